This is an optimization exercise on Yosys and OpenROAD, whose aim is small area and a short achievable clock period, not a production implementation.
RTL that was checked went through simulation tests only; none was proved equivalent to the original.
Runs are listed by start time; runs that overlapped did not see each other's results, and the first one shown may already differ from the original design.
Not every run is shown, and edits may drop behaviour that the tests do not exercise.
The RTL of runs 2 to 4 and 6 was laid out without a check of its function.
The clock port is modelled as an ideal driver; clocking choices that lean on that would not hold on a real chip.
Power figures rest on the tool's default switching activity, not on a simulated workload.

### run.sh
#!/bin/bash
# synth_recipe.tcl (not shown) runs the flow's synth.tcl, then flattens the netlist and writes it again
# the make line also repeats each setting of config.mk as NAME=value (left out here)
make -C /OpenROAD-flow-scripts/flow DESIGN_CONFIG=/design/flow/config.mk WORK_HOME=/design/flow/orfs CLKGATE_MAP_FILE= SYNTH_SCRIPT=/design/flow/synth_recipe.tcl finish
### config.mk
export PLATFORM = sky130hd
export DESIGN_NAME = trace_buffer
export DESIGN_NICKNAME = trace_buffer
export VERILOG_FILES = /design/flow/design.v
export SDC_FILE = /design/flow/constraint.sdc
export NUM_CORES = 4
export LEC_CHECK = 0
export CAP_MARGIN = 20
export CORE_MARGIN = 2
export CORE_UTILIZATION = 40
export SLEW_MARGIN = 20
### constraint.sdc
create_clock -name core_clock -period 5.0 [get_ports {clock}]
set_input_delay 1.0000 -clock core_clock [delete_from_list [all_inputs] [get_ports {clock}]]
set_output_delay 1.0000 -clock core_clock [all_outputs]
set_load 0.01 [all_outputs]
### design.v
module trace_buffer #(
  parameter int XLEN    = 32,
  parameter int DEPTH   = 16,
  parameter int STAMP_W = 16,
  parameter int WRAP    = 0
) (
  input  logic                       clock,
  input  logic                       reset,
  input  logic                       arm,
  input  logic                       stop,
  input  logic                       trig_en,
  input  logic [XLEN-1:0]            trig_pc,
  input  logic                       in_valid,
  input  logic [31:0]                in_instr,
  input  logic [XLEN-1:0]            in_pc,
  input  logic [XLEN-1:0]            in_alu,
  output logic                       rd_valid,
  input  logic                       rd_ready,
  output logic [31:0]                rd_instr,
  output logic [XLEN-1:0]            rd_pc,
  output logic [XLEN-1:0]            rd_alu,
  output logic [STAMP_W-1:0]         rd_stamp,
  output logic [$clog2(DEPTH+1)-1:0] count,
  output logic [1:0]                 state,
  output logic                       overflow
);
  localparam int PW = $clog2(DEPTH);
  localparam int CW = $clog2(DEPTH+1);
  localparam logic [CW-1:0] FULL_CNT = CW'(DEPTH);
  typedef enum logic [1:0] {IDLE = 2'd0, ARMED = 2'd1, CAPTURE = 2'd2, DONE = 2'd3} state_t;
  state_t             st;
  logic [PW-1:0]      wr_ptr, rd_ptr;
  logic [STAMP_W-1:0] stamp;
  logic               started;
  logic [31:0]        mem_instr [DEPTH];
  logic [XLEN-1:0]    mem_pc    [DEPTH];
  logic [XLEN-1:0]    mem_alu   [DEPTH];
  logic [STAMP_W-1:0] mem_stamp [DEPTH];
  logic full, trig_hit, push, pop, wr_en;
  always_comb begin
    full     = (count == FULL_CNT);
    trig_hit = (st == ARMED) && trig_en && in_valid && (in_pc == trig_pc);
    push     = !arm && !stop && (((st == CAPTURE) && in_valid) || trig_hit);
    pop      = rd_valid && rd_ready && !arm;
    wr_en    = push && (!full || pop || (WRAP != 0));
  end
  always_ff @(posedge clock or posedge reset) begin
    if (reset) begin
      st       <= IDLE;
      count    <= '0;
      wr_ptr   <= '0;
      rd_ptr   <= '0;
      stamp    <= '0;
      started  <= 1'b0;
      overflow <= 1'b0;
    end else if (arm) begin
      st       <= ARMED;
      count    <= '0;
      wr_ptr   <= '0;
      rd_ptr   <= '0;
      stamp    <= '0;
      started  <= 1'b0;
      overflow <= 1'b0;
    end else begin
      case (st)
        ARMED: begin
          if (stop)                     st <= DONE;
          else if (!trig_en || trig_hit) st <= CAPTURE;
        end
        CAPTURE: if (stop) st <= DONE;
        default: ;
      endcase
      if (wr_en) wr_ptr <= wr_ptr + PW'(1);
      if (pop || (wr_en && full)) rd_ptr <= rd_ptr + PW'(1);
      if (push && full && !pop) overflow <= 1'b1;
      if (wr_en && !pop && !full)  count <= count + CW'(1);
      else if (pop && !wr_en)      count <= count - CW'(1);
      if (push) started <= 1'b1;
      if (push || ((st == CAPTURE) && started)) stamp <= stamp + STAMP_W'(1);
    end
  end
  always_ff @(posedge clock) begin
    if (wr_en) begin
      mem_instr[wr_ptr] <= in_instr;
      mem_pc[wr_ptr]    <= in_pc;
      mem_alu[wr_ptr]   <= in_alu;
      mem_stamp[wr_ptr] <= stamp;
    end
  end
  assign rd_valid = (count != '0);
  assign rd_instr = mem_instr[rd_ptr];
  assign rd_pc    = mem_pc[rd_ptr];
  assign rd_alu   = mem_alu[rd_ptr];
  assign rd_stamp = mem_stamp[rd_ptr];
  assign state    = st;
endmodule
==> results of run 1 <==
## power by group
group          switching, mW  leakage, nW  internal, mW
sequential            0.0912         16.7          16.8
combinational           3.06         7.53          3.08
clock                   5.92         2.88          7.54
## state kept, by name (all words and copies together), names as in the netlist
name,count
wr_ptr,4
overflow,1
count,5
st,2
mem_pc,512
mem_stamp,256
started,1
stamp,16
mem_instr,512
rd_ptr,4
mem_alu,512
## timing repair
item                                    CTS  global route
hold buffers                              0             0
gates resized for setup                   1             1
endpoints found under the setup margin   16             2
setup buffers                             2             1
## cells by family after synthesis
kind of cell / count (synthesis) / share of synthesized area (%)
simple gates: 221 / 1.45
mux: 677 / 13.8
compound gates: 613 / 5.46
xor+xnor: 44 / 0.545
fa+ha+maj: 11 / 0.205
buf+inv: 216 / 1.25
flops: 1825 / 77.3
## stage by stage
step | power (mW) | worst slack (ns) | area (µm²) | hold slack, ns | util (%)
final | 36.5 | 0.164 | 85200 | 0.496 | 48.5
after global routing | 37.7 | 0.0133 | 85200 | 0.527 | 48.5
after CTS | 36.9 | 0.0705 | 85200 | 0.502 | 48.4
after detailed placement | 23.4 | -0.296 | 79300 | 0.486 | 45.1
after global placement | 23.4 | -0.500 | 79300 | 0.488 | 45.1
after floorplan | 21.1 | -1.32 | 70900 | 0.454 | -
## area by class of cell
| type | count | area [µm²] |
|---|---|---|
| Antenna cell | 3 | 7.51 |
| Clock buffer | 231 | 4870 |
| Clock inverter | 118 | 1060 |
| Fill cell | 14470 | 90700 |
| Inverter | 19 | 71.3 |
| Multi-Input combinational cell | 1566 | 15400 |
| Sequential cell | 1825 | 54700 |
| Tap cell | 2340 | 2930 |
| Timing Repair Buffer | 556 | 6300 |
## final timing paths
kind / end / slack, ns / depth (start not counted)
max reg2reg: mem_alu[13][23] / 1.88 / 11
min reg2reg: started / 0.50 / 1
max: rd_alu[29] / 0.16 / 6
min in group asynchronous: count[2] / 0.56 / 3
min: started / 0.50 / 1
max in group asynchronous: rd_ptr[2] / 4.03 / 3
## per-layer routing
layer / GRT usage (%) / share of wire, % / up-vias
li1: - / - / 16018
met1: 27.3 / 43 / 19315
met2: 31.4 / 48 / 1111
met3: 3.46 / 5.6 / 289
met4: 7.22 / 3.3 / 10
met5: 0 / 0.032 / -
## cells in the final DEF, fill, tap and decap left out, types with 20 or more instances in the layout
master	n
clkdlybuf4s50_1	255
nor2_1	20
a22oi_1	112
dfrtp_1	29
clkinv_2	37
a221oi_1	112
nand2_1	127
edfxtp_1	1792
buf_12	119
mux2_2	112
xnor2_1	34
clkbuf_1	43
o21ai_0	237
a21oi_1	124
clkinv_1	47
mux2i_1	340
clkbuf_16	188
buf_4	181
mux4_2	224
==> out/results.ini, run 1 <==
[outcome]
status=finished clean

[clocking]
htreeDepth=4
cts.path.max_buffers=3
cts_root_buffer=clkbuf_16
insertion_delay_ns=0.84
cts_sinks=1825
cts_tree=built
clk_pin_slew_worst_paths_ns=0.06
cts_buffers=187

[synth]
async_flop_share_pct=1.81
ys_warn_count=1
ys_seq_area_share_pct=77.3
synth_edf_count=1792
synth_ff_type=edfxtp_1
synth_most_common_cell=edfxtp_1
synth_top_area_cell=edfxtp_1
syn_area_mm2=0.0707
ys_ff_latch=1825
yosysTopAreaCellShare_pct=76.2
synthCells=3607
synth_common_cells=1,792 x edfxtp_1, 340 x mux2i_1, 237 x o21ai_0
synth_cell_types=54
synth_area_leaders=edfxtp_1 76%, mux4_2 7.1%, mux2i_1 4.8%
syn_avg_cell_area_um2=19.6

[global_routing]
antenna_found_initial=11
grt_pass1_vias=37612
grt_start_max_net_pins=114
grt_pass1_wl_um=259000
grt_util_all_layers_pct=19.7
grt_remaining_overflow=0

[routing]
drc=0
vias=36743
wire_per_inst_um=26.9
wl_um=179000
final_antenna_net_count=0
drt_iter0_drc=3279
viasPerCell=5.52
dr.pass1.iters=5

[placement]
io_buffers=255
dp_cells=6303
place.gp.congestion=0.781
hpwl_um=110000

[final_layout]
drive_gt1_share_pct=21.5
fin_cells=6658
num-nets-final=4301
syn2layout_area_growth_pct=20.6

[setup_path]
crit_chain=buf_12 -> buf_4 -> mux4_2 -> a22oi_1 -> nand2_1 -> clkdlybuf4s50_1
cp-end-kind=primary output
cp.buffers_inverters=3
crit_family=buffers and inverters
worstSetupStartpointType=register
r2r-start=st[0]
critical_path_class=reg -> out
required_ns=4.00
critPathSlowestCell=dfrtp_4
crit_start=rd_ptr[1]
critPathMaxFanout=44
cpPeakStageDelay_ns=0.70
arrival_ns=3.84

[floorplan]
start_util_pct=40.2
fp.dieArea_mm2=0.180
io_pins=256
placementRows=154
fp.dieW_um=424
core_area_mm2=0.176
die_h_um=424

[power]
power_leakage_nw=27.1
ir_worst_vdd_uv=306
power_density_mw_per_mm2=428

[timing]
final.min_clock_period_ns=4.84
fin_tns_setup_ns=0
fin_skew_ns=0.0320
slew_headroom_pct=36.8
hold_violations=0
tightest_slew_ns=0.941
rsz0062_at_grt=no
fmax_ghz=0.207
min_period_over_period_pct=96.7
slew_violations=0
setup_viol=0

[job]
drv_cap=0

[worst_hold_path]
hp-class=reg -> reg
hold_start=started

==> run 2: changes to the inputs <==
==> design.v (replaced) <==
module trace_buffer #(
  parameter int XLEN    = 32,
  parameter int DEPTH   = 16,
  parameter int STAMP_W = 16,
  parameter int WRAP    = 0
) (
  input  logic                       clock,
  input  logic                       reset,
  input  logic                       arm,
  input  logic                       stop,
  input  logic                       trig_en,
  input  logic [XLEN-1:0]            trig_pc,
  input  logic                       in_valid,
  input  logic [31:0]                in_instr,
  input  logic [XLEN-1:0]            in_pc,
  input  logic [XLEN-1:0]            in_alu,
  output logic                       rd_valid,
  input  logic                       rd_ready,
  output logic [31:0]                rd_instr,
  output logic [XLEN-1:0]            rd_pc,
  output logic [XLEN-1:0]            rd_alu,
  output logic [STAMP_W-1:0]         rd_stamp,
  output logic [$clog2(DEPTH+1)-1:0] count,
  output logic [1:0]                 state,
  output logic                       overflow
);
  localparam int W = 32 + 2*XLEN + STAMP_W;    
  logic [1:0]         st;
  logic [4:0]         cnt;
  logic               ovf;
  logic [3:0]         wr_ptr;
  logic [15:0]        rd_oh;
  logic [STAMP_W-1:0] stamp;
  logic               started;
  logic [W-1:0]       mem [16];
  wire s_idle  = (st == 2'd0);
  wire s_armed = (st == 2'd1);
  wire s_capt  = (st == 2'd2);
  wire full    = cnt[4];
  wire nempty  = |cnt;
  wire hit     = s_armed && trig_en && in_valid && (in_pc == trig_pc);
  wire hitp    = hit && !stop;                       
  wire push_c  = s_capt && in_valid && !stop;        
  wire pop     = nempty && rd_ready;
  wire wr_c    = push_c && (!full || pop);
  always_ff @(posedge clock or posedge reset) begin
    if (reset) begin
      st  <= 2'd0;
      cnt <= '0;
      ovf <= 1'b0;
    end else if (arm) begin
      st  <= 2'd1;
      cnt <= '0;
      ovf <= 1'b0;
    end else begin
      case (st)
        2'd1: begin
          if (stop)                  st <= 2'd3;
          else if (!trig_en || hit)  st <= 2'd2;
        end
        2'd2: if (stop) st <= 2'd3;
        default: ;
      endcase
      if (s_armed)            cnt <= {4'd0, hitp};
      else if (wr_c && !pop)  cnt <= cnt + 5'd1;
      else if (pop && !wr_c)  cnt <= cnt - 5'd1;
      if (push_c && full && !pop) ovf <= 1'b1;
    end
  end
  always_ff @(posedge clock) begin
    if (arm) begin
      wr_ptr  <= '0;
      rd_oh   <= 16'd1;
      stamp   <= '0;
      started <= 1'b0;
    end else begin
      if (s_armed) begin
        wr_ptr  <= {3'd0, hitp};
        stamp   <= {{(STAMP_W-1){1'b0}}, hitp};
        started <= hitp;
      end else begin
        if (wr_c) wr_ptr <= wr_ptr + 4'd1;
        if (s_capt && (push_c || started)) stamp <= stamp + STAMP_W'(1);
        if (push_c) started <= 1'b1;
      end
      if (pop) rd_oh <= {rd_oh[14:0], rd_oh[15]};
    end
  end
  wire wr_ok = !full || rd_ready;
  wire [W-1:0] wdata = {in_instr, in_pc, in_alu, stamp};
  always_ff @(posedge clock) begin
    for (int i = 0; i < 16; i++)
      if (wr_ok && wr_ptr == 4'(i)) mem[i] <= wdata;
  end
  logic [W-1:0] rdata;
  always_comb begin
    rdata = '0;
    for (int i = 0; i < 16; i++)
      rdata = rdata | (mem[i] & {W{rd_oh[i]}});
  end
  assign {rd_instr, rd_pc, rd_alu, rd_stamp} = rdata;
  assign rd_valid = nempty;
  assign count    = cnt;
  assign state    = st;
  assign overflow = ovf;
endmodule
==> run 2 against run 1 <==
  * Synthesized cell count down 7.9%
  * Wire length up 7.1%
  * Critical endpoint is now rd_stamp[14]
  * Critical path depth down 1
  * Worst setup slack better by 0.43 ns
  * Sequential share of layout area up 6.4 points
  * Clock skew up 0.0039 ns
  * Largest power group unchanged
  * Sequential power about the same
==> out/results.ini, run 2 <==
[outcome]
status=finished clean

[routing]
drt_iter0_drc=4199
final_antenna_net_count=0
vias=36361
drc=0
viasPerCell=6.08
wl_um=192000
wire_per_inst_um=32.1
dr.pass1.iters=6

[final_layout]
layout_common_cells=1,792 x edfxtp_1, 448 x a22o_1, 448 x a221oi_1, 255 x clkdlybuf4s50_1, 181 x clkbuf_16
largest-register=mem
largest_reg_flops=1792
utilization_pct=47.7
syn2layout_area_growth_pct=18.2
drive_gt1_share_pct=11.0
n_fill_cell=13597
fin_area_mm2=0.0777
final_common_cell=edfxtp_1
num-nets-final=3798
fin_cells=5984
multi_input_area_mm2=0.0102
reg_top3=mem x1792, rd_oh x16, stamp x16
regArea_mm2=0.0548

[clocking]
cts_tree=built
cts_buffers=181
insertion_delay_ns=0.82
cts.path.max_buffers=3
cts_root_buffer=clkbuf_16
ctsHoldBuffers=0
cts_sinks=1837
post_cts_buffers=0
clk_pin_slew_worst_paths_ns=0.07
htreeDepth=4
cts_resized=0

[placement]
placed_cell_area_mm2=0.0719
hpwl_um=95700
dp_cells=5645
place_ws_ns=-0.176
io_buffers=255
place.gp.congestion=0.743

[job]
drv_cap=0

[timing]
tightest_slew_ns=1.10
setup_ws_ns=0.595
fin_skew_ns=0.0360
final.min_clock_period_ns=4.40
slew_violations=0
setup_viol=0
slew_headroom_pct=26.6
hold_violations=0
fmax_ghz=0.227
min_period_over_period_pct=88.1
rsz0062_at_grt=no

[setup_path]
r2r-start=cnt[4]
cp.buffers_inverters=2
cpPeakStageDelay_ns=0.92
required_ns=4.00
critical_path_class=reg -> out
worstSetupStartpointType=register
crit_family=buffers and inverters
critPathSlowestCell=dfxtp_4
critPathMaxFanout=37
crit_start=rd_oh[1]
arrival_ns=3.40
cp-end-kind=primary output
crit_chain=buf_4 -> a22o_1 -> a221oi_1 -> nand4_1 -> clkdlybuf4s50_1

[synth]
synth_most_common_cell=edfxtp_1
synth_common_cells=1,792 x edfxtp_1, 448 x a221oi_1, 448 x a22o_1
ys_seq_area_share_pct=83.3
async_flop_share_pct=0.435
synth_edf_count=1792
syn_avg_cell_area_um2=19.8
synth_top_area_cell=edfxtp_1
ys_ff_latch=1837
synth_area_leaders=edfxtp_1 82%, a221oi_1 6.0%, a22o_1 6.0%
synth_ff_type=edfxtp_1
syn_area_mm2=0.0657
ys_warn_count=2
synthCells=3322
synth_cell_types=47
yosysTopAreaCellShare_pct=81.8

[floorplan]
start_util_pct=40.3
io_pins=256
core_area_mm2=0.163
fp.dieW_um=409
die_h_um=409
fp.dieArea_mm2=0.168
placementRows=148

[global_routing]
grt_remaining_overflow=0
grt_pass1_vias=35955
grt_util_all_layers_pct=22.5
antenna_found_initial=21
grt_pass1_wl_um=270000
grt_start_max_net_pins=101

[power]
fin_total_pwr_mw=31.9
power_density_mw_per_mm2=410
power_leakage_nw=24.2
ir_worst_vdd_uv=374

[worst_hold_path]
hp-class=in -> async

-- run 2: area by class of cell --
type	count	area share [%]
inverters	9	0.0435
clock buffers	221	6.06
diodes	10	0.0322
flip-flops and latches	1837	70.5
clock inverters	108	1.42
multi-input cells	1253	13.1
repair buffers	371	5.27
well taps	2175	3.50
-- run 2: layer usage --
| layer | share of wire [%] | wire length, µm | GRT usage, % |
|---|---|---|---|
| met4 | 2.5 | 4840 | 6.93 |
| met2 | 49 | 93700 | 36.8 |
| met3 | 8.1 | 15600 | 4.59 |
| met1 | 41 | 77900 | 30.4 |
| met5 | 0.051 | 97 | 0 |
-- run 2: kinds of logic after synthesis --
logic type                 synth area share, %
DFF                                       83.3
AOI/OAI and AO/OA                         12.3
muxes                                   0.0457
xor gates and xnor gates                 0.639
adders and majority gates                0.202
buffers and inverters                     1.39
and+or+nand+nor                           2.11
-- run 2: worst reg2reg max path: stages (launching register included) --
cell     delay (ns)
dfrtp_1        0.46
nor3_1         0.21
nand2_1        0.12
and2_1         0.19
buf_4          0.19
inv_2          0.26
ha_1           0.29
inv_1          0.11
ha_1           0.32
nor2b_1        0.16
o21a_1         0.18
or3_1          0.30
a21oi_1        0.20
xnor2_1        0.14
nor2_1         0.05
-- run 2: through the flow --
step	hold WS [ns]	setup TNS, ns
floorplan	0.526	-2618.33
global placement	0.504	-0.176
detailed placement	0.541	-0.328
CTS	0.441	0
global route	0.470	0
finish	0.472	0
-- run 2: where the power goes --
part | internal, mW | switching [mW] | total [mW] | leakage [nW]
sequential | 16.9 | 0.0857 | 17.0 | 16.8
clock | 7.60 | 5.80 | 13.4 | 2.85
combinational | 0.640 | 0.807 | 1.45 | 4.54
total | 25.2 | 6.69 | 31.9 | 24.2
-- run 2: worst paths after layout --
check / to / slack, ns / cells after the start
worst max-delay path: rd_stamp[14] / 0.60 / 5
worst min-delay path: cnt[3] / 0.47 / 2
worst max register to register: cnt[4] / 1.67 / 14
worst min register to register: ovf / 0.54 / 2
max in group asynchronous: cnt[0] / 4.27 / 2
min in group core_clock: ovf / 0.54 / 2
==> run 3: changes to the inputs <==
--- a/design.v
+++ b/design.v
@@ -26,17 +26,18 @@
 );
   localparam int W = 32 + 2*XLEN + STAMP_W;    
+  localparam int R = 15;                        
   logic [1:0]         st;
   logic [4:0]         cnt;
+  logic               nempty;                   
   logic               ovf;
-  logic [3:0]         wr_ptr;
-  logic [15:0]        rd_oh;
+  logic [R-1:0]       wr_oh, rd_oh;
   logic [STAMP_W-1:0] stamp;
   logic               started;
-  logic [W-1:0]       mem [16];
-  wire s_idle  = (st == 2'd0);
+  logic [W-1:0]       head;
+  logic [W-1:0]       ring [R];
   wire s_armed = (st == 2'd1);
   wire s_capt  = (st == 2'd2);
   wire full    = cnt[4];
-  wire nempty  = |cnt;
+  wire le1     = (cnt[4:1] == 4'd0);              
   wire hit     = s_armed && trig_en && in_valid && (in_pc == trig_pc);
   wire hitp    = hit && !stop;                       
@@ -44,13 +45,23 @@
   wire pop     = nempty && rd_ready;
   wire wr_c    = push_c && (!full || pop);
+  wire wr_ring = wr_c && !(cnt == 5'd0) && !((cnt == 5'd1) && pop);
+  logic [4:0] cnt_n;
+  always_comb begin
+    cnt_n = cnt;
+    if (s_armed)            cnt_n = {4'd0, hitp};
+    else if (wr_c && !pop)  cnt_n = cnt + 5'd1;
+    else if (pop && !wr_c)  cnt_n = cnt - 5'd1;
+  end
   always_ff @(posedge clock or posedge reset) begin
     if (reset) begin
-      st  <= 2'd0;
-      cnt <= '0;
-      ovf <= 1'b0;
+      st     <= 2'd0;
+      cnt    <= '0;
+      nempty <= 1'b0;
+      ovf    <= 1'b0;
     end else if (arm) begin
-      st  <= 2'd1;
-      cnt <= '0;
-      ovf <= 1'b0;
+      st     <= 2'd1;
+      cnt    <= '0;
+      nempty <= 1'b0;
+      ovf    <= 1'b0;
     end else begin
       case (st)
@@ -62,7 +73,6 @@
         default: ;
       endcase
-      if (s_armed)            cnt <= {4'd0, hitp};
-      else if (wr_c && !pop)  cnt <= cnt + 5'd1;
-      else if (pop && !wr_c)  cnt <= cnt - 5'd1;
+      cnt    <= cnt_n;
+      nempty <= (cnt_n != 5'd0);
       if (push_c && full && !pop) ovf <= 1'b1;
     end
@@ -70,34 +80,36 @@
   always_ff @(posedge clock) begin
     if (arm) begin
-      wr_ptr  <= '0;
-      rd_oh   <= 16'd1;
+      wr_oh   <= R'(1);
+      rd_oh   <= R'(1);
       stamp   <= '0;
       started <= 1'b0;
     end else begin
       if (s_armed) begin
-        wr_ptr  <= {3'd0, hitp};
         stamp   <= {{(STAMP_W-1){1'b0}}, hitp};
         started <= hitp;
       end else begin
-        if (wr_c) wr_ptr <= wr_ptr + 4'd1;
+        if (wr_ring) wr_oh <= {wr_oh[R-2:0], wr_oh[R-1]};
         if (s_capt && (push_c || started)) stamp <= stamp + STAMP_W'(1);
         if (push_c) started <= 1'b1;
       end
-      if (pop) rd_oh <= {rd_oh[14:0], rd_oh[15]};
+      if (pop && !le1) rd_oh <= {rd_oh[R-2:0], rd_oh[R-1]};
     end
   end
+  wire [W-1:0] wdata = {in_instr, in_pc, in_alu, stamp};
   wire wr_ok = !full || rd_ready;
-  wire [W-1:0] wdata = {in_instr, in_pc, in_alu, stamp};
   always_ff @(posedge clock) begin
-    for (int i = 0; i < 16; i++)
-      if (wr_ok && wr_ptr == 4'(i)) mem[i] <= wdata;
+    for (int i = 0; i < R; i++)
+      if (wr_ok && wr_oh[i]) ring[i] <= wdata;
   end
   logic [W-1:0] rdata;
   always_comb begin
     rdata = '0;
-    for (int i = 0; i < 16; i++)
-      rdata = rdata | (mem[i] & {W{rd_oh[i]}});
+    for (int i = 0; i < R; i++)
+      rdata = rdata | (ring[i] & {W{rd_oh[i]}});
   end
-  assign {rd_instr, rd_pc, rd_alu, rd_stamp} = rdata;
+  always_ff @(posedge clock) begin
+    if (!nempty || rd_ready) head <= le1 ? wdata : rdata;
+  end
+  assign {rd_instr, rd_pc, rd_alu, rd_stamp} = head;
   assign rd_valid = nempty;
   assign count    = cnt;
--- a/config.mk
+++ b/config.mk
@@ -9,3 +9,4 @@
 export CORE_MARGIN = 2
 export CORE_UTILIZATION = 40
+export SETUP_SLACK_MARGIN = 2.6
 export SLEW_MARGIN = 20
==> run 3 against run 2 <==
  * Sequential power about the same
  * Global-route usage up 0.99 points
  * Cell count up 4.0%
  * Via count up 5.0%
  * Largest cell class unchanged
  * Largest power group unchanged
==> out/results.ini, run 3 <==
[clocking]
insertion_delay_ns=0.84
cts_sinks=1848
cts_buffers=188
htreeDepth=4
cts.path.max_buffers=3
ctsHoldBuffers=0
cts_root_buffer=clkbuf_16
clk_pin_slew_worst_paths_ns=0.06
cts_tree=built

[setup_path]
required_ns=5.70
r2r-start=st[1]
r2r_setup_slack_ns=2.33
critical_path_class=in -> reg
worstSetupStartpointType=primary input
r2r_cells=7
critPathMaxFanout=3
arrival_ns=3.45
cp-end-kind=register
rr_endpoint=st[0]

[floorplan]
die_h_um=412
placementRows=149
io_pins=256
fp.dieArea_mm2=0.169
fp.dieW_um=412
start_util_pct=40.3
core_area_mm2=0.165

[synth]
ys_ff_latch=1848
synth_compound_area_share_pct=12.1
synth_cell_types=51
synth-xor-area-share_pct=0.488
synthMuxAreaShare_pct=0.226
ys_seq_area_share_pct=82.7
synth_common_cells=1,792 x edfxtp_1, 224 x a221oi_1, 224 x a22o_1, 224 x a22oi_1, 184 x clkbuf_1
ys_warn_count=2
synth_area_leaders=edfxtp_1 81%, a221oi_1 3.0%, a22o_1 3.0%
synth_ff_type=edfxtp_1
synth_top_area_cell=edfxtp_1
yosys.area_share.simple_pct=2.89
syn_avg_cell_area_um2=19.1
syn_area_mm2=0.0665
synth_comb_area_leader=compound AO/OA/AOI/OAI gates
synth_most_common_cell=edfxtp_1
synthCells=3477
async_flop_share_pct=0.487
synthAdderAreaFrac_pct=0.0941
yosysTopAreaCellShare_pct=81.0
synth_edf_count=1792

[final_layout]
syn2layout_area_growth_pct=19.2
final_common_cell=edfxtp_1
layout_common_cells=1,792 x edfxtp_1, 224 x a22o_1, 224 x a221oi_1, 224 x a22oi_1, 192 x clkbuf_16
num-nets-final=4011
largest-register=ring
fin_area_mm2=0.0792
fin_cells=6222
drive_gt1_share_pct=17.1
utilization_pct=48.0
reg_top3=ring x1680, head x112, stamp x16
largest_reg_flops=1680

[timing]
final.min_clock_period_ns=2.75
fmax_ghz=0.364
min_period_over_period_pct=54.9
slew_headroom_pct=28.3
rsz0062_at_grt=yes
tightest_slew_ns=1.08
fin_skew_ns=0.0648
hold_violations=0
setup_viol=0
slew_violations=0
setup_ws_ns=2.25

[placement]
place_ws_ns=0.203
io_buffers=255
hpwl_um=99300
placed_cell_area_mm2=0.0723
place.gp.congestion=0.770
dp_cells=5800

[routing]
final_antenna_net_count=0
viasPerCell=6.14
dr.pass1.iters=9
wl_um=205000
wire_per_inst_um=33.0
drc=0
drt_iter0_drc=5422
vias=38180

[global_routing]
gr-usage-met1_pct=32.1
grt_start_max_net_pins=62
gr-usage-met2_pct=37.0
grt_pass1_vias=37322
antenna_found_initial=21
grt_pass1_wl_um=282000
grt_util_all_layers_pct=23.5
busiest_layer=met2
grt_remaining_overflow=0
use_met3_pct=5.60

[worst_hold_path]
hold_start=in_pc[12]
min_to=ring[14][60]
hp-class=in -> reg
holdPathStages=1

[power]
ir_worst_vdd_uv=367
power_leakage_nw=25.0
power_density_mw_per_mm2=399

[outcome]
status=finished clean

[job]
drv_cap=0

## run 3: changes by cell type in the layout (fill, tap and decap cells not counted), moves of 31 or more
cell             change
a221oi_1           -224
a222oi_1           +112
a22o_1             -224
a22oi_1            +224
a41oi_1             +98
and3_1             +113
buf_2              +122
buf_4               +36
buf_6               +31
clkdlybuf4s50_1    -185
nand4_1            -115
nor2_1             +115
xnor2_1             -32
## run 3: worst max-delay path by stage
stage | slack, ns | startpoint | depth (start not counted) | to
floorplan | 2.47 | rd_ready | 3 | ring[1][0]
detailed placement | 0.20 | in_pc[12] | 8 | st[0]
global route | 2.27 | rd_ready | 4 | ring[10][70]
finish | 2.25 | in_pc[9] | 9 | st[0]
CTS | 2.35 | rd_ready | 4 | ring[1][51]
global placement | -0.15 | in_pc[28] | 8 | st[0]
## run 3: where the power goes
group	total (mW)	internal (mW)	switching [mW]
combinational	0.742	0.274	0.468
sequential	17.1	17.1	0.0417
clock	13.8	7.77	6.00
total	31.6	25.1	6.51
## run 3: final cells by class
class	instances	area [µm²]
Fill cell	13591	85800
Sequential cell	1848	55000
Multi-Input combinational cell	1390	11100
Clock buffer	245	4990
Timing Repair Buffer	432	4230
Tap cell	2189	2740
Clock inverter	99	1090
Inverter	11	41.3
Antenna cell	8	20.0
## run 3: metal layers
metal  vias to the layer above  wire (µm)
met4                        14       6460
met5                         -         85
met2                      2141      96600
li1                      15651          -
met3                       350      21600
met1                     20024      80500
## run 3: per-stage QoR
stage / power (mW) / TNS [ns] / hold slack, ns
6_report: 31.6 / 0 / 0.455
5_1_grt: 32.4 / 0 / 0.444
4_1_cts: 31.8 / 0 / 0.409
3_5_place_dp: 18.2 / 0 / 0.490
3_3_place_gp: 18.2 / -0.562 / 0.469
2_1_floorplan: 17.7 / 0 / 0.459
## run 3: timing repair
action | CTS | global route
gates resized for setup | 754 | 38
gates cloned | 2 | 6
setup endpoints to repair | 880 | 1075
pin swaps | 28 | 13
setup buffers | 37 | 25
## run 3: kinds of logic (layout without fill, tap and decap cells)
logic type               count (synthesis)  in the layout
multiplexers                            15             15
AO/OA/AOI/OAI                          948            948
other                                    0              8
buffers and inverters                  245            787
AND/OR/NAND/NOR                        379            385
XOR/XNOR                                37             37
adder cells (fa/ha/maj)                  5              5
flip-flops                            1848           1848
## run 3: critical path: stages
cell	delay, ns
buf_6	0.09
buf_6	0.12
xor2_4	0.15
nor4_4	0.45
nand4_1	0.26
nor4_4	0.83
buf_4	0.29
o21ai_1	0.07
a21o_1	0.17
==> run 4: changes to the inputs <==
--- a/design.v
+++ b/design.v
@@ -32,4 +32,5 @@
   logic               ovf;
   logic [R-1:0]       wr_oh, rd_oh;
+  logic [R-1:0]       wr_ohn;                   
   logic [STAMP_W-1:0] stamp;
   logic               started;
@@ -74,5 +75,5 @@
       endcase
       cnt    <= cnt_n;
-      nempty <= (cnt_n != 5'd0);
+      nempty <= !le1 || hitp || push_c || (nempty && !rd_ready);
       if (push_c && full && !pop) ovf <= 1'b1;
     end
@@ -81,4 +82,5 @@
     if (arm) begin
       wr_oh   <= R'(1);
+      wr_ohn  <= ~R'(1);
       rd_oh   <= R'(1);
       stamp   <= '0;
@@ -89,5 +91,8 @@
         started <= hitp;
       end else begin
-        if (wr_ring) wr_oh <= {wr_oh[R-2:0], wr_oh[R-1]};
+        if (wr_ring) begin
+          wr_oh  <= {wr_oh[R-2:0], wr_oh[R-1]};
+          wr_ohn <= {wr_ohn[R-2:0], wr_ohn[R-1]};
+        end
         if (s_capt && (push_c || started)) stamp <= stamp + STAMP_W'(1);
         if (push_c) started <= 1'b1;
@@ -99,16 +104,21 @@
   wire wr_ok = !full || rd_ready;
   always_ff @(posedge clock) begin
+    for (int i = 0; i < R; i++) begin
+      logic ld_i, hd_i;
+      ld_i = wr_ok && wr_oh[i];
+      hd_i = wr_ohn[i] || (full && !rd_ready);
+      ring[i] <= (wdata & {W{ld_i}}) | (ring[i] & {W{hd_i}});
+    end
+  end
+  wire ld   = !nempty || rd_ready;
+  wire h_in = ld && le1;
+  wire h_rg = ld && !le1;
+  logic [W-1:0] hdata;
+  always_comb begin
+    hdata = (head & {W{!ld}}) | (wdata & {W{h_in}});
     for (int i = 0; i < R; i++)
-      if (wr_ok && wr_oh[i]) ring[i] <= wdata;
+      hdata = hdata | (ring[i] & {W{rd_oh[i] && h_rg}});
   end
-  logic [W-1:0] rdata;
-  always_comb begin
-    rdata = '0;
-    for (int i = 0; i < R; i++)
-      rdata = rdata | (ring[i] & {W{rd_oh[i]}});
-  end
-  always_ff @(posedge clock) begin
-    if (!nempty || rd_ready) head <= le1 ? wdata : rdata;
-  end
+  always_ff @(posedge clock) head <= hdata;
   assign {rd_instr, rd_pc, rd_alu, rd_stamp} = head;
   assign rd_valid = nempty;
==> flow/run.sh (new file) <==
#!/bin/bash
# Standard ORFS layout (standard.sh, unchanged synthesis), with the
# port buffers made from plain buf_2 cells instead of the default delay-cell
# choice, so timing repair can size them like any other buffer.
set -euo pipefail
bash standard.sh "BUFFER_PORTS_ARGS=-buffer_cell sky130_fd_sc_hd__buf_2" finish > standard.log 2>&1
==> standard.sh (new file) <==
#!/bin/bash
# synth_recipe.tcl (not shown) runs the flow's synth.tcl, then flattens the netlist and writes it again
# the make line also repeats each setting of config.mk as NAME=value (left out here)
make -C /OpenROAD-flow-scripts/flow DESIGN_CONFIG=/design/flow/config.mk WORK_HOME=/design/flow/orfs CLKGATE_MAP_FILE= SYNTH_SCRIPT=/design/flow/synth_recipe.tcl "${@:-finish}"
--- a/config.mk
+++ b/config.mk
@@ -8,5 +8,8 @@
 export CAP_MARGIN = 20
 export CORE_MARGIN = 2
-export CORE_UTILIZATION = 40
-export SETUP_SLACK_MARGIN = 2.6
+export CORE_UTILIZATION = 60
+export CTS_BUF_LIST = sky130_fd_sc_hd__clkbuf_16
+export CTS_CLUSTER_DIAMETER = 100
+export CTS_CLUSTER_SIZE = 30
+export SETUP_SLACK_MARGIN = 2.8
 export SLEW_MARGIN = 20
removed: run.sh
==> run 4 against run 3 <==
  * Still clean on timing, DRC and antenna
  * Synthesized cell count up 73%
  * Core utilization increased by 18 points
  * Global-route usage grew 19 points
  * Total power fell by 24%
  * Register-to-register slack better by 0.38 ns
  * Critical path depth down 8
  * Via count grew 50%
  * Cell area is 6.1% lower
  * Sequential share of layout area is 19 points lower
  * Hold slack lost 0.20 ns
  * First-iteration DRC count is 94% higher
  * Clock skew fell by 0.038 ns
  * Largest power group unchanged
==> out/results.ini, run 4 <==
[global_routing]
gr-usage-met1_pct=58.6
grt_pass1_vias=52834
grt_pass1_wl_um=372000
grt_util_all_layers_pct=42.8
gr-usage-met2_pct=65.7
grt_remaining_overflow=0
grt_start_max_net_pins=115
busiest_layer=met2
use_met3_pct=7.55
antenna_found_initial=17

[synth]
yosys.area_share.simple_pct=4.74
synth_common_cells=1,903 x a22o_1, 1,854 x dfxtp_1, 530 x clkbuf_1
synth_most_common_cell=a22o_1
synth-xor-area-share_pct=0.453
synth_cell_types=53
synthAdderAreaFrac_pct=0.111
ys_seq_area_share_pct=55.2
syn_area_mm2=0.0676
synth_top_area_cell=dfxtp_1
async_flop_share_pct=0.483
synthCells=6022
synthMuxAreaShare_pct=0.444
ys_warn_count=2
syn_avg_cell_area_um2=11.2
synth_area_leaders=dfxtp_1 55%, a22o_1 25%, clkbuf_1 2.9%
synth_edf_count=0
ys_ff_latch=1863
synth_ff_type=dfxtp_1
synth_compound_area_share_pct=34.0
yosysTopAreaCellShare_pct=54.9
synth_comb_area_leader=compound AO/OA/AOI/OAI gates

[floorplan]
fp.dieW_um=340
die_h_um=340
io_pins=256
core_area_mm2=0.112
start_util_pct=60.3
placementRows=123
fp.dieArea_mm2=0.115

[final_layout]
layout_common_cells=1,903 x a22o_1, 1,721 x dfxtp_1, 226 x a22oi_1, 223 x a221oi_1, 177 x buf_2
largest_reg_flops=1680
num-nets-final=5961
largest-register=ring
n_fill_cell=8688
reg_top3=ring x1680, head x112, stamp x16
syn2layout_area_growth_pct=9.99
drive_gt1_share_pct=15.9
utilization_pct=66.3
final_common_cell=a22o_1

[power]
p_sw_share_pct=23.8
power_density_mw_per_mm2=323
combPwrFrac_pct=6.0
internal_power_mw=18.3
p_switching_mw=5.71
seqPwrFrac_pct=62.8
power_leakage_nw=27.6
fin_total_pwr_mw=24.0
power_frac_clock_pct=31.1
ir_worst_vdd_uv=253

[timing]
slew_headroom_pct=25.7
min_period_over_period_pct=47.1
fin_skew_ns=0.0267
slew_violations=0
setup_viol=0
fmax_ghz=0.425
hold_violations=0
final.min_clock_period_ns=2.35
tightest_slew_ns=1.11
rsz0062_at_grt=yes
fin_tns_setup_ns=0

[clocking]
cts_root_buffer=clkbuf_16
clk_pin_slew_worst_paths_ns=0.12
ctsHoldBuffers=0
cts_sinks=1863
insertion_delay_ns=0.72
htreeDepth=3
cts.path.max_buffers=3
cts_tree=built
cts_buffers=72

[setup_path]
cp-end-kind=primary output
arrival_ns=1.35
cp.buffers_inverters=1
cpPeakStageDelay_ns=0.52
required_ns=4.00
critPathMaxFanout=4
crit_chain=buf_6
worstSetupStartpointType=register
critPathSlowestCell=dfrtp_4
crit_family=flip-flops
critical_path_class=reg -> out

[outcome]
status=finished clean

[routing]
drc=0
drt_iter0_drc=10497
dr.pass1.iters=8
final_antenna_net_count=0
wire_per_inst_um=37.0
vias=57440
wl_um=272000
viasPerCell=7.82

[placement]
io_buffers=255
hpwl_um=123000
place.gp.congestion=0.817

[worst_hold_path]
hp-class=in -> async

[job]
drv_cap=0

-- run 4: cell types whose count changed in the layout (fill, tap and decap cells not counted), moves of 62 or more --
cell             previous run  this run
o21ai_1                     2        64
clkbuf_16                 192        87
dfxtp_1                    31      1721
clkdlybuf4s50_1            70         0
edfxtp_1                 1792         0
dfxtp_2                     1       117
a22o_1                    224      1903
a41oi_1                    98         0
a21oi_1                    21       111
-- run 4: power by group through the flow --
stage                     registers, mW  clock network (mW)  logic [mW]
final                              15.1                7.48        1.45
after detailed placement           15.4                   0        1.08
after floorplan                    15.5                   0       0.519
after CTS                          15.1                7.44        1.24
after global routing               15.1                7.94        1.49
after global placement             15.4                   0        1.07
-- run 4: cells by family (layout without fill, tap and decap cells) --
logic type,count (synthesis),in the layout
AOI/OAI and AO/OA,2740,2740
DFF,1863,1863
buffers and inverters,815,598
and+or+nand+nor,533,560
xor gates and xnor gates,35,35
muxes,30,30
adders and majority gates,6,6
other,0,10
-- run 4: per-stage QoR --
stage | std cells | worst slack [ns] | hold WS [ns] | area (µm²)
finish | 7342 | 2.65 | 0.252 | 74400
global route | 7336 | 2.63 | 0.259 | 74300
CTS | 7259 | 2.57 | 0.247 | 72800
detailed placement | 7109 | 1.45 | 0.463 | 69400
global placement | 7108 | 1.49 | 0.460 | 69400
floorplan | 6022 | 2.69 | 0.449 | 67700
-- run 4: final timing paths --
| path | depth (start not counted) | end | slack (ns) | from |
|---|---|---|---|---|
| worst max-delay path | 1 | count[4] | 2.65 | cnt[4] |
| worst min-delay path | 2 | st[0] | 0.25 | reset |
| worst max register to register | 6 | head[73] | 2.71 | rd_oh[11] |
| worst min register to register | 2 | head[69] | 0.49 | head[69] |
| max in group asynchronous | 2 | cnt[4] | 4.43 | reset |
| min in group core_clock | 2 | head[69] | 0.49 | head[69] |
-- run 4: layout make-up --
cell class	count	area [µm²]	share of cell area, %
Tap cell	1500	1880	2.52
Inverter	15	56.3	0.0757
Multi-Input combinational cell	3371	27600	37.2
Clock inverter	10	76.3	0.103
Clock buffer	76	1900	2.56
Sequential cell	1863	37600	50.5
Antenna cell	10	25.0	0.0337
Timing Repair Buffer	497	5220	7.02
-- run 4: layer usage --
layer / vias to the layer above / share of wire, %
li1: 23240 / -
met1: 28700 / 38
met2: 4669 / 43
met3: 807 / 13
met4: 24 / 5.6
met5: - / 0.067
-- run 4: what timing repair did --
action,CTS,global route
setup buffers,51,42
resized for setup,183,168
endpoints found under the setup margin,1882,1321
pin swaps,8,34
gates cloned,13,31
==> run 5: changes to the inputs <==
--- a/design.v
+++ b/design.v
@@ -32,5 +32,4 @@
   logic               ovf;
   logic [R-1:0]       wr_oh, rd_oh;
-  logic [R-1:0]       wr_ohn;                   
   logic [STAMP_W-1:0] stamp;
   logic               started;
@@ -75,5 +74,5 @@
       endcase
       cnt    <= cnt_n;
-      nempty <= !le1 || hitp || push_c || (nempty && !rd_ready);
+      nempty <= (cnt_n != 5'd0);
       if (push_c && full && !pop) ovf <= 1'b1;
     end
@@ -82,5 +81,4 @@
     if (arm) begin
       wr_oh   <= R'(1);
-      wr_ohn  <= ~R'(1);
       rd_oh   <= R'(1);
       stamp   <= '0;
@@ -91,8 +89,5 @@
         started <= hitp;
       end else begin
-        if (wr_ring) begin
-          wr_oh  <= {wr_oh[R-2:0], wr_oh[R-1]};
-          wr_ohn <= {wr_ohn[R-2:0], wr_ohn[R-1]};
-        end
+        if (wr_ring) wr_oh <= {wr_oh[R-2:0], wr_oh[R-1]};
         if (s_capt && (push_c || started)) stamp <= stamp + STAMP_W'(1);
         if (push_c) started <= 1'b1;
@@ -104,10 +99,6 @@
   wire wr_ok = !full || rd_ready;
   always_ff @(posedge clock) begin
-    for (int i = 0; i < R; i++) begin
-      logic ld_i, hd_i;
-      ld_i = wr_ok && wr_oh[i];
-      hd_i = wr_ohn[i] || (full && !rd_ready);
-      ring[i] <= (wdata & {W{ld_i}}) | (ring[i] & {W{hd_i}});
-    end
+    for (int i = 0; i < R; i++)
+      if (wr_ok && wr_oh[i]) ring[i] <= wdata;
   end
   wire ld   = !nempty || rd_ready;
==> run.sh (new file) <==
#!/bin/bash
# synth_recipe.tcl (not shown) runs the flow's synth.tcl, then flattens the netlist and writes it again
# the make line also repeats each setting of config.mk as NAME=value (left out here)
make -C /OpenROAD-flow-scripts/flow DESIGN_CONFIG=/design/flow/config.mk WORK_HOME=/design/flow/orfs CLKGATE_MAP_FILE= SYNTH_SCRIPT=/design/flow/synth_recipe.tcl finish
removed: flow/run.sh
removed: standard.sh
==> run 5 against run 4 <==
  * Clock power fell by 2.8%
  * Hold slack improved by 0.24 ns
  * Via count fell by 29%
  * Non-clock buffer count fell by 35
  * Sequential power rose by 14%
  * Total power rose by 8.0%
  * Critical endpoint is now stamp[0]
==> out/results.ini, run 5 <==
[power]
p_switching_mw=5.51
p_sw_share_pct=21.3
combPwrFrac_pct=5.8
ir_worst_vdd_uv=301
seqPwrFrac_pct=66.2
internal_power_mw=20.4
power_density_mw_per_mm2=344
power_leakage_nw=24.3
power_frac_clock_pct=28.0

[setup_path]
critPathSlowestCell=or4_4
critical_path_class=in -> reg
arrival_ns=3.29
r2r_cells=8
cp.depth=7
crit_family=simple AND/OR/NAND/NOR gates
cpPeakStageDelay_ns=0.63
cp-end-kind=register
critPathMaxFanout=17
worstSetupStartpointType=primary input
required_ns=5.61
crit_chain=clkdlybuf4s15_2 -> xor2_2 -> nor4_4 -> nand4_1 -> or4_4 -> o21a_4 -> a2111oi_4
cp.buffers_inverters=1

[timing]
fin_skew_ns=0.0323
min_period_over_period_pct=53.6
setup_viol=0
rsz0062_at_grt=yes
tightest_slew_ns=1.01
slew_violations=0
final.min_clock_period_ns=2.68
slew_headroom_pct=32.8
fin_tns_setup_ns=0
fmax_ghz=0.373
hold_violations=0

[floorplan]
die_h_um=336
core_area_mm2=0.109
io_pins=256
fp.dieArea_mm2=0.113
placementRows=121
start_util_pct=60.7
fp.dieW_um=336

[routing]
final_antenna_net_count=0
dr.pass1.iters=8
viasPerCell=7.21
wl_um=210000
vias=40779
drc=0
drt_iter0_drc=7592
wire_per_inst_um=37.2

[synth]
synth_edf_count=1680
synth_ff_type=edfxtp_1
syn_avg_cell_area_um2=17.3
ys_warn_count=2
synth_area_leaders=edfxtp_1 76%, a22oi_1 7.1%, dfxtp_1 4.8%
synth_common_cells=1,680 x edfxtp_1, 624 x a22oi_1, 219 x clkbuf_1
yosysTopAreaCellShare_pct=76.2
ys_seq_area_share_pct=81.3
synth_top_area_cell=edfxtp_1
ys_ff_latch=1848
synth_cell_types=57
async_flop_share_pct=0.487
syn_area_mm2=0.0662
synth_most_common_cell=edfxtp_1
synthCells=3824

[placement]
hpwl_um=94200
place.gp.congestion=0.787
io_buffers=255
dp_cells=5385
placed_cell_area_mm2=0.0710

[clocking]
htreeDepth=3
cts_root_buffer=clkbuf_16
cts.path.max_buffers=3
cts_sinks=1848
cts_tree=built
clk_pin_slew_worst_paths_ns=0.12
ctsHoldBuffers=0
insertion_delay_ns=0.72
cts_buffers=71

[global_routing]
antenna_found_initial=18
grt_start_max_net_pins=65
grt_pass1_vias=39145
grt_pass1_wl_um=287000
grt_remaining_overflow=0
grt_util_all_layers_pct=36.3

[final_layout]
largest-register=ring
largest_reg_flops=1680
num-nets-final=4254
final_common_cell=edfxtp_1
syn2layout_area_growth_pct=13.8
layout_common_cells=1,680 x edfxtp_1, 624 x a22oi_1, 151 x nor2_1, 131 x a21oi_1, 117 x nand4_1
reg_top3=ring x1680, head x112, stamp x16
fin_area_mm2=0.0754
drive_gt1_share_pct=15.9
fin_cells=5655

[worst_hold_path]
holdPathStages=2
hp-class=reg -> reg

[outcome]
status=finished clean

[job]
drv_cap=0

[run 5: kinds of logic after synthesis]
logic type	count (synthesis)	synth area share [%]
multiplexers	16	0.244
flip-flops	1848	81.3
AND/OR/NAND/NOR	588	4.66
buffers and inverters	270	1.54
XOR/XNOR	40	0.529
adder cells (fa/ha/maj)	5	0.0945
AO/OA/AOI/OAI	1057	11.6
[run 5: final cells by class]
| cell class | instances | area (µm²) |
|---|---|---|
| fillers | 7091 | 33800 |
| repair buffers | 462 | 5320 |
| inverters | 9 | 36.3 |
| well taps | 1476 | 1850 |
| clock buffers | 75 | 1880 |
| flip-flops and latches | 1848 | 54100 |
| diodes | 9 | 22.5 |
| clock inverters | 54 | 224 |
| multi-input cells | 1722 | 11900 |
[run 5: repair_timing]
| action | CTS | global route |
|---|---|---|
| pin swaps | 29 | 6 |
| setup buffers | 87 | 15 |
| resized for setup | 906 | 77 |
| setup endpoints to repair | 1656 | 195 |
| cloned | 23 | 7 |
[run 5: metrics by stage]
step                      setup WS (ns)  hold slack (ns)  total power, mW  util (%)
after detailed placement          0.810            0.478             18.8      65.1
after CTS                          2.35            0.492             25.8      68.5
after global routing               2.27            0.509             26.5      69.0
after floorplan                    2.19            0.459             17.9         -
final                              2.32            0.489             25.9      69.0
after global placement            0.832            0.475             18.8      65.1
[run 5: routing by layer]
| layer | track usage [%] | wire [µm] | vias to the layer above | share of wire [%] |
|---|---|---|---|---|
| met1 | 53.5 | 77300 | 20951 | 37 |
| met4 | 11.7 | 8170 | 18 | 3.9 |
| met5 | 0 | 123 | - | 0.058 |
| li1 | - | - | 16297 | - |
| met2 | 55.8 | 96300 | 3108 | 46 |
| met3 | 6.59 | 28500 | 405 | 14 |
[run 5: final timing paths]
kind,from,to,slack [ns]
setup / recovery,in_pc[10],stamp[0],2.32
hold / removal,head[80],head[80],0.49
setup reg to reg,st[1],stamp[0],2.33
hold reg to reg,head[80],head[80],0.49
max in group asynchronous,reset,cnt[2],4.12
min in group asynchronous,reset,st[0],0.57
[run 5: power by group through the flow]
| stage | clock network [mW] | registers, mW | logic, mW |
|---|---|---|---|
| 2_1_floorplan | 0 | 17.5 | 0.399 |
| 3_3_place_gp | 0 | 17.5 | 1.28 |
| 3_5_place_dp | 0 | 17.5 | 1.31 |
| 4_1_cts | 7.29 | 17.2 | 1.36 |
| 5_1_grt | 7.77 | 17.2 | 1.58 |
| 6_report | 7.27 | 17.2 | 1.50 |
[run 5: worst min-delay path, cell delays in order, from the launching register on]
cell	delay [ns]
dfxtp_2	0.33
nor2_1	0.09
a21oi_1	0.04
==> run 6: changes to the inputs <==
--- a/design.v
+++ b/design.v
@@ -74,5 +74,5 @@
       endcase
       cnt    <= cnt_n;
-      nempty <= (cnt_n != 5'd0);
+      nempty <= !le1 || hitp || push_c || (nempty && !rd_ready);
       if (push_c && full && !pop) ovf <= 1'b1;
     end
==> flow/run.sh (new file) <==
#!/bin/bash
# Standard ORFS layout (standard.sh, unchanged synthesis), with the
# port buffers made from plain buf_2 cells instead of the default delay-cell
# choice, so timing repair can size them like any other buffer.
set -euo pipefail
bash standard.sh "BUFFER_PORTS_ARGS=-buffer_cell sky130_fd_sc_hd__buf_2" finish > standard.log 2>&1
==> standard.sh (new file) <==
#!/bin/bash
# synth_recipe.tcl (not shown) runs the flow's synth.tcl, then flattens the netlist and writes it again
# the make line also repeats each setting of config.mk as NAME=value (left out here)
make -C /OpenROAD-flow-scripts/flow DESIGN_CONFIG=/design/flow/config.mk WORK_HOME=/design/flow/orfs CLKGATE_MAP_FILE= SYNTH_SCRIPT=/design/flow/synth_recipe.tcl "${@:-finish}"
removed: run.sh
==> run 6 against run 5 <==
  * Sequential share of layout area up 1.5 points
  * Count of clock-buffer cells in the layout up 1
  * Wire length down 4.8%
  * Largest power group unchanged
  * Still clean
  * Synthesized cell count down 2.7%
  * Largest cell class unchanged
==> out/results.ini, run 6 <==
[outcome]
status=finished clean

[final_layout]
final_common_cell=edfxtp_1
fin_cells=5469
largest-register=ring
layout_common_cells=1,680 x edfxtp_1, 226 x a22oi_1, 225 x a221oi_1, 224 x a22o_1, 148 x nor2_1
largest_reg_flops=1680
reg_top3=ring x1680, head x112, stamp x16
num-nets-final=4071
syn2layout_area_growth_pct=11.5
fin_area_mm2=0.0738
utilization_pct=67.6
drive_gt1_share_pct=16.8

[synth]
synthCells=3719
synth_top_area_cell=edfxtp_1
synth_ff_type=edfxtp_1
synth_most_common_cell=edfxtp_1
ys_warn_count=2
syn_area_mm2=0.0662
syn_avg_cell_area_um2=17.8
ys_seq_area_share_pct=81.3
synth_edf_count=1680
synth_area_leaders=edfxtp_1 76%, dfxtp_1 4.8%, a221oi_1 3.0%
async_flop_share_pct=0.487
ys_ff_latch=1848
yosysTopAreaCellShare_pct=76.2
synth_cell_types=50
synth_common_cells=1,680 x edfxtp_1, 226 x a22oi_1, 225 x a221oi_1

[timing]
setup_viol=0
rsz0062_at_grt=yes
slew_headroom_pct=33.5
fmax_ghz=0.409
tightest_slew_ns=0.997
hold_violations=0
slew_violations=0
final.min_clock_period_ns=2.45
fin_skew_ns=0.0261
fin_tns_setup_ns=0
min_period_over_period_pct=49.0

[clocking]
cts.path.max_buffers=3
clk_pin_slew_worst_paths_ns=0.12
cts_sinks=1848
cts_root_buffer=clkbuf_16
cts_buffers=71
htreeDepth=3
insertion_delay_ns=0.70
cts_tree=built

[setup_path]
crit_start=rd_ready
critPathMaxFanout=33
arrival_ns=2.79
worstSetupStartpointType=primary input
critical_path_class=in -> reg
required_ns=5.34
cp-end-kind=register
r2r-start=cnt[4]

[global_routing]
grt_util_all_layers_pct=34.6
grt_start_max_net_pins=113
grt_remaining_overflow=0
grt_pass1_vias=37742
grt_pass1_wl_um=275000
antenna_found_initial=12

[floorplan]
fp.dieArea_mm2=0.113
io_pins=256
start_util_pct=60.7
core_area_mm2=0.109
placementRows=121
die_h_um=336
fp.dieW_um=336

[job]
drv_cap=0

[placement]
io_buffers=255
dp_cells=5271
place.gp.congestion=0.817
hpwl_um=88800
placed_cell_area_mm2=0.0696

[routing]
drc=0
drt_iter0_drc=6028
dr.pass1.iters=8
wire_per_inst_um=36.6
final_antenna_net_count=0
vias=38924
viasPerCell=7.12
wl_um=200000

[power]
power_leakage_nw=23.5
ir_worst_vdd_uv=311
power_density_mw_per_mm2=342

[worst_hold_path]
hp-class=in -> async

## run 6: changes by cell type after synthesis, moves of 10 or more
cell      before  now
a22oi_1      624  226
buf_2          2   18
o21ai_1        0   12
o21ai_0      117  107
nand2b_1       5   16
and3_1        14  115
buf_1         39   24
nand3_1      108    3
a221oi_1      24  225
a22o_1        24  224
or3_1        100    4
## run 6: final cells by class
class                           count  area (µm²)
Sequential cell                  1848       54100
Fill cell                        7220       35300
Multi-Input combinational cell   1607       11700
Timing Repair Buffer              388        3930
Clock buffer                       76        1900
Tap cell                         1476        1850
Clock inverter                     55         236
Inverter                           14        56.3
Antenna cell                        5        12.5
## run 6: logic make-up (layout without fill, tap and decap cells)
family,Yosys count,after routing,synth area share (%)
buffers and inverters,270,533,1.58
adder cells (fa/ha/maj),6,6,0.113
AO/OA/AOI/OAI,1061,1061,12.4
flip-flops,1848,1848,81.3
AND/OR/NAND/NOR,484,490,3.89
other,0,5,0
XOR/XNOR,33,33,0.437
multiplexers,17,17,0.259
## run 6: path summary, 6_finish.rpt
kind	end	slack [ns]	cells past startpoint
setup / recovery	ring[6][66]	2.55	4
hold / removal	cnt[1]	0.31	2
setup reg to reg	ring[6][66]	2.58	3
hold reg to reg	head[76]	0.49	2
max in group asynchronous	cnt[4]	4.33	2
min in group core_clock	head[76]	0.49	2
## run 6: metal layers
layer | part of all wire [%] | up-vias | track usage, %
met5 | 0.019 | - | 0
met4 | 3.3 | 6 | 10.7
met3 | 9.4 | 342 | 4.98
met2 | 50 | 2316 | 58.9
met1 | 37 | 20377 | 46.6
li1 | - | 15883 | -
## run 6: report_power, final
| group | switching (mW) | internal, mW |
|---|---|---|
| Sequential | 0.0987 | 16.9 |
| Combinational | 0.512 | 0.366 |
| Clock | 4.51 | 2.82 |
## run 6: what timing repair did
action                                  in CTS  in global routing
pin swaps                                   20                 23
endpoints found under the setup margin     981                808
cloned                                       5                  5
setup buffers                               35                 17
resized for setup                          251                117
hold buffers                                 0                  0
## run 6: per-stage QoR
| stage | hold WS, ns | total power [mW] | setup WS [ns] |
|---|---|---|---|
| 6_report | 0.305 | 25.2 | 2.55 |
| 5_1_grt | 0.301 | 25.8 | 2.58 |
| 4_1_cts | 0.276 | 25.2 | 2.60 |
| 3_5_place_dp | 0.474 | 18.0 | 1.38 |
| 3_3_place_gp | 0.471 | 18.0 | 1.38 |
| 2_1_floorplan | 0.459 | 17.6 | 2.47 |
## run 6: worst max-delay path, stage by stage
cell and delay, ns:
buf_2 0.18, nand2b_4 0.32, and2_4 0.70, buf_4 0.51
==> run 7: changes to the inputs <==
--- a/design.v
+++ b/design.v
@@ -32,4 +32,5 @@
   logic               ovf;
   logic [R-1:0]       wr_oh, rd_oh;
+  logic [R-1:0]       wr_ohn;                   
   logic [STAMP_W-1:0] stamp;
   logic               started;
@@ -81,4 +82,5 @@
     if (arm) begin
       wr_oh   <= R'(1);
+      wr_ohn  <= {{(R-1){1'b1}}, 1'b0};
       rd_oh   <= R'(1);
       stamp   <= '0;
@@ -89,5 +91,8 @@
         started <= hitp;
       end else begin
-        if (wr_ring) wr_oh <= {wr_oh[R-2:0], wr_oh[R-1]};
+        if (wr_ring) begin
+          wr_oh  <= {wr_oh[R-2:0], wr_oh[R-1]};
+          wr_ohn <= {wr_ohn[R-2:0], wr_ohn[R-1]};
+        end
         if (s_capt && (push_c || started)) stamp <= stamp + STAMP_W'(1);
         if (push_c) started <= 1'b1;
@@ -98,7 +103,14 @@
   wire [W-1:0] wdata = {in_instr, in_pc, in_alu, stamp};
   wire wr_ok = !full || rd_ready;
-  always_ff @(posedge clock) begin
-    for (int i = 0; i < R; i++)
-      if (wr_ok && wr_oh[i]) ring[i] <= wdata;
+  logic [R-1:0] r_ld, r_hd;
+  always_comb begin
+    for (int i = 0; i < R; i++) begin
+      r_ld[i] = wr_ok && wr_oh[i];
+      r_hd[i] = wr_ohn[i] || (full && !rd_ready);
+    end
+  end
+  for (genvar g = 0; g < R; g++) begin : g_ring
+    always_ff @(posedge clock)
+      ring[g] <= (wdata & {W{r_ld[g]}}) | (ring[g] & {W{r_hd[g]}});
   end
   wire ld   = !nempty || rd_ready;
--- a/config.mk
+++ b/config.mk
@@ -12,4 +12,4 @@
 export CTS_CLUSTER_DIAMETER = 100
 export CTS_CLUSTER_SIZE = 30
-export SETUP_SLACK_MARGIN = 2.8
+export SETUP_SLACK_MARGIN = 2.6
 export SLEW_MARGIN = 20
==> run 7 against run 6 <==
  * Combinational power is 5.5% higher
  * Cell count grew 33%
  * Critical path depth unchanged
  * Sequential cell count rose by 15
  * Via count is 45% higher
  * Clock power barely moved
  * Sequential power shrank 11%
  * Core utilization fell by 2.9 points
  * Total power decreased by 7.2%
  * Fmax fell by 3.8%
  * First-iteration DRC count up 60%
  * Synthesized cell count up 62%
  * Critical path type is now reg -> reg
==> out/results.ini, run 7 <==
[final_layout]
largest-register=ring
syn2layout_area_growth_pct=7.19
drive_gt1_share_pct=10.4
utilization_pct=64.7
largest_reg_flops=1680
n_fill_cell=8912
fin_area_mm2=0.0715
num-nets-final=5885
layout_common_cells=1,904 x a22o_1, 1,831 x dfxtp_1, 250 x buf_2, 225 x a221oi_1, 224 x a22oi_1
final_common_cell=a22o_1
reg_top3=ring x1680, head x112, stamp x16

[power]
fin_total_pwr_mw=23.4
p_switching_mw=5.36
internal_power_mw=18.0
power_density_mw_per_mm2=327
ir_worst_vdd_uv=325
seqPwrFrac_pct=64.8
p_sw_share_pct=22.9
power_leakage_nw=27.2
combPwrFrac_pct=4.0
power_frac_clock_pct=31.2

[timing]
slew_headroom_pct=32.2
fmax_ghz=0.393
hold_violations=0
slew_violations=0
setup_viol=0
tightest_slew_ns=1.02
fin_skew_ns=0.0441
rsz0062_at_grt=yes
min_period_over_period_pct=50.9
hold-worst-slack_ns=0.223
fin_tns_setup_ns=0
final.min_clock_period_ns=2.54

[synth]
synth_common_cells=1,904 x a22o_1, 1,854 x dfxtp_1, 678 x clkbuf_1
ys_ff_latch=1863
async_flop_share_pct=0.483
synth_cell_types=52
synth_ff_type=dfxtp_1
synthCells=6032
syn_area_mm2=0.0667
synth_edf_count=0
synth_area_leaders=dfxtp_1 56%, a22o_1 25%, clkbuf_1 3.8%
ys_seq_area_share_pct=56.0
synth_top_area_cell=dfxtp_1
synth_most_common_cell=a22o_1
ys_warn_count=2
yosysTopAreaCellShare_pct=55.6
syn_avg_cell_area_um2=11.1

[global_routing]
antenna_found_initial=20
grt_remaining_overflow=0
grt_pass1_wl_um=365000
grt_util_all_layers_pct=42.9
grt_pass1_vias=52173
grt_start_max_net_pins=124

[floorplan]
fp.dieArea_mm2=0.114
io_pins=256
die_h_um=337
start_util_pct=60.4
fp.dieW_um=337
core_area_mm2=0.111
placementRows=122

[setup_path]
critical_path_class=reg -> reg
critPathMaxFanout=12
required_ns=5.60
cp-end-kind=register
arrival_ns=3.14
worstSetupStartpointType=register
r2r_cells=4

[routing]
wire_per_inst_um=35.4
vias=56471
viasPerCell=7.79
dr.pass1.iters=6
wl_um=257000
final_antenna_net_count=0
drt_iter0_drc=9639
drc=0

[clocking]
cts_root_buffer=clkbuf_16
cts_buffers=72
clk_pin_slew_worst_paths_ns=0.12
cts_sinks=1863
cts.path.max_buffers=3
insertion_delay_ns=0.73
cts_tree=built
htreeDepth=3
ctsHoldBuffers=0

[job]
drv_cap=0

[worst_hold_path]
hp-class=in -> async

[placement]
hpwl_um=126000
place.gp.congestion=0.800
io_buffers=255
placed_cell_area_mm2=0.0689

[outcome]
status=finished clean

## run 7: kinds of logic (layout without fill, tap and decap cells)
kind of cell / after synthesis / in the layout / share of synthesized area [%]
muxes: 2 / 2 / 0.0300
other: 0 / 14 / 0
buffers and inverters: 816 / 522 / 4.61
and+or+nand+nor: 551 / 562 / 4.37
xor gates and xnor gates: 35 / 35 / 0.459
DFF: 1863 / 1863 / 56.0
AOI/OAI and AO/OA: 2759 / 2759 / 34.4
adders and majority gates: 6 / 6 / 0.113
## run 7: path summary, 6_finish.rpt
kind	end	slack, ns	start
hold reg to reg	wr_oh[4]	0.44	wr_oh[3]
setup / recovery	head[6]	2.46	cnt[4]
min in group core_clock	wr_oh[4]	0.44	wr_oh[3]
hold / removal	cnt[4]	0.22	reset
setup reg to reg	head[6]	2.46	cnt[4]
max in group asynchronous	cnt[3]	4.42	reset
## run 7: per-layer routing
metal | part of all wire [%] | wire length (µm) | up-vias | track usage [%]
met5 | 0.071 | 182 | - | 0
met4 | 4.0 | 10300 | 26 | 16.7
met2 | 43 | 111000 | 4247 | 64.6
met1 | 40 | 102000 | 28492 | 59.8
li1 | - | - | 23016 | -
met3 | 13 | 32800 | 690 | 9.92
## run 7: stage by stage
| step | worst slack, ns | std cells |
|---|---|---|
| after floorplan | 2.51 | 6032 |
| after global placement | 1.47 | 7119 |
| after detailed placement | 1.45 | 7119 |
| after CTS | 2.38 | 7219 |
| after global routing | 2.46 | 7239 |
| final | 2.46 | 7251 |
## run 7: final cells by class
| class | instances | area, µm² | share of cell area [%] |
|---|---|---|---|
| clock buffer | 73 | 1830 | 2.55 |
| timing repair buffer | 427 | 3620 | 5.06 |
| tap | 1488 | 1860 | 2.60 |
| inverter | 16 | 60.1 | 0.0840 |
| clock inverter | 6 | 48.8 | 0.0682 |
| sequential | 1863 | 37400 | 52.3 |
| antenna | 14 | 35.0 | 0.0490 |
| multi-input combinational | 3364 | 26700 | 37.3 |
## run 7: worst max-delay path: stages (launching register included)
cell and delay, ns:
dfrtp_4 0.54, buf_12 0.16, or4_2 1.05, o21ai_2 0.53
a21oi_1 0.12
## run 7: power by group through the flow
stage	sequential (mW)	clock, mW	combinational, mW
detailed placement	15.5	0	0.883
finish	15.2	7.31	0.926
global route	15.2	7.78	0.984
CTS	15.2	7.28	0.895
global placement	15.5	0	0.876
floorplan	15.5	0	0.464
## run 7: repair_timing
action,CTS,global route
setup endpoints to repair,1798,214
resized for setup,30,23
pin swaps,4,6
setup buffers,14,14
gates cloned,7,4
==> run 8: changes to the inputs <==
--- a/config.mk
+++ b/config.mk
@@ -8,8 +8,8 @@
 export CAP_MARGIN = 20
 export CORE_MARGIN = 2
-export CORE_UTILIZATION = 60
+export CORE_UTILIZATION = 65
 export CTS_BUF_LIST = sky130_fd_sc_hd__clkbuf_16
 export CTS_CLUSTER_DIAMETER = 100
 export CTS_CLUSTER_SIZE = 30
-export SETUP_SLACK_MARGIN = 2.6
+export SETUP_SLACK_MARGIN = 2.7
 export SLEW_MARGIN = 20
==> run 8 against run 7 <==
  * Hold slack improved by 0.039 ns
  * Critical path depth rose by 1
  * Largest cell class unchanged
  * Clock skew is 0.015 ns lower
  * Highest routed layer unchanged
  * Critical path type unchanged
  * Clock power rose by 3%
  * Combinational power shrank 0.8%
  * Wire length decreased by 2.8%
  * Total power is 0.73% higher
  * Sequential cell count unchanged
  * Critical endpoint is now head[40]
  * Cell count shrank 2.1%
  * Global-route usage rose by 1.3 points
  * Via count rose by 0.70%
  * Synthesized cell count stayed put
==> out/results.ini, run 8 <==
[outcome]
status=finished clean

[timing]
fin_tns_setup_ns=0
rsz0062_at_grt=yes
fin_skew_ns=0.0292
slew_headroom_pct=20.5
setup_ws_ns=2.53
final.min_clock_period_ns=2.47
slew_violations=0
fmax_ghz=0.405
min_period_over_period_pct=49.4
hold-worst-slack_ns=0.262
tightest_slew_ns=1.19
setup_viol=0
hold_violations=0

[final_layout]
largest-register=ring
n_fill_cell=7655
utilization_pct=70.1
multi_input_area_mm2=0.0266
final_common_cell=a22o_1
regArea_mm2=0.0374
fin_cells=7100
num-nets-final=5860
largest_reg_flops=1680
syn2layout_area_growth_pct=6.93
fin_area_mm2=0.0713
drive_gt1_share_pct=10.2
layout_common_cells=1,904 x a22o_1, 1,831 x dfxtp_1, 233 x buf_2, 225 x a221oi_1, 224 x a22oi_1
reg_top3=ring x1680, head x112, stamp x16

[worst_hold_path]
hp-class=in -> async

[routing]
drt_iter0_drc=11054
final_antenna_net_count=0
viasPerCell=8.01
dr.pass1.iters=8
vias=56865
top_layer=met5
wl_met2_um=107000
wl_met1_um=94700
wl_um=250000
drc=0
dr_wl_met3_um=36600
wire_per_inst_um=35.1

[placement]
hpwl_um=116000
placed_cell_area_mm2=0.0686
place.gp.congestion=0.818
place_ws_ns=1.54
io_buffers=255
dp_cells=6975

[synth]
synth_edf_count=0
syn_avg_cell_area_um2=11.1
syn_area_mm2=0.0667
synth_common_cells=1,904 x a22o_1, 1,854 x dfxtp_1, 678 x clkbuf_1
synth_most_common_cell=a22o_1
synth_top_area_cell=dfxtp_1
synth_area_leaders=dfxtp_1 56%, a22o_1 25%, clkbuf_1 3.8%
ys_warn_count=2
synth_cell_types=52
synth_ff_type=dfxtp_1
ys_ff_latch=1863
async_flop_share_pct=0.483
yosysTopAreaCellShare_pct=55.6
ys_seq_area_share_pct=56.0
synthCells=6032

[global_routing]
grt_pass1_vias=52469
grt_util_all_layers_pct=44.2
grt_pass1_wl_um=356000
grt_remaining_overflow=0
antenna_found_initial=11
grt_start_max_net_pins=113

[floorplan]
die_h_um=324
fp.dieArea_mm2=0.105
io_pins=256
core_area_mm2=0.102
placementRows=117
start_util_pct=65.6
fp.dieW_um=324

[clocking]
cts_sinks=1863
clk_pin_slew_worst_paths_ns=0.12
cts_root_buffer=clkbuf_16
insertion_delay_ns=0.72
ctsHoldBuffers=0
cts_tree=built
htreeDepth=3
cts.path.max_buffers=3
cts_buffers=72

[setup_path]
required_ns=5.65
critPathMaxFanout=74
worstSetupStartpointType=register
critical_path_class=reg -> reg
arrival_ns=3.12
cp-end-kind=register

[power]
ir_worst_vdd_uv=308
power_density_mw_per_mm2=331
power_leakage_nw=27.1
fin_total_pwr_mw=23.6

[job]
drv_cap=0

## run 8: logic make-up after synthesis
kind of cell	Yosys count	synth area share [%]
AOI/OAI and AO/OA	2759	34.4
DFF	1863	56.0
buffers and inverters	816	4.61
and+or+nand+nor	551	4.37
xor gates and xnor gates	35	0.459
adders and majority gates	6	0.113
muxes	2	0.0300
## run 8: layer usage
metal / vias up / GRT usage [%]
met5: - / 0
met4: 22 / 17.3
met3: 831 / 10.9
li1: 22970 / -
met1: 28235 / 61.7
met2: 4807 / 65.9
## run 8: power breakdown
part | internal [mW] | switching (mW)
Combinational | 0.331 | 0.588
Sequential | 15.0 | 0.116
Clock | 2.84 | 4.66
## run 8: layout make-up
cell class,count,share of cell area (%)
clock inverters,6,0.0824
repair buffers,406,4.91
well taps,1368,2.40
clock buffers,78,2.74
diodes,3,0.0105
multi-input cells,3360,37.3
flip-flops and latches,1863,52.4
inverters,16,0.0842
## run 8: worst max-delay path: stages (launching register included)
cell,delay [ns]
dfrtp_2,0.44
or4_4,0.83
buf_12,0.29
nand4_1,0.35
o21ai_1,0.13
a21oi_1,0.18
## run 8: worst paths after layout
path | start | endpoint | slack, ns | cells past startpoint
setup / recovery | cnt[3] | head[40] | 2.53 | 5
hold / removal | reset | nempty | 0.26 | 2
setup reg to reg | cnt[3] | head[40] | 2.53 | 5
hold reg to reg | wr_oh[13] | wr_oh[14] | 0.47 | 2
max in group asynchronous | reset | cnt[4] | 4.42 | 2
min in group core_clock | wr_oh[13] | wr_oh[14] | 0.47 | 2
## run 8: what timing repair did
item / in CTS / in global routing
endpoints found under the setup margin: 1750 / 275
gates cloned: 3 / 5
setup buffers: 17 / 13
pin swaps: 2 / 8
resized for setup: 30 / 38
==> run 9: changes to the inputs <==
--- a/config.mk
+++ b/config.mk
@@ -6,5 +6,5 @@
 export NUM_CORES = 4
 export LEC_CHECK = 0
-export CAP_MARGIN = 20
+export CAP_MARGIN = 10
 export CORE_MARGIN = 2
 export CORE_UTILIZATION = 65
@@ -13,3 +13,3 @@
 export CTS_CLUSTER_SIZE = 30
 export SETUP_SLACK_MARGIN = 2.7
-export SLEW_MARGIN = 20
+export SLEW_MARGIN = 10
==> run 9 against run 8 <==
  * Via count is 0.49% lower
  * Clock power is 0.5% lower
  * Hold slack better by 0.011 ns
==> out/results.ini, run 9 <==
[power]
ir_worst_vdd_uv=352
power_density_mw_per_mm2=330
power_leakage_nw=27.1

[placement]
place.gp.congestion=0.818
dp_cells=6975
io_buffers=255
place_ws_ns=1.53
hpwl_um=116000

[timing]
hold-worst-slack_ns=0.273
hold_violations=0
slew_violations=0
fin_skew_ns=0.0365
slew_headroom_pct=19.9
tightest_slew_ns=1.20
fmax_ghz=0.398
fin_tns_setup_ns=0
final.min_clock_period_ns=2.51
min_period_over_period_pct=50.2
rsz0062_at_grt=yes
setup_ws_ns=2.49
setup_viol=0

[setup_path]
worstSetupStartpointType=register
arrival_ns=3.16
required_ns=5.65
cp-end-kind=register
critPathMaxFanout=74
critical_path_class=reg -> reg

[floorplan]
fp.dieArea_mm2=0.105
io_pins=256
placementRows=117
start_util_pct=65.6
core_area_mm2=0.102
fp.dieW_um=324
die_h_um=324

[global_routing]
grt_pass1_vias=52722
antenna_found_initial=15
use_met3_pct=10.7
gr-usage-met1_pct=61.3
gr-usage-met2_pct=65.7
busiest_layer=met2
grt_remaining_overflow=0
grt_util_all_layers_pct=43.9
grt_start_max_net_pins=113
grt_pass1_wl_um=354000

[clocking]
clk_pin_slew_worst_paths_ns=0.12
htreeDepth=3
cts_sinks=1863
cts_tree=built
cts_root_buffer=clkbuf_16
cts.path.max_buffers=3
cts_buffers=72
insertion_delay_ns=0.70

[job]
drv_cap=0

[synth]
yosysTopAreaCellShare_pct=55.6
ys_ff_latch=1863
syn_avg_cell_area_um2=11.1
ys_seq_area_share_pct=56.0
synth_edf_count=0
async_flop_share_pct=0.483
synth_ff_type=dfxtp_1
synth_top_area_cell=dfxtp_1
synth_most_common_cell=a22o_1
ys_warn_count=2
synth_cell_types=52
synth_area_leaders=dfxtp_1 56%, a22o_1 25%, clkbuf_1 3.8%
synth_common_cells=1,904 x a22o_1, 1,854 x dfxtp_1, 678 x clkbuf_1
syn_area_mm2=0.0667
synthCells=6032

[final_layout]
num-nets-final=5863
reg_top3=ring x1680, head x112, stamp x16
syn2layout_area_growth_pct=6.87
fin_cells=7105
final_common_cell=a22o_1
largest_reg_flops=1680
layout_common_cells=1,904 x a22o_1, 1,831 x dfxtp_1, 241 x buf_2, 224 x a221oi_1, 224 x a22oi_1
largest-register=ring
n_fill_cell=7629
drive_gt1_share_pct=10.2

[routing]
drt_iter0_drc=10454
viasPerCell=7.96
drc=0
final_antenna_net_count=0
wire_per_inst_um=34.9
vias=56586
wl_um=248000
dr.pass1.iters=8

[outcome]
status=finished clean

[worst_hold_path]
hp-class=in -> async

-- run 9: changes by cell type in the layout (fill, tap and decap cells not counted), moves of 2 or more --
cell       delta
and2_2        -2
clkbuf_16     -2
clkbuf_4      -5
buf_4         +2
buf_2         +8
buf_6         +2
diode_2       +2
-- run 9: timing repair --
| item | CTS | global route |
|---|---|---|
| setup buffers | 12 | 24 |
| gates cloned | 2 | 3 |
| resized for setup | 27 | 34 |
| pin swaps | 3 | 1 |
| hold buffers | 0 | 0 |
| setup endpoints to repair | 1791 | 899 |
-- run 9: critical path, cell delays in order (launching register included) --
cell     delay [ns]
dfrtp_2        0.45
buf_4          0.18
or4_4          0.66
buf_12         0.22
nand4_1        0.39
o21ai_1        0.14
a21oi_1        0.17
-- run 9: layer usage --
layer | wire length [µm] | up-vias | part of all wire [%]
li1 | - | 22950 | -
met1 | 95100 | 27982 | 38
met2 | 106000 | 4869 | 43
met3 | 35600 | 769 | 14
met4 | 10600 | 16 | 4.3
met5 | 107 | - | 0.043
-- run 9: path summary, 6_finish.rpt --
kind	from	end	cells after the start	slack (ns)
worst max-delay path	cnt[3]	head[40]	6	2.49
worst min-delay path	reset	st[0]	2	0.27
worst max register to register	cnt[3]	head[40]	6	2.49
worst min register to register	wr_oh[1]	wr_oh[2]	2	0.48
max in group asynchronous	reset	cnt[0]	2	4.41
min in group core_clock	wr_oh[1]	wr_oh[2]	2	0.48
-- run 9: cell type report --
| type | instances | area, µm² | area share (%) |
|---|---|---|---|
| clock buffer | 77 | 1930 | 2.70 |
| timing repair buffer | 411 | 3490 | 4.89 |
| tap | 1368 | 1710 | 2.40 |
| sequential | 1863 | 37400 | 52.5 |
| clock inverter | 7 | 62.6 | 0.0877 |
| antenna | 5 | 12.5 | 0.0175 |
| multi-input combinational | 3358 | 26600 | 37.3 |
| inverter | 16 | 60.1 | 0.0842 |
-- run 9: per-stage QoR --
stage / power, mW / cell area (µm²) / utilization, %
after CTS: 23.4 / 70800 / 69.6
after detailed placement: 16.4 / 68600 / 67.4
after global routing: 24.1 / 71300 / 70.1
final: 23.5 / 71300 / 70.1
after global placement: 16.3 / 68600 / 67.4
after floorplan: 16.0 / 66900 / -
-- run 9: where the power goes --
group          switching (mW)  internal (mW)
combinational           0.590          0.331
clock                    4.65           2.81
sequential              0.116           15.0
total                    5.35           18.2
-- run 9: cells by family after synthesis --
group           share of synthesized area [%]
compound gates                           34.4
fa+ha+maj                               0.113
mux                                    0.0300
buf+inv                                  4.61
xor+xnor                                0.459
flops                                    56.0
simple gates                             4.37
==> run 10: changes to the inputs <==
--- a/design.v
+++ b/design.v
@@ -39,6 +39,7 @@
   wire s_armed = (st == 2'd1);
   wire s_capt  = (st == 2'd2);
-  wire full    = cnt[4];
-  wire le1     = (cnt[4:1] == 4'd0);              
+  logic               full_r, ge2_r;            
+  wire full    = full_r;
+  wire le1     = !ge2_r;                         
   wire hit     = s_armed && trig_en && in_valid && (in_pc == trig_pc);
   wire hitp    = hit && !stop;                       
@@ -59,4 +60,6 @@
       cnt    <= '0;
       nempty <= 1'b0;
+      full_r <= 1'b0;
+      ge2_r  <= 1'b0;
       ovf    <= 1'b0;
     end else if (arm) begin
@@ -64,4 +67,6 @@
       cnt    <= '0;
       nempty <= 1'b0;
+      full_r <= 1'b0;
+      ge2_r  <= 1'b0;
       ovf    <= 1'b0;
     end else begin
@@ -75,5 +80,7 @@
       endcase
       cnt    <= cnt_n;
-      nempty <= !le1 || hitp || push_c || (nempty && !rd_ready);
+      nempty <= ge2_r || hitp || push_c || (nempty && !rd_ready);
+      full_r <= (cnt_n == 5'd16);
+      ge2_r  <= (cnt_n[4:1] != 4'd0);
       if (push_c && full && !pop) ovf <= 1'b1;
     end
==> flow/run.sh (replaced) <==
#!/bin/bash
# Standard ORFS layout (standard.sh, unchanged synthesis), with:
#  - port buffers made from plain buf_2 cells instead of the default
#    delay-cell choice, so timing repair can size them like any other buffer;
#  - no timing repair at floorplan (ideal clocks and no wires there make the
#    input paths look far worse than they are); ABC's buffers are removed
#    instead, and repair runs from placement on.
set -euo pipefail
bash standard.sh "BUFFER_PORTS_ARGS=-buffer_cell sky130_fd_sc_hd__buf_2" REMOVE_ABC_BUFFERS=1 finish > standard.log 2>&1
--- a/config.mk
+++ b/config.mk
@@ -6,10 +6,10 @@
 export NUM_CORES = 4
 export LEC_CHECK = 0
-export CAP_MARGIN = 10
+export CAP_MARGIN = 20
 export CORE_MARGIN = 2
 export CORE_UTILIZATION = 65
 export CTS_BUF_LIST = sky130_fd_sc_hd__clkbuf_16
-export CTS_CLUSTER_DIAMETER = 100
-export CTS_CLUSTER_SIZE = 30
+export CTS_CLUSTER_DIAMETER = 80
+export CTS_CLUSTER_SIZE = 25
 export SETUP_SLACK_MARGIN = 2.7
-export SLEW_MARGIN = 10
+export SLEW_MARGIN = 20
==> run 10 against run 9 <==
  * Sequential cell count increased by 2
  * Sequential power barely moved
  * Combinational power shrank about 20%
  * Wire length increased by 12%
  * Area after synthesis rose by 1.2%
  * Non-clock buffer count grew 67
  * Register-to-register slack improved by 0.06 ns
  * Via count grew 3.9%
  * Clock skew down 0.011 ns
  * Largest power group unchanged
  * Core utilization rose by 1.3 points
  * Largest cell class unchanged
  * Global-route usage is 5.1 points higher
  * Cell count is 2.0% higher
==> out/results.ini, run 10 <==
[outcome]
status=finished clean

[routing]
wire_per_inst_um=38.4
viasPerCell=8.11
dr.pass1.iters=8
vias=58808
drt_iter0_drc=11324
final_antenna_net_count=0
wl_um=278000
drc=0

[timing]
fin_tns_setup_ns=0
slew_headroom_pct=31.1
setup_viol=0
hold_violations=0
final.min_clock_period_ns=2.45
fin_skew_ns=0.0250
slew_violations=0
min_period_over_period_pct=48.9
fmax_ghz=0.409
tightest_slew_ns=1.03
rsz0062_at_grt=yes

[final_layout]
drive_gt1_share_pct=13.3
syn2layout_area_growth_pct=9.21
reg_top3=ring x1680, head x112, stamp x16
layout_common_cells=2,016 x a22o_1, 1,800 x dfxtp_1, 397 x a221oi_1, 261 x a21oi_1, 224 x buf_2
largest_reg_flops=1680
fin_area_mm2=0.0738
largest-register=ring
num-nets-final=5986
final_common_cell=a22o_1

[setup_path]
arrival_ns=3.11
crit_start=full_r
required_ns=5.66
critical_path_class=reg -> reg
rr_endpoint=ring[12][106]
cpPeakStageDelay_ns=0.75
cp-end-kind=register
crit_family=simple AND/OR/NAND/NOR gates
critPathSlowestCell=and2_4
worstSetupStartpointType=register
r2r_setup_slack_ns=2.55
critPathMaxFanout=42
crit_chain=nand2b_4 -> and2_4 -> buf_12 -> a22o_1
r2r_cells=4
endpoint=ring[12][106]
cp.depth=4
r2r-start=full_r
cp.buffers_inverters=1

[synth]
synth_most_common_cell=a22o_1
synthMuxAreaShare_pct=0.0148
synth_common_cells=2,016 x a22o_1, 1,854 x dfxtp_1, 535 x clkbuf_1
ys_warn_count=2
synth_cell_types=54
async_flop_share_pct=0.590
synth_compound_area_share_pct=34.2
synthCells=6110
synth_top_area_cell=dfxtp_1
yosysTopAreaCellShare_pct=55.0
synth_edf_count=0
ys_ff_latch=1865
synth_ff_type=dfxtp_1
syn_area_mm2=0.0675
synth-xor-area-share_pct=0.504
yosys.area_share.simple_pct=4.53
synth_area_leaders=dfxtp_1 55%, a22o_1 26%, a221oi_1 5.8%
synth_comb_area_leader=compound AO/OA/AOI/OAI gates
syn_avg_cell_area_um2=11.1
synthAdderAreaFrac_pct=0.0926
ys_seq_area_share_pct=55.4

[clocking]
cts.path.max_buffers=3
cts_sinks=1865
ctsHoldBuffers=0
cts_root_buffer=clkbuf_16
htreeDepth=3
cts_tree=built
insertion_delay_ns=0.73
clk_pin_slew_worst_paths_ns=0.11
cts_buffers=84

[job]
drv_cap=0

[floorplan]
fp.dieArea_mm2=0.106
io_pins=256
start_util_pct=65.3
core_area_mm2=0.103
die_h_um=326
placementRows=118
fp.dieW_um=326

[global_routing]
antenna_found_initial=20
gr-usage-met1_pct=65.9
grt_util_all_layers_pct=48.9
gr-usage-met2_pct=70.3
grt_pass1_wl_um=387000
grt_start_max_net_pins=113
use_met3_pct=15.9
busiest_layer=met2
grt_remaining_overflow=0
grt_pass1_vias=53985

[placement]
placed_cell_area_mm2=0.0693
hpwl_um=128000
io_buffers=255
place.gp.congestion=0.844

[power]
combPwrFrac_pct=3.1
internal_power_mw=18.3
seqPwrFrac_pct=63.6
power_leakage_nw=29.2
power_frac_clock_pct=33.3
fin_total_pwr_mw=23.7
p_sw_share_pct=22.7
power_density_mw_per_mm2=321
ir_worst_vdd_uv=307
p_switching_mw=5.37

[worst_hold_path]
hp-class=in -> async

[run 10: per-stage QoR]
step / setup slack, ns / util (%) / hold WS [ns] / std cells
2_1_floorplan: -0.189 / - / 0.434 / 5253
3_3_place_gp: 0.809 / 67.1 / 0.453 / 7041
3_5_place_dp: 1.27 / 67.1 / 0.458 / 7041
4_1_cts: 2.62 / 70.3 / 0.239 / 7206
5_1_grt: 2.52 / 71.4 / 0.279 / 7242
6_report: 2.55 / 71.4 / 0.243 / 7247
[run 10: power groups by stage]
stage               clock network [mW]  logic (mW)  registers [mW]
detailed placement                   0       0.656            15.4
global route                      8.31       0.777            15.1
finish                            7.90       0.733            15.1
global placement                     0       0.649            15.4
CTS                               7.81       0.689            15.1
floorplan                            0       0.220            15.4
[run 10: repair_timing]
item,4_1_cts,5_1_grt
resized for setup,122,121
cloned,31,16
setup buffers,37,15
pin swaps,17,13
setup endpoints to repair,1868,389
[run 10: kinds of logic after synthesis]
logic type	after synthesis
flops	1865
xor+xnor	38
fa+ha+maj	5
simple gates	577
compound gates	2754
mux	1
buf+inv	870
[run 10: layout make-up]
class                      instances  area, µm²
sequential                      1865      37500
fill                            7574      29600
multi-input combinational       3404      27500
timing repair buffer             478       4670
clock buffer                      86       2150
tap                             1380       1730
clock inverter                    11       77.6
inverter                          13       65.1
antenna                           10       25.0
[run 10: worst min path at each step]
stage	startpoint	end	slack (ns)
2_1_floorplan	wr_ohn[14]	wr_ohn[0]	0.43
3_3_place_gp	wr_oh[8]	wr_oh[9]	0.45
3_5_place_dp	ring[13][45]	ring[13][45]	0.46
4_1_cts	reset	cnt[4]	0.24
5_1_grt	reset	cnt[4]	0.28
6_report	reset	cnt[4]	0.24
[run 10: layer usage]
layer / wire length [µm] / vias up
met4: 17700 / 29
met3: 44600 / 1089
li1: - / 23318
met5: 299 / -
met2: 115000 / 5398
met1: 101000 / 28974
[run 10: worst register-to-register path: stages, from the launching register on]
cell      delay [ns]
dfrtp_1         0.51
nand2b_4        0.44
and2_4          0.77
buf_12          0.42
a22o_1          0.26
==> run 11: changes to the inputs <==
--- a/design.v
+++ b/design.v
@@ -39,7 +39,6 @@
   wire s_armed = (st == 2'd1);
   wire s_capt  = (st == 2'd2);
-  logic               full_r, ge2_r;            
-  wire full    = full_r;
-  wire le1     = !ge2_r;                         
+  wire full    = cnt[4];
+  wire le1     = (cnt[4:1] == 4'd0);              
   wire hit     = s_armed && trig_en && in_valid && (in_pc == trig_pc);
   wire hitp    = hit && !stop;                       
@@ -60,6 +59,4 @@
       cnt    <= '0;
       nempty <= 1'b0;
-      full_r <= 1'b0;
-      ge2_r  <= 1'b0;
       ovf    <= 1'b0;
     end else if (arm) begin
@@ -67,6 +64,4 @@
       cnt    <= '0;
       nempty <= 1'b0;
-      full_r <= 1'b0;
-      ge2_r  <= 1'b0;
       ovf    <= 1'b0;
     end else begin
@@ -80,7 +75,5 @@
       endcase
       cnt    <= cnt_n;
-      nempty <= ge2_r || hitp || push_c || (nempty && !rd_ready);
-      full_r <= (cnt_n == 5'd16);
-      ge2_r  <= (cnt_n[4:1] != 4'd0);
+      nempty <= !le1 || hitp || push_c || (nempty && !rd_ready);
       if (push_c && full && !pop) ovf <= 1'b1;
     end
==> run 11 against run 10 <==
  * Sequential power barely moved
  * Global-route usage fell by 3.4 points
  * Total power rose by 1.3%
  * Sequential cell count fell by 2
  * Worst setup slack improved by 0.019 ns
  * Cell count fell by 1.4%
  * Clock power barely moved
==> out/results.ini, run 11 <==
[timing]
fin_skew_ns=0.0239
setup_viol=0
hold-worst-slack_ns=0.237
rsz0062_at_grt=yes
hold_violations=0
tightest_slew_ns=1.08
slew_headroom_pct=28.2
slew_violations=0
min_period_over_period_pct=48.6
final.min_clock_period_ns=2.43
fmax_ghz=0.412
setup_ws_ns=2.57

[final_layout]
final_common_cell=a22o_1
largest-register=ring
drive_gt1_share_pct=11.1
fin_cells=7144
reg_top3=ring x1680, head x112, stamp x16
fin_area_mm2=0.0720
num-nets-final=5898
largest_reg_flops=1680
syn2layout_area_growth_pct=7.98
layout_common_cells=1,904 x a22o_1, 1,829 x dfxtp_1, 237 x buf_2, 224 x a221oi_1, 224 x a22oi_1

[power]
power_leakage_nw=27.4
power_density_mw_per_mm2=333
ir_worst_vdd_uv=278
fin_total_pwr_mw=24.0

[global_routing]
grt_pass1_vias=53398
antenna_found_initial=21
grt_pass1_wl_um=364000
grt_util_all_layers_pct=45.5
grt_remaining_overflow=0
grt_start_max_net_pins=113

[routing]
drc=0
dr.pass1.iters=10
vias=57453
viasPerCell=8.04
final_antenna_net_count=0
wire_per_inst_um=36.1
wl_um=258000
drt_iter0_drc=11317

[clocking]
cts_root_buffer=clkbuf_16
cts_sinks=1863
clk_pin_slew_worst_paths_ns=0.11
cts.path.max_buffers=3
cts_tree=built
ctsHoldBuffers=0
insertion_delay_ns=0.72
htreeDepth=3
cts_buffers=84

[job]
drv_cap=0

[synth]
synth_top_area_cell=dfxtp_1
synthCells=6032
ys_warn_count=2
synth_common_cells=1,904 x a22o_1, 1,854 x dfxtp_1, 678 x clkbuf_1
ys_seq_area_share_pct=56.0
synth_ff_type=dfxtp_1
synth_area_leaders=dfxtp_1 56%, a22o_1 25%, clkbuf_1 3.8%
syn_area_mm2=0.0667
synth_cell_types=52
ys_ff_latch=1863
async_flop_share_pct=0.483
yosysTopAreaCellShare_pct=55.6
syn_avg_cell_area_um2=11.1
synth_most_common_cell=a22o_1
synth_edf_count=0

[placement]
place.gp.congestion=0.822
placed_cell_area_mm2=0.0685
dp_cells=6969
hpwl_um=115000
io_buffers=255
place_ws_ns=1.46

[setup_path]
critical_path_class=reg -> reg
critPathSlowestCell=dfxtp_4
cpPeakStageDelay_ns=0.87
rr_endpoint=head[58]
r2r_cells=6
cp-end-kind=register
cp.buffers_inverters=1
r2r_setup_slack_ns=2.57
crit_chain=buf_4 -> a22oi_1 -> and3_1 -> nand4_1 -> o21ai_1 -> a21oi_1
arrival_ns=3.07
worstSetupStartpointType=register
required_ns=5.64
critPathMaxFanout=27
crit_family=flip-flops
r2r-start=rd_oh[7]

[floorplan]
start_util_pct=65.6
io_pins=256
fp.dieW_um=324
placementRows=117
fp.dieArea_mm2=0.105
die_h_um=324
core_area_mm2=0.102

[outcome]
status=finished clean

[worst_hold_path]
hp-class=in -> async

[run 11: worst max-delay path by stage]
stage	startpoint	endpoint	slack, ns	cells after the start
final	rd_oh[7]	head[58]	2.57	6
after floorplan	cnt[2]	rd_oh[0]	-0.68	4
after global placement	rd_ready	ring[7][87]	1.52	6
after global routing	cnt[4]	ring[10][33]	2.61	5
after detailed placement	rd_ready	ring[7][16]	1.46	6
after CTS	cnt[4]	rd_oh[1]	2.62	6
[run 11: per-layer routing]
layer | GRT usage (%) | vias to the layer above | part of all wire, % | wire [µm]
met1 | 62.5 | 28344 | 37 | 95800
met3 | 12.6 | 874 | 16 | 40000
li1 | - | 23058 | - | -
met4 | 20.7 | 22 | 5.1 | 13100
met5 | 0.679 | - | 0.091 | 234
met2 | 66.8 | 5155 | 42 | 109000
[run 11: per-stage QoR]
step	utilization [%]	setup TNS (ns)
3_5_place_dp	67.3	0
4_1_cts	70.1	0
3_3_place_gp	67.3	0
5_1_grt	70.8	0
6_report	70.8	0
2_1_floorplan	-	-49.06
[run 11: logic make-up after synthesis]
kind of cell	synth area share, %
XOR/XNOR	0.459
AO/OA/AOI/OAI	34.4
adder cells (fa/ha/maj)	0.113
flip-flops	56.0
buffers and inverters	4.61
multiplexers	0.0300
AND/OR/NAND/NOR	4.37
[run 11: worst reg2reg max path, cell delays in order, from the launching register on]
cell and delay [ns]:
dfxtp_4 0.87, buf_4 0.62, a22oi_1 0.14, and3_1 0.21
nand4_1 0.23, o21ai_1 0.12, a21oi_1 0.16
[run 11: area by class of cell]
cell class              count  area [µm²]
flip-flops and latches   1863       37400
fillers                  7473       29700
multi-input cells        3368       26800
repair buffers            424        3740
clock buffers              89        2230
well taps                1368        1710
inverters                  16        65.1
diodes                     12        30.0
clock inverters             4        27.5
[run 11: power breakdown]
part           leakage [nW]  switching [mW]  total [mW]  internal (mW)
registers              15.1           0.117        15.2           15.0
logic                  11.2           0.626       0.970          0.344
clock network          1.12            4.70        7.90           3.20
[run 11: repair_timing]
action / in CTS / in global routing
pin swaps: 4 / 9
setup endpoints to repair: 1763 / 1242
setup buffers: 29 / 20
gates resized for setup: 43 / 63
gates cloned: 13 / 8

[static timing again, ports no longer ideal]
Ports are ideal in the flow. The routed layouts listed here were re-timed in OpenROAD.
Step 1 (the two cells are an assumption about what drives the block):
set clk [get_ports {clock}]
set_driving_cell -lib_cell sky130_fd_sc_hd__clkbuf_16 $clk
set_driving_cell -lib_cell sky130_fd_sc_hd__buf_2 [delete_from_list [all_inputs] $clk]
Step 2 adds t to the input delays and takes it off the output delays; t is the mean of the earliest and latest rising clock arrival at the registers after step 1. Input paths then give back, and output paths get back, about the clock's delay inside the block.
a / b / c = ideal / step 1 / step 2; a / b = the first two.
run	t (ns)	setup slack, ns	worst setup path at the end	cell pins on the clock port's net
run 1	0.900	0.164 / 0.085 / -0.199	input to register	1
run 2	0.885	0.595 / 0.520 / 0.122	input to register	1
run 3	0.892	2.254 / 2.289 / 1.397	input to register	1
run 4	0.786	2.646 / 2.569 / 1.989	input to register	1
run 5	0.773	2.318 / 2.210 / 1.437	input to register	1
run 6	0.766	2.552 / 2.555 / 1.832	input to register	1
run 7	0.787	2.456 / 2.456 / 1.891	input to register	1
run 8	0.778	2.532 / 2.532 / 1.923	input to register	1
run 9	0.768	2.491 / 2.491 / 1.925	input to register	1
run 10	0.802	2.553 / 2.553 / 1.840	input to register	1
run 11	0.786	2.572 / 2.566 / 1.921	input to register	1
Met with ideal ports but missed after step 2: setup timing in run 1. For run 5, which loses most, drivers alone change the setup slack by -0.108 ns; drivers and shift together by -0.881 ns.
